Source: an optimization exercise on an open RTL-to-GDS flow (aim: small area, a short achievable clock period and few clock cycles). Production flows keep margins and buffers that such runs may drop.
In this exercise RTL edits were held to simulation tests only and were not proved equivalent to the original.
Order is by start time. A run may have started before the one above it ended, and the first run may already hold edits.
The series may have gaps, and a smaller design here may also do less where the tests do not look.

==> flow/design.v <==
module ex_stage (
  input  logic        clk,
  input  logic        rst,
  input  logic [7:0]  aluop_i,
  input  logic [3:0]  alusel_i,
  input  logic [63:0] oprand1_i,
  input  logic [63:0] oprand2_i,
  input  logic [4:0]  reg_write_addr_i,
  input  logic        reg_write_enable_i,
  input  logic        mem_valid_i,
  input  logic        mem_rw_i,
  output logic [63:0] reg_write_data_o,
  output logic [4:0]  reg_write_addr_o,
  output logic        reg_write_enable_o,
  output logic        mem_valid_o,
  output logic        mem_rw_o,
  output logic        stall_req_o
);
  localparam logic [3:0] SEL_LOGIC = 4'd1;
  localparam logic [3:0] SEL_SHIFT = 4'd2;
  localparam logic [3:0] SEL_ARITH = 4'd3;
  localparam logic [3:0] SEL_DIV   = 4'd4;
  localparam logic [7:0] OP_AND  = 8'h01;
  localparam logic [7:0] OP_OR   = 8'h02;
  localparam logic [7:0] OP_XOR  = 8'h03;
  localparam logic [7:0] OP_SLL  = 8'h10;
  localparam logic [7:0] OP_SRL  = 8'h11;
  localparam logic [7:0] OP_SRA  = 8'h12;
  localparam logic [7:0] OP_ADD  = 8'h20;
  localparam logic [7:0] OP_SUB  = 8'h21;
  localparam logic [7:0] OP_SLT  = 8'h22;
  localparam logic [7:0] OP_SLTU = 8'h23;
  localparam logic [7:0] OP_DIVU = 8'h30;
  localparam logic [7:0] OP_REMU = 8'h31;
  localparam logic [7:0] OP_DIV  = 8'h32;
  localparam logic [7:0] OP_REM  = 8'h33;
  localparam logic [63:0] INT_MIN = 64'h8000_0000_0000_0000;
  typedef enum logic [1:0] {IDLE, BUSY, DONE} state_t;
  state_t state, state_nxt;
  logic [63:0] alu_res;
  logic        is_div;
  logic        div_zero;
  logic        div_ovf;
  logic [63:0] a_mag;
  logic [63:0] b_mag;
  logic [63:0] quo_q;
  logic [63:0] rem_q;
  logic [63:0] dvs_q;
  logic [5:0]  cnt_q;
  logic        rem_sel_q;
  logic [4:0]  addr_q;
  logic        we_q;
  logic [64:0] rem_sh;
  logic [64:0] rem_diff;
  logic [63:0] div_res;
  logic op_signed;
  logic a_neg;
  logic b_neg;
  logic q_neg_q;
  logic r_neg_q;
  always_comb begin
    alu_res = '0;
    case (alusel_i)
      SEL_LOGIC: begin
        case (aluop_i)
          OP_AND:  alu_res = oprand1_i & oprand2_i;
          OP_OR:   alu_res = oprand1_i | oprand2_i;
          OP_XOR:  alu_res = oprand1_i ^ oprand2_i;
          default: alu_res = '0;
        endcase
      end
      SEL_SHIFT: begin
        case (aluop_i)
          OP_SLL:  alu_res = oprand1_i << oprand2_i[5:0];
          OP_SRL:  alu_res = oprand1_i >> oprand2_i[5:0];
          OP_SRA:  alu_res = $signed(oprand1_i) >>> oprand2_i[5:0];
          default: alu_res = '0;
        endcase
      end
      SEL_ARITH: begin
        case (aluop_i)
          OP_ADD:  alu_res = oprand1_i + oprand2_i;
          OP_SUB:  alu_res = oprand1_i - oprand2_i;
          OP_SLT:  alu_res = {63'd0, $signed(oprand1_i) < $signed(oprand2_i)};
          OP_SLTU: alu_res = {63'd0, oprand1_i < oprand2_i};
          default: alu_res = '0;
        endcase
      end
      default: alu_res = '0;
    endcase
  end
  always_comb begin
    is_div = 1'b0;
    if (alusel_i == SEL_DIV) begin
      case (aluop_i)
        OP_DIVU, OP_REMU: is_div = 1'b1;
        OP_DIV, OP_REM:   is_div = 1'b1;
        default:          is_div = 1'b0;
      endcase
    end
  end
  always_comb begin
    div_zero = (oprand2_i == '0);
    op_signed = aluop_i[1];
    a_neg     = op_signed & oprand1_i[63];
    b_neg     = op_signed & oprand2_i[63];
    a_mag     = a_neg ? (~oprand1_i + 64'd1) : oprand1_i;
    b_mag     = b_neg ? (~oprand2_i + 64'd1) : oprand2_i;
    div_ovf   = op_signed && (oprand1_i == INT_MIN) && (oprand2_i == '1);
  end
  always_comb begin
    rem_sh   = {rem_q, quo_q[63]};
    rem_diff = rem_sh - {1'b0, dvs_q};
  end
  always_comb begin
    div_res = rem_sel_q ? rem_q : quo_q;
    if (rem_sel_q ? r_neg_q : q_neg_q)
      div_res = ~div_res + 64'd1;
  end
  always_ff @(posedge clk) begin
    if (rst) state <= IDLE;
    else     state <= state_nxt;
  end
  always_comb begin
    state_nxt = state;
    case (state)
      IDLE:    if (is_div) state_nxt = (div_zero || div_ovf) ? DONE : BUSY;
      BUSY:    if (cnt_q == 6'd63) state_nxt = DONE;
      DONE:    state_nxt = IDLE;
      default: state_nxt = IDLE;
    endcase
  end
  always_ff @(posedge clk) begin
    if (rst) begin
      quo_q     <= '0;
      rem_q     <= '0;
      dvs_q     <= '0;
      cnt_q     <= '0;
      rem_sel_q <= 1'b0;
      addr_q    <= '0;
      we_q      <= 1'b0;
      q_neg_q   <= 1'b0;
      r_neg_q   <= 1'b0;
    end else begin
      case (state)
        IDLE: begin
          if (is_div) begin
            rem_sel_q <= aluop_i[0];
            addr_q    <= reg_write_addr_i;
            we_q      <= reg_write_enable_i;
            cnt_q     <= '0;
            dvs_q     <= b_mag;
            if (div_zero) begin
              quo_q <= '1;
              rem_q <= oprand1_i;
            end else if (div_ovf) begin
              quo_q <= oprand1_i;
              rem_q <= '0;
            end else begin
              quo_q <= a_mag;
              rem_q <= '0;
            end
            q_neg_q <= !div_zero && !div_ovf && (a_neg ^ b_neg);
            r_neg_q <= !div_zero && !div_ovf && a_neg;
          end
        end
        BUSY: begin
          if (!rem_diff[64]) begin
            rem_q <= rem_diff[63:0];
            quo_q <= {quo_q[62:0], 1'b1};
          end else begin
            rem_q <= rem_sh[63:0];
            quo_q <= {quo_q[62:0], 1'b0};
          end
          if (cnt_q != 6'd63) cnt_q <= cnt_q + 6'd1;
        end
        default: ;
      endcase
    end
  end
  always_comb begin
    reg_write_data_o   = '0;
    reg_write_addr_o   = '0;
    reg_write_enable_o = 1'b0;
    mem_valid_o        = 1'b0;
    mem_rw_o           = 1'b0;
    stall_req_o        = 1'b0;
    if (!rst) begin
      case (state)
        IDLE: begin
          reg_write_addr_o = reg_write_addr_i;
          if (is_div) begin
            stall_req_o = 1'b1;
          end else begin
            reg_write_data_o   = alu_res;
            reg_write_enable_o = reg_write_enable_i;
            mem_valid_o        = mem_valid_i;
            mem_rw_o           = mem_rw_i;
          end
        end
        BUSY: begin
          stall_req_o      = 1'b1;
          reg_write_addr_o = addr_q;
        end
        DONE: begin
          reg_write_data_o   = div_res;
          reg_write_addr_o   = addr_q;
          reg_write_enable_o = we_q;
        end
        default: ;
      endcase
    end
  end
endmodule
==> flow/constraint.sdc <==
create_clock -name core_clock -period 10.0 [get_ports {clk}]
set_input_delay 2.0000 -clock core_clock [delete_from_list [all_inputs] [get_ports {clk}]]
set_output_delay 2.0000 -clock core_clock [all_outputs]
set_load 0.01 [all_outputs]
==> flow/run.sh <==
#!/bin/bash
# synth_recipe.tcl (not shown) runs the flow's synth.tcl, then flattens the netlist and writes it again
# the make line also repeats each setting of config.mk as NAME=value (left out here)
make -C /OpenROAD-flow-scripts/flow DESIGN_CONFIG=/design/flow/config.mk WORK_HOME=/design/flow/orfs CLKGATE_MAP_FILE= SYNTH_SCRIPT=/design/flow/synth_recipe.tcl finish
==> flow/config.mk <==
export PLATFORM = sky130hd
export DESIGN_NAME = ex_stage
export DESIGN_NICKNAME = ex_stage
export VERILOG_FILES = /design/flow/design.v
export SDC_FILE = /design/flow/constraint.sdc
export NUM_CORES = 4
export LEC_CHECK = 0
export CAP_MARGIN = 20
export CORE_MARGIN = 2
export CORE_UTILIZATION = 40
export SETUP_SLACK_MARGIN = 0.2
export SLEW_MARGIN = 20
==> results.cfg, run 1 <==
[status]
status = finished clean

[clock_tree]
hold_buffers = 0
cts_setup_buffers = 0
htreeDepth = 1
cts.sinks = 209
clock_path_buffers = 3
cts_root_buffer = clkbuf_16
post_cts_resized = 0
clk_latency_ns = 0.56
path_clk_slew_ns = 0.06
tritoncts = done
cts_buffers = 23

[floorplanning]
start_util_pct = 40.3
die_y_um = 319
io_pins = 223
row_count = 115
die_area_mm2 = 0.102
coreArea_mm2 = 0.0983
die_w_um = 319

[hold_path]
min_path_type = reg2reg
hold_end = addr_q[3]
holdPathStages = 2
min_from = addr_q[3]

[synthesis]
synth_top_area_cell = dfxtp_1
synth_top_area_share_pct = 10.6
synthFlopType = dfxtp_1
synth.most_common_cell = nor2_1
synth_warnings = 1
syn_inst = 5750
synth_seq_cells = 209
yosysSeqAreaShare_pct = 10.6
synth_cell_types = 102
synthesis.area_mm2 = 0.0396
synth_area_per_cell_um2 = 6.88
synth_async_sr_flop_share_pct = 0
synthTopCellsByCount = nor2_1, a21oi_1, nand2_1
synth_edf_count = 0
yosys-top-cells-area = dfxtp_1, ha_1, a21oi_1, nor2_1, mux4_2
synth_fp_nets = 6171

[timing]
finalSetupTns_ns = 0
max_freq_ghz = 0.103
finalCritPeriodShare_pct = 97.4
finalHoldViolCount = 0
rsz0062_at_grt = no
max_slew_margin_pct = 20.3
slew_violations = 0
finalSetupViolCount = 0
post-route-min-period_ns = 9.74
setup_slack_ns = 0.263
fin_skew_ns = 0.0160
tightest_slew_ns = 1.19

[routing]
ant_nets = 0
vias = 49800
vias_per_cell = 7.03
drt_iter0_markers = 7700
wirelength_um = 254000
first_pass_iters = 9
wl_per_cell_um = 35.8
drcViolationCount = 0

[cells_and_area]
fillerInstances = 10400
drive_above_1_share_pct = 10.1
multi_input_area_mm2 = 0.0324
syn2layout_area_growth_pct = 12.5
ff_latch_area_mm2 = 0.00419
fin_nets = 6186

[place]
io_buffers = 222
place_ws_ns = 0.457
dp_hpwl_um = 200000
gp_congestion = 1.11

[run]
cap_violations = 0

[global_routing]
grt_max_degree = 148
grt_pass1_vias = 46000
antenna_found_initial = 19
overflow = 0
grt_usage_pct = 48.0
grt_pass1_wl_um = 354000

[worst_setup_path]
criticalPathCategory = in2out
path_max_fanout = 8
reg2regPathDepth = 19
arrival_ns = 7.74
worst-r2r-setup-slack_ns = 4.50
endpoint_kind = output port
rr_endpoint = rem_q[40]
worstReg2RegStart = quo_q[63]
startpoint_type = input pin
required_ns = 8.00
[how the worst max path moves through the flow]
stage / start / to / slack [ns] / cells after the start
after floorplan: oprand2_i[2] / reg_write_data_o[43] / 1.13 / 18
after global placement: oprand1_i[0] / reg_write_data_o[43] / 0.39 / 17
after detailed placement: oprand1_i[0] / reg_write_data_o[54] / 0.46 / 14
after CTS: oprand1_i[0] / reg_write_data_o[43] / 0.43 / 17
after global routing: oprand2_i[8] / reg_write_data_o[43] / 0.27 / 14
final: oprand1_i[0] / reg_write_data_o[54] / 0.26 / 14
[cell usage in the layout, fill, tap and decap left out, types with 72 or more instances in the layout]
cell / n
buf_4: 267
dfxtp_1: 208
nor2_1: 691
mux2i_1: 158
o21ai_0: 347
ha_1: 267
mux4_2: 114
inv_1: 287
clkdlybuf4s50_1: 215
a21oi_1: 596
a21o_1: 72
nand2_1: 503
xnor2_1: 203
o221ai_1: 87
a221oi_1: 82
o31ai_1: 72
a211oi_1: 138
nand4_1: 90
nand3_1: 106
nor3_1: 161
[critical path, cell delays in order]
cell and delay [ns]:
clkdlybuf4s50_1 0.65, ha_1 0.38, fa_1 0.43, a21oi_1 0.20, o21ai_0 0.24, a2111oi_1 0.69, o41a_1 0.45, o31a_1 0.38
o211a_1 0.25, o21ai_0 0.22, a221o_1 0.38, a211oi_1 0.68, o21ai_0 0.24, clkdlybuf4s50_1 0.54
[cell type report]
| cell class | count | share of cell area (%) |
|---|---|---|
| Clock inverter | 8 | 0.287 |
| Sequential cell | 209 | 9.40 |
| Clock buffer | 34 | 1.56 |
| Tap cell | 1287 | 3.62 |
| Antenna cell | 13 | 0.0731 |
| Timing Repair Buffer | 496 | 9.85 |
| Multi-Input combinational cell | 4744 | 72.7 |
| Inverter | 291 | 2.46 |
[logic make-up (layout without fill, tap and decap cells)]
kind of cell               count (synthesis)  after routing  share of synthesized area, %
xor gates and xnor gates                 259            259                          5.75
and+or+nand+nor                         1930           1930                          22.5
muxes                                    308            308                          11.5
AOI/OAI and AO/OA                       1976           1976                          33.0
buffers and inverters                    797            829                          8.00
adders and majority gates                271            271                          8.62
other                                      0             13                             0
DFF                                      209            209                          10.6
[per-stage QoR]
stage | hold slack, ns | area, um2 | std cells | utilization (%)
finish | 0.452 | 44500 | 7082 | 45.3
floorplan | 0.432 | 39600 | 5750 | -
detailed placement | 0.445 | 43600 | 7026 | 44.4
global route | 0.473 | 44500 | 7072 | 45.3
global placement | 0.438 | 43600 | 7025 | 44.4
CTS | 0.452 | 44500 | 7068 | 45.2
[registers in the layout, summed over array words and instances (netlist names)]
register   cells
cnt_q          6
rem_q         64
addr_q         5
rem_sel_q      1
state          2
r_neg_q        1
q_neg_q        1
quo_q         64
we_q           1
dvs_q         64
[routing by layer]
layer	track usage, %	vias up	part of all wire [%]
li1	-	21400	-
met2	68.9	3638	40
met3	12.1	846	11
met5	0	-	0.018
met1	59.9	23900	38
met4	40.6	8	11
Testbench counts, summed over its fixed seeds: cycles 284,791.
Power of run 1 is not shown: the default activity estimate is doubtful for this run.
==> run 2: changes to the inputs <==
==> flow/design.v (replaced) <==
module ex_stage (
  input  logic        clk,
  input  logic        rst,
  input  logic [7:0]  aluop_i,
  input  logic [3:0]  alusel_i,
  input  logic [63:0] oprand1_i,
  input  logic [63:0] oprand2_i,
  input  logic [4:0]  reg_write_addr_i,
  input  logic        reg_write_enable_i,
  input  logic        mem_valid_i,
  input  logic        mem_rw_i,
  output logic [63:0] reg_write_data_o,
  output logic [4:0]  reg_write_addr_o,
  output logic        reg_write_enable_o,
  output logic        mem_valid_o,
  output logic        mem_rw_o,
  output logic        stall_req_o
);
  localparam logic [63:0] INT_MIN = 64'h8000_0000_0000_0000;
  typedef enum logic [1:0] {IDLE, BUSY, DONE} state_t;
  state_t state;
  logic [63:0] rem_q;
  logic [63:0] quo_q;
  logic [64:0] dvs_q;
  logic [4:0]  cnt_q;
  logic [63:0] a, b;
  assign a = oprand1_i;
  assign b = oprand2_i;
  logic sel_logic, sel_shift, sel_arith, is_div, busy;
  assign sel_logic = (alusel_i == 4'd1);
  assign sel_shift = (alusel_i == 4'd2);
  assign sel_arith = (alusel_i == 4'd3);
  assign is_div    = (alusel_i == 4'd4) && (aluop_i[7:2] == 6'b001100);
  assign busy      = (state == BUSY);
  function automatic logic [64:0] bk_add(logic [63:0] x, logic [63:0] y, logic cin);
    logic [63:0] g, p, p0;
    p0 = x ^ y;
    g  = x & y;
    p  = p0;
    g[0] = g[0] | (p[0] & cin);
    for (int l = 0; l < 6; l++)
      for (int i = 0; i < 64; i++)
        if (((i + 1) % (2 << l)) == 0) begin
          g[i] = g[i] | (p[i] & g[i - (1 << l)]);
          p[i] = p[i] & p[i - (1 << l)];
        end
    for (int l = 4; l >= 0; l--)
      for (int i = 0; i < 64; i++)
        if (((i + 1) % (2 << l)) == (1 << l) && i >= (2 << l)) begin
          g[i] = g[i] | (p[i] & g[i - (1 << l)]);
          p[i] = p[i] & p[i - (1 << l)];
        end
    bk_add = {g[63], p0 ^ {g[62:0], cin}};
  endfunction
  logic [63:0] logic_res;
  always_comb begin
    case (aluop_i)
      8'h01:   logic_res = a & b;
      8'h02:   logic_res = a | b;
      8'h03:   logic_res = a ^ b;
      default: logic_res = '0;
    endcase
  end
  logic        sh_left, sh_ok;
  logic [63:0] sh_in, sh_out, shift_res;
  assign sh_ok   = (aluop_i == 8'h10) || (aluop_i == 8'h11) || (aluop_i == 8'h12);
  assign sh_left = (aluop_i[1:0] == 2'b00);
  always_comb begin
    for (int i = 0; i < 64; i++) sh_in[i] = sh_left ? a[63-i] : a[i];
  end
  assign sh_out = 64'($signed({aluop_i[1] & a[63], sh_in}) >>> b[5:0]);
  always_comb begin
    for (int i = 0; i < 64; i++) shift_res[i] = sh_ok & (sh_left ? sh_out[63-i] : sh_out[i]);
  end
  logic        ar_sub;
  logic [63:0] add_a, add_b;
  logic [64:0] ar_sum;
  logic [63:0] arith_res;
  logic        ltu, lts;
  assign ar_sub = (aluop_i != 8'h20);
  assign add_a  = a;
  assign add_b  = b;
  assign ar_sum = {1'b0, add_a} + {1'b0, add_b ^ {64{ar_sub}}} + {64'd0, ar_sub};
  assign ltu    = ~ar_sum[64];
  assign lts    = (a[63] ^ b[63]) ? a[63] : ar_sum[63];
  always_comb begin
    case (aluop_i)
      8'h20, 8'h21: arith_res = ar_sum[63:0];
      8'h22:        arith_res = {63'd0, lts};
      8'h23:        arith_res = {63'd0, ltu};
      default:      arith_res = '0;
    endcase
  end
  logic [63:0] alu_res;
  always_comb begin
    alu_res = '0;
    if (sel_logic) alu_res = logic_res;
    if (sel_shift) alu_res = shift_res;
    if (sel_arith) alu_res = arith_res;
  end
  logic        op_signed, op_rem, a_neg, b_neg;
  logic [63:0] a_mag, b_mag;
  logic        div_zero, div_ovf, div_fast;
  logic [6:0]  lz_a, lz_b, lz_d;
  assign op_signed = aluop_i[1];
  assign op_rem    = aluop_i[0];
  assign a_neg     = op_signed & a[63];
  assign b_neg     = op_signed & b[63];
  assign a_mag     = a_neg ? (~a + 64'd1) : a;
  assign b_mag     = b_neg ? (~b + 64'd1) : b;
  function automatic logic [6:0] clz64(logic [63:0] v);
    clz64 = 7'd64;
    for (int i = 0; i < 64; i++) if (v[i]) clz64 = 7'(63 - i);
  endfunction
  assign lz_a = clz64(a_mag);
  assign lz_b = clz64(b_mag);
  assign lz_d = lz_b - lz_a;
  assign div_zero = (b == '0);
  assign div_ovf  = op_signed && (a == INT_MIN) && (b == '1);
  assign div_fast = div_zero | div_ovf | (lz_a > lz_b);
  logic [63:0] fast_res;
  always_comb begin
    if (div_zero)     fast_res = op_rem ? a : '1;
    else if (div_ovf) fast_res = op_rem ? '0 : a;
    else              fast_res = op_rem ? a : '0;
  end
  logic [64:0] d_init;
  assign d_init = {1'b0, b_mag} << {lz_d[5:1], 1'b1};
  logic        q0, q1;
  logic [63:0] r1, r2;
  logic [64:0] s0, s1;
  assign s0 = bk_add(rem_q, ~dvs_q[63:0], 1'b1);
  assign q0 = s0[64] & ~dvs_q[64];
  assign r1 = q0 ? s0[63:0] : rem_q;
  assign s1 = bk_add(r1, ~dvs_q[64:1], 1'b1);
  assign q1 = s1[64];
  assign r2 = q1 ? s1[63:0] : r1;
  always_ff @(posedge clk) begin
    if (rst) begin
      state <= IDLE;
    end else begin
      case (state)
        IDLE:    if (is_div && !div_fast) state <= BUSY;
        BUSY:    if (cnt_q == '0) state <= DONE;
        default: state <= IDLE;
      endcase
    end
  end
  always_ff @(posedge clk) begin
    if (busy) begin
      rem_q <= r2;
      quo_q <= {quo_q[61:0], q0, q1};
      dvs_q <= dvs_q >> 2;
      cnt_q <= cnt_q - 1'b1;
    end else begin
      rem_q <= a_mag;
      quo_q <= '0;
      dvs_q <= d_init;
      cnt_q <= lz_d[5:1];
    end
  end
  logic [63:0] div_sel, div_res;
  logic        res_neg;
  assign div_sel = op_rem ? rem_q : quo_q;
  assign res_neg = op_rem ? a_neg : (a_neg ^ b_neg);
  assign div_res = res_neg ? (~div_sel + 64'd1) : div_sel;
  always_comb begin
    reg_write_data_o   = '0;
    reg_write_addr_o   = '0;
    reg_write_enable_o = 1'b0;
    mem_valid_o        = 1'b0;
    mem_rw_o           = 1'b0;
    stall_req_o        = 1'b0;
    if (!rst) begin
      reg_write_addr_o = reg_write_addr_i;
      case (state)
        IDLE: begin
          if (is_div) begin
            stall_req_o        = !div_fast;
            reg_write_data_o   = fast_res;
            reg_write_enable_o = reg_write_enable_i & div_fast;
          end else begin
            reg_write_data_o   = alu_res;
            reg_write_enable_o = reg_write_enable_i;
            mem_valid_o        = mem_valid_i;
            mem_rw_o           = mem_rw_i;
          end
        end
        BUSY: stall_req_o = 1'b1;
        default: begin
          reg_write_data_o   = div_res;
          reg_write_enable_o = reg_write_enable_i;
        end
      endcase
    end
  end
endmodule
==> results.cfg, run 2 <==
[synthesis]
synthFlopType = dfxtp_1
synth_seq_cells = 200
synth_edf_count = 0
yosysSeqAreaShare_pct = 10.1
synthTopCellsByCount = nand2_1, a21oi_1, o21ai_0
synth_cell_types = 99
synth_async_sr_flop_share_pct = 0
synth_top_area_cell = ha_1
syn_inst = 5355
synth_fp_nets = 5908
synth_warnings = 1
synth.most_common_cell = nand2_1
synth_area_per_cell_um2 = 7.38
yosys-top-cells-area = ha_1, dfxtp_1, xnor2_1, mux2i_1, a21oi_1
synthesis.area_mm2 = 0.0395
synth_top_area_share_pct = 10.7

[worst_setup_path]
worstReg2RegStart = rem_q[0]
endpoint_kind = output port
cp_slowest_cell = clkdlybuf4s50_1
crit_start = oprand1_i[12]
required_ns = 8.00
arrival_ns = 7.84
crit_cells = 30
worst-r2r-setup-slack_ns = 1.57
cpMostUsedCell = buf_4
rr_endpoint = rem_q[14]
startpoint_type = input pin
reg2regPathDepth = 32
criticalPathCategory = in2out
endpoint = reg_write_enable_o
critPathMaxStageDelay_ns = 0.55
path_max_fanout = 6
critPathTopFamily = simple AND/OR/NAND/NOR gates
cp_num_buf_inv = 7

[timing]
max_freq_ghz = 0.102
finalSetupViolCount = 0
tightest_slew_ns = 1.25
post-route-min-period_ns = 9.84
worst_hold_slack_ns = 0.465
max_slew_margin_pct = 16.9
finalSetupTns_ns = 0
finalHoldViolCount = 0
rsz0062_at_grt = yes
finalCritPeriodShare_pct = 98.4
fin_skew_ns = 0.0176
slew_violations = 0

[routing]
route.layer.met1.wl_um = 97000
wl_met2_um = 107000
first_pass_iters = 8
vias_per_cell = 6.75
wl_met3_um = 30200
drcViolationCount = 0
vias = 50200
ant_nets = 0
wl_per_cell_um = 35.3
dr.max_layer_used = met5
wirelength_um = 263000
drt_iter0_markers = 7507

[run]
cap_violations = 0

[cells_and_area]
drive_above_1_share_pct = 21.1
reg_top3 = dvs_q: 65 flops, quo_q: 64 flops, rem_q: 64 flops
layout_commonest_cell = buf_4
largest_reg_flops = 65
fin_nets = 6691
final_cell_mix = buf_4, nand2_1, a21oi_1
top_register = dvs_q
finalNonFillerCells = 7445
syn2layout_area_growth_pct = 27.8

[clock_tree]
cts.sinks = 200
cts_root_buffer = clkbuf_16
hold_buffers = 0
tritoncts = done
clock_path_buffers = 2
path_clk_slew_ns = 0.08
cts_buffers = 17
clk_latency_ns = 0.48
htreeDepth = 4

[global_routing]
overflow = 0
antenna_found_initial = 20
grt_usage_pct = 49.4
grt_max_degree = 128
grt_pass1_vias = 46200
grt_pass1_wl_um = 358000

[hold_path]
min_path_type = reg2reg

[place]
dp_hpwl_um = 214000
io_buffers = 222
dp.cells = 7382
gp_congestion = 1.12

[floorplanning]
die_w_um = 318
row_count = 115
io_pins = 223
die_y_um = 318
start_util_pct = 40.3
coreArea_mm2 = 0.0981
die_area_mm2 = 0.101

[status]
status = finished clean
[run 2: cell types whose count changed after synthesis, moves of 63 or more]
cell	change
clkbuf_1	-93
ha_1	+69
a21oi_1	-184
a211oi_1	-64
mux2i_1	+84
nor2_1	-356
fa_1	+63
xnor2_1	+93
a22oi_1	+66
[run 2: worst reg2reg max path, delay by kind of cell (launching register included)]
| family | cells | cell delay (ns) |
|---|---|---|
| flops | 1 | 0.36 |
| buf+inv | 8 | 1.94 |
| compound gates | 16 | 3.91 |
| simple gates | 4 | 0.90 |
| fa+ha+maj | 3 | 0.87 |
| mux | 1 | 0.39 |
[run 2: worst min-delay path by stage]
| stage | depth (start not counted) | to | start | slack (ns) |
|---|---|---|---|---|
| 3_5_place_dp | 1 | quo_q[62] | quo_q[60] | 0.44 |
| 4_1_cts | 1 | quo_q[62] | quo_q[60] | 0.46 |
| 3_3_place_gp | 1 | quo_q[53] | quo_q[51] | 0.43 |
| 6_report | 1 | quo_q[62] | quo_q[60] | 0.47 |
| 2_1_floorplan | 1 | quo_q[53] | quo_q[51] | 0.43 |
| 5_1_grt | 1 | quo_q[37] | quo_q[35] | 0.49 |
[run 2: area by class of cell]
cell class | instances | area (um2)
timing repair buffer | 1155 | 9530
sequential | 200 | 4000
clock buffer | 18 | 429
antenna | 7 | 17.5
inverter | 302 | 1140
multi-input combinational | 4462 | 33600
fill | 9769 | 47600
tap | 1287 | 1610
clock inverter | 14 | 180
[run 2: per-stage QoR]
| step | setup WS [ns] | utilization, % | cell area, um2 |
|---|---|---|---|
| 6_report | 0.156 | 51.5 | 50500 |
| 5_1_grt | 0.0197 | 51.4 | 50500 |
| 4_1_cts | 0.145 | 50.8 | 49900 |
| 3_5_place_dp | -0.531 | 50.0 | 49000 |
| 3_3_place_gp | -0.658 | 50.0 | 49000 |
| 2_1_floorplan | 0.349 | - | 39500 |
[run 2: kinds of logic after synthesis]
logic type,Yosys count,synth area share [%]
compound gates,1785,29.7
xor+xnor,386,8.56
simple gates,1508,18.3
buf+inv,693,6.78
flops,200,10.1
fa+ha+maj,403,14.0
mux,380,12.5
[run 2: per-layer routing]
metal,up-vias,GRT usage [%]
met3,1028,13.2
met4,10,43.1
li1,21400,-
met2,3612,72.4
met1,24100,59.6
met5,-,0
[run 2: timing repair]
action                                  4_1_cts  5_1_grt
gates cloned                                  0        1
pin swaps                                    10       60
endpoints found under the setup margin       27       44
gates resized for setup                      55       98
endpoints found under the hold margin         0        0
setup buffers                                 9       14
Testbench counts for the RTL of run 2, summed over its fixed seeds: cycles 54,123.
Power of run 2 is not shown: the default activity estimate is doubtful for this run.
==> run 3: changes to the inputs <==
--- a/flow/design.v
+++ b/flow/design.v
@@ -52,15 +52,6 @@
         end
     bk_add = {g[63], p0 ^ {g[62:0], cin}};
   endfunction
-  logic [63:0] logic_res;
-  always_comb begin
-    case (aluop_i)
-      8'h01:   logic_res = a & b;
-      8'h02:   logic_res = a | b;
-      8'h03:   logic_res = a ^ b;
-      default: logic_res = '0;
-    endcase
-  end
   logic        sh_left, sh_ok;
   logic [63:0] sh_in, sh_out, shift_res;
   assign sh_ok   = (aluop_i == 8'h10) || (aluop_i == 8'h11) || (aluop_i == 8'h12);
@@ -70,34 +61,18 @@
   end
   assign sh_out = 64'($signed({aluop_i[1] & a[63], sh_in}) >>> b[5:0]);
   always_comb begin
-    for (int i = 0; i < 64; i++) shift_res[i] = sh_ok & (sh_left ? sh_out[63-i] : sh_out[i]);
+    for (int i = 0; i < 64; i++) shift_res[i] = sh_left ? sh_out[63-i] : sh_out[i];
   end
   logic        ar_sub;
   logic [63:0] add_a, add_b;
   logic [64:0] ar_sum;
-  logic [63:0] arith_res;
   logic        ltu, lts;
-  assign ar_sub = (aluop_i != 8'h20);
+  assign ar_sub = aluop_i[0] | aluop_i[1];    
   assign add_a  = a;
   assign add_b  = b;
   assign ar_sum = {1'b0, add_a} + {1'b0, add_b ^ {64{ar_sub}}} + {64'd0, ar_sub};
   assign ltu    = ~ar_sum[64];
   assign lts    = (a[63] ^ b[63]) ? a[63] : ar_sum[63];
-  always_comb begin
-    case (aluop_i)
-      8'h20, 8'h21: arith_res = ar_sum[63:0];
-      8'h22:        arith_res = {63'd0, lts};
-      8'h23:        arith_res = {63'd0, ltu};
-      default:      arith_res = '0;
-    endcase
-  end
-  logic [63:0] alu_res;
-  always_comb begin
-    alu_res = '0;
-    if (sel_logic) alu_res = logic_res;
-    if (sel_shift) alu_res = shift_res;
-    if (sel_arith) alu_res = arith_res;
-  end
   logic        op_signed, op_rem, a_neg, b_neg;
   logic [63:0] a_mag, b_mag;
   logic        div_zero, div_ovf, div_fast;
@@ -112,8 +87,14 @@
     clz64 = 7'd64;
     for (int i = 0; i < 64; i++) if (v[i]) clz64 = 7'(63 - i);
   endfunction
-  assign lz_a = clz64(a_mag);
-  assign lz_b = clz64(b_mag);
+  function automatic logic [6:0] lz_mag(logic [63:0] x, logic neg);
+    logic pow2;
+    pow2 = 1'b1;
+    for (int i = 0; i < 63; i++) pow2 = pow2 & (x[i+1] | ~x[i]);
+    lz_mag = clz64(x ^ {64{neg}}) - {6'd0, neg & pow2};
+  endfunction
+  assign lz_a = lz_mag(a, a_neg);
+  assign lz_b = lz_mag(b, b_neg);
   assign lz_d = lz_b - lz_a;
   assign div_zero = (b == '0);
   assign div_ovf  = op_signed && (a == INT_MIN) && (b == '1);
@@ -164,34 +145,32 @@
   assign div_sel = op_rem ? rem_q : quo_q;
   assign res_neg = op_rem ? a_neg : (a_neg ^ b_neg);
   assign div_res = res_neg ? (~div_sel + 64'd1) : div_sel;
+  logic idle, done, en_and, en_or, en_xor, en_shift, en_add, en_slt, en_sltu;
+  logic en_fast, en_alu, en_pass;
+  assign idle     = !rst && (state == IDLE);
+  assign done     = !rst && (state == DONE);
+  assign en_and   = idle && sel_logic && (aluop_i == 8'h01);
+  assign en_or    = idle && sel_logic && (aluop_i == 8'h02);
+  assign en_xor   = idle && sel_logic && (aluop_i == 8'h03);
+  assign en_shift = idle && sel_shift && sh_ok;
+  assign en_add   = idle && sel_arith && (aluop_i[7:1] == 7'b0010000);
+  assign en_slt   = idle && sel_arith && (aluop_i == 8'h22);
+  assign en_sltu  = idle && sel_arith && (aluop_i == 8'h23);
+  assign en_fast  = idle && is_div && div_fast;
+  assign en_alu   = idle && !is_div;
   always_comb begin
-    reg_write_data_o   = '0;
-    reg_write_addr_o   = '0;
-    reg_write_enable_o = 1'b0;
-    mem_valid_o        = 1'b0;
-    mem_rw_o           = 1'b0;
-    stall_req_o        = 1'b0;
-    if (!rst) begin
-      reg_write_addr_o = reg_write_addr_i;
-      case (state)
-        IDLE: begin
-          if (is_div) begin
-            stall_req_o        = !div_fast;
-            reg_write_data_o   = fast_res;
-            reg_write_enable_o = reg_write_enable_i & div_fast;
-          end else begin
-            reg_write_data_o   = alu_res;
-            reg_write_enable_o = reg_write_enable_i;
-            mem_valid_o        = mem_valid_i;
-            mem_rw_o           = mem_rw_i;
-          end
-        end
-        BUSY: stall_req_o = 1'b1;
-        default: begin
-          reg_write_data_o   = div_res;
-          reg_write_enable_o = reg_write_enable_i;
-        end
-      endcase
-    end
+    reg_write_data_o = ({64{en_and}}   & (a & b))
+                     | ({64{en_or}}    & (a | b))
+                     | ({64{en_xor}}   & (a ^ b))
+                     | ({64{en_shift}} & shift_res)
+                     | ({64{en_add}}   & ar_sum[63:0])
+                     | {63'd0, (en_slt & lts) | (en_sltu & ltu)}
+                     | ({64{en_fast}}  & fast_res)
+                     | ({64{done}}     & div_res);
+    reg_write_addr_o   = rst ? 5'd0 : reg_write_addr_i;
+    reg_write_enable_o = (en_alu | en_fast | done) & reg_write_enable_i;
+    mem_valid_o        = en_alu & mem_valid_i;
+    mem_rw_o           = en_alu & mem_rw_i;
+    stall_req_o        = !rst && ((state == BUSY) || (state == IDLE && is_div && !div_fast));
   end
 endmodule
--- a/flow/config.mk
+++ b/flow/config.mk
@@ -7,6 +7,7 @@
 export LEC_CHECK = 0
 export CAP_MARGIN = 20
 export CORE_MARGIN = 2
-export CORE_UTILIZATION = 40
-export SETUP_SLACK_MARGIN = 0.2
+export CORE_UTILIZATION = 60
+export GPL_TIMING_DRIVEN = 0
+export SETUP_SLACK_MARGIN = 0
 export SLEW_MARGIN = 20
==> results.cfg, run 3 <==
[synthesis]
synthFlopType = dfxtp_1
yosys.area_share.simple_pct = 21.6
synth-compound-area-share_pct = 27.7
synthesis.area_mm2 = 0.0393
synth_top_area_cell = ha_1
synth_async_sr_flop_share_pct = 0
synth_xor_area_share_pct = 7.97
synth_comb_area_leader = compound AO/OA/AOI/OAI gates
synth_area_per_cell_um2 = 6.89
yosysSeqAreaShare_pct = 10.2
synth_edf_count = 0
synth_warnings = 1
synth.most_common_cell = nand2_1
synth_cell_types = 90
synth.area.mux_share_pct = 11.7
yosys-top-cells-area = ha_1, mux2i_1, dfxtp_1, o21ai_0, nand2_1
synth_seq_cells = 200
synth_fa_ha_area_share_pct = 14.1
synth_fp_nets = 6262
synthTopCellsByCount = nand2_1, o21ai_0, nor2_1
synth_top_area_share_pct = 10.8
syn_inst = 5707

[clock_tree]
cts_buffers = 17
cts.sinks = 200
clock_path_buffers = 2
hold_buffers = 0
cts_root_buffer = clkbuf_16
htreeDepth = 4

[floorplanning]
row_count = 93
io_pins = 223
die_w_um = 260
die_y_um = 260
start_util_pct = 60.8

[place]
place_ws_ns = -4.97
dp_hpwl_um = 187000
gp_congestion = 1.32
io_buffers = 221
post_dp_cell_area_mm2 = 0.0427

[global_routing]
grt_usage_pct = 68.7
grt_max_degree = 21
overflow = 2
grt_pass1_vias = 49900
grt_pass1_wl_um = 338000

[status]
status = stopped before the end
failing_step = global routing (5_1_grt)
firstError = [ERROR GRT-0116] Global routing finished with congestion. Check the congestion regions in the DRC Viewer.
-- run 3: layer usage --
metal	GRT usage (%)	overflow
met1	73.8	0
met2	84.9	0
met3	52.6	0
met4	57.6	2
met5	18.8	0
-- run 3: logic make-up after synthesis --
logic type	after synthesis
AO/OA/AOI/OAI	1750
multiplexers	449
XOR/XNOR	358
flip-flops	200
AND/OR/NAND/NOR	1843
adder cells (fa/ha/maj)	405
buffers and inverters	702
-- run 3: how the worst min path moves through the flow --
stage | from | to | depth (start not counted)
floorplan | dvs_q[59] | dvs_q[57] | 2
global placement | dvs_q[60] | dvs_q[58] | 2
detailed placement | quo_q[31] | quo_q[33] | 1
CTS | dvs_q[61] | dvs_q[59] | 2
-- run 3: timing repair --
action,in CTS
resized for setup,600
setup buffers,24
setup endpoints to repair,201
pin swaps,52
-- run 3: per-stage QoR --
step           hold slack, ns  cells  util (%)  setup TNS (ns)
3_3_place_gp            0.439   6783      65.9         -686.65
4_1_cts                 0.460   6839      68.5         -119.39
2_1_floorplan           0.425   5707         -               0
3_5_place_dp            0.439   6787      66.0         -722.24
Testbench counts for the RTL of run 3, summed over its fixed seeds: cycles 54,123.
==> run 4: changes to the inputs <==
--- a/flow/design.v
+++ b/flow/design.v
@@ -84,8 +84,22 @@
   assign a_mag     = a_neg ? (~a + 64'd1) : a;
   assign b_mag     = b_neg ? (~b + 64'd1) : b;
   function automatic logic [6:0] clz64(logic [63:0] v);
-    clz64 = 7'd64;
-    for (int i = 0; i < 64; i++) if (v[i]) clz64 = 7'(63 - i);
+    logic [63:0] z;
+    logic [5:0]  c [64];
+    for (int i = 0; i < 64; i++) begin
+      z[i] = ~v[i];
+      c[i] = '0;
+    end
+    for (int l = 1; l <= 6; l++)
+      for (int g = 0; g < (64 >> l); g++) begin
+        logic       zh, zl;
+        logic [5:0] ch, cl;
+        zh = z[2*g+1]; zl = z[2*g];
+        ch = c[2*g+1]; cl = c[2*g];
+        z[g] = zh & zl;
+        c[g] = zh ? (cl | 6'(1 << (l - 1))) : ch;
+      end
+    clz64 = {z[0], c[0] & {6{~z[0]}}};
   endfunction
   function automatic logic [6:0] lz_mag(logic [63:0] x, logic neg);
     logic pow2;
--- a/flow/config.mk
+++ b/flow/config.mk
@@ -7,7 +7,6 @@
 export LEC_CHECK = 0
 export CAP_MARGIN = 20
 export CORE_MARGIN = 2
-export CORE_UTILIZATION = 60
-export GPL_TIMING_DRIVEN = 0
-export SETUP_SLACK_MARGIN = 0
+export CORE_UTILIZATION = 40
+export SETUP_SLACK_MARGIN = 0.2
 export SLEW_MARGIN = 20
==> results.cfg, run 4 <==
[status]
status = finished clean

[clock_tree]
path_clk_slew_ns = 0.08
clk_latency_ns = 0.49
cts_buffers = 17
tritoncts = done
cts_root_buffer = clkbuf_16
cts.sinks = 200
htreeDepth = 4
clock_path_buffers = 2

[timing]
rsz0062_at_grt = yes
fin_skew_ns = 0.0254
max_slew_margin_pct = 7.96
finalSetupTns_ns = 0
finalHoldViolCount = 0
finalCritPeriodShare_pct = 98.4
finalSetupViolCount = 0
slew_violations = 0
post-route-min-period_ns = 9.84
max_freq_ghz = 0.102
tightest_slew_ns = 1.37

[cells_and_area]
syn2layout_area_growth_pct = 22.9
fin_nets = 6486
drive_above_1_share_pct = 19.7
reg_top3 = dvs_q: 65 flops, quo_q: 64 flops, rem_q: 64 flops
largest_reg_flops = 65
design_area_mm2 = 0.0498
top_register = dvs_q
finalNonFillerCells = 7326
final_cell_mix = buf_4, nand2_1, a21oi_1
layout_commonest_cell = buf_4
fillerInstances = 10100

[hold_path]
holdPathStages = 1
hold_end = quo_q[45]
min_path_type = reg2reg
min_from = quo_q[43]

[synthesis]
synthesis.area_mm2 = 0.0405
synth_cell_types = 112
yosysSeqAreaShare_pct = 9.88
synth_fp_nets = 5942
yosys-top-cells-area = ha_1, dfxtp_1, mux2i_1, xnor2_1, mux4_2
synth.most_common_cell = nand2_1
synth_top_area_cell = ha_1
synthTopCellsByCount = nand2_1, o21ai_0, a21oi_1
synth_async_sr_flop_share_pct = 0
synth_edf_count = 0
syn_inst = 5387
synth_seq_cells = 200
synth_warnings = 3
synthFlopType = dfxtp_1
synth_area_per_cell_um2 = 7.52
synth_top_area_share_pct = 10.5

[floorplanning]
coreArea_mm2 = 0.100
io_pins = 223
die_y_um = 322
row_count = 116
start_util_pct = 40.4
die_w_um = 322
die_area_mm2 = 0.104

[routing]
drcViolationCount = 0
vias = 50700
ant_nets = 0
drt_iter0_markers = 8183
first_pass_iters = 7
wirelength_um = 274000
wl_per_cell_um = 37.4
vias_per_cell = 6.92

[place]
io_buffers = 222
dp_hpwl_um = 224000
post_dp_cell_area_mm2 = 0.0487
dp.cells = 7263
gp_congestion = 1.16

[worst_setup_path]
reg2regPathDepth = 30
critPathTopFamily = compound AO/OA/AOI/OAI gates
cp_slowest_cell = or4_1
critPathMaxStageDelay_ns = 0.60
worst-r2r-setup-slack_ns = 0.94
rr_endpoint = rem_q[62]
worstReg2RegStart = rem_q[0]
cp_num_buf_inv = 6
endpoint_kind = output port
arrival_ns = 7.84
path_max_fanout = 4
criticalPathCategory = in2out
required_ns = 8.00
startpoint_type = input pin

[global_routing]
grt_max_degree = 74
grt_pass1_vias = 46300
grt_use_met1_pct = 64.5
met3_usage_pct = 20.1
grt_usage_pct = 51.0
grtUsageMet2_pct = 68.9
grt_pass1_wl_um = 370000
overflow = 0
grt_busiest_layer = met2
antenna_found_initial = 44

[run]
cap_violations = 0
[run 4: worst max path at each step]
stage / from / end / cells after the start
2_1_floorplan: oprand1_i[63] / reg_write_data_o[39] / 27
3_3_place_gp: oprand1_i[63] / reg_write_data_o[55] / 27
6_report: oprand1_i[11] / reg_write_data_o[62] / 25
3_5_place_dp: oprand2_i[12] / reg_write_data_o[55] / 27
4_1_cts: oprand2_i[25] / reg_write_data_o[53] / 25
5_1_grt: oprand2_i[34] / reg_write_data_o[36] / 26
[run 4: cell families (layout without fill, tap and decap cells)]
family	count (synthesis)	after routing	synth area share, %
flops	200	200	9.88
buf+inv	699	1254	6.82
other cells	0	25	0
mux	469	469	15.0
fa+ha+maj	405	405	13.7
xor+xnor	356	356	7.69
simple gates	1583	1583	19.5
compound gates	1675	1677	27.4
[run 4: what timing repair did]
item,in CTS,in global routing
pin swaps,5,12
cloned,2,0
hold buffers,0,0
setup buffers,2,2
setup endpoints to repair,64,64
gates resized for setup,59,66
[run 4: through the flow]
| stage | hold WS, ns | util (%) | setup slack [ns] |
|---|---|---|---|
| after floorplan | 0.425 | - | 1.01 |
| after global placement | 0.433 | 48.5 | -0.406 |
| after detailed placement | 0.443 | 48.5 | -0.365 |
| after CTS | 0.462 | 49.4 | 0.200 |
| after global routing | 0.483 | 49.6 | 0.0612 |
| final | 0.460 | 49.7 | 0.164 |
[run 4: final cells by class]
class | instances | area (um2) | area share (%)
Clock buffer | 18 | 429 | 0.861
Antenna cell | 25 | 62.6 | 0.126
Timing Repair Buffer | 963 | 8200 | 16.5
Inverter | 259 | 972 | 1.95
Multi-Input combinational cell | 4490 | 34300 | 68.8
Sequential cell | 200 | 4000 | 8.04
Tap cell | 1357 | 1700 | 3.41
Clock inverter | 14 | 198 | 0.397
[run 4: layer usage]
metal	up-vias	share of wire [%]	routed length, um
met5	-	0.11	298
met4	36	9.2	25200
met3	973	14	38700
met2	4065	38	105000
met1	24500	38	105000
li1	21100	-	-
Testbench counts for the RTL of run 4, summed over its fixed seeds: cycles 54,123.
Power of run 4 is not shown: the default activity estimate is doubtful for this run.
==> run 5: changes to the inputs <==
--- a/flow/design.v
+++ b/flow/design.v
@@ -21,7 +21,7 @@
   state_t state;
   logic [63:0] rem_q;
   logic [63:0] quo_q;
-  logic [64:0] dvs_q;
+  logic [63:0] dvs_q;
   logic [4:0]  cnt_q;
   logic [63:0] a, b;
   assign a = oprand1_i;
@@ -101,33 +101,34 @@
       end
     clz64 = {z[0], c[0] & {6{~z[0]}}};
   endfunction
-  function automatic logic [6:0] lz_mag(logic [63:0] x, logic neg);
-    logic pow2;
-    pow2 = 1'b1;
-    for (int i = 0; i < 63; i++) pow2 = pow2 & (x[i+1] | ~x[i]);
-    lz_mag = clz64(x ^ {64{neg}}) - {6'd0, neg & pow2};
+  function automatic logic pow2_neg(logic [63:0] x);
+    pow2_neg = 1'b1;
+    for (int i = 0; i < 63; i++) pow2_neg = pow2_neg & (x[i+1] | ~x[i]);
   endfunction
-  assign lz_a = lz_mag(a, a_neg);
-  assign lz_b = lz_mag(b, b_neg);
-  assign lz_d = lz_b - lz_a;
+  logic [6:0] lz1_a, lz1_b;
+  assign lz1_a = clz64(a ^ {64{a_neg}});
+  assign lz1_b = clz64(b ^ {64{b_neg}});
+  assign lz_a  = lz1_a - {6'd0, a_neg & pow2_neg(a)};
+  assign lz_b  = lz1_b - {6'd0, b_neg & pow2_neg(b)};
+  assign lz_d  = (lz_a > lz_b) ? 7'd0 : lz_b - lz_a;
   assign div_zero = (b == '0);
   assign div_ovf  = op_signed && (a == INT_MIN) && (b == '1);
-  assign div_fast = div_zero | div_ovf | (lz_a > lz_b);
+  assign div_fast = div_zero | div_ovf | ({1'b0, lz1_a} > {1'b0, lz1_b} + 8'd1);
   logic [63:0] fast_res;
   always_comb begin
     if (div_zero)     fast_res = op_rem ? a : '1;
     else if (div_ovf) fast_res = op_rem ? '0 : a;
     else              fast_res = op_rem ? a : '0;
   end
-  logic [64:0] d_init;
-  assign d_init = {1'b0, b_mag} << {lz_d[5:1], 1'b1};
+  logic [63:0] d_init;
+  assign d_init = b_mag << {lz_d[5:1], 1'b0};
   logic        q0, q1;
   logic [63:0] r1, r2;
   logic [64:0] s0, s1;
-  assign s0 = bk_add(rem_q, ~dvs_q[63:0], 1'b1);
-  assign q0 = s0[64] & ~dvs_q[64];
+  assign s0 = bk_add(rem_q, ~{dvs_q[62:0], 1'b0}, 1'b1);
+  assign q0 = s0[64] & ~dvs_q[63];
   assign r1 = q0 ? s0[63:0] : rem_q;
-  assign s1 = bk_add(r1, ~dvs_q[64:1], 1'b1);
+  assign s1 = bk_add(r1, ~dvs_q, 1'b1);
   assign q1 = s1[64];
   assign r2 = q1 ? s1[63:0] : r1;
   always_ff @(posedge clk) begin
@@ -172,10 +173,14 @@
   assign en_sltu  = idle && sel_arith && (aluop_i == 8'h23);
   assign en_fast  = idle && is_div && div_fast;
   assign en_alu   = idle && !is_div;
+  logic [3:0]  lut;
+  logic [63:0] lut_res;
+  assign lut = {en_and | en_or, en_or | en_xor, en_or | en_xor, 1'b0};
   always_comb begin
-    reg_write_data_o = ({64{en_and}}   & (a & b))
-                     | ({64{en_or}}    & (a | b))
-                     | ({64{en_xor}}   & (a ^ b))
+    for (int i = 0; i < 64; i++) lut_res[i] = lut[{a[i], b[i]}];
+  end
+  always_comb begin
+    reg_write_data_o = lut_res
                      | ({64{en_shift}} & shift_res)
                      | ({64{en_add}}   & ar_sum[63:0])
                      | {63'd0, (en_slt & lts) | (en_sltu & ltu)}
--- a/flow/config.mk
+++ b/flow/config.mk
@@ -8,5 +8,5 @@
 export CAP_MARGIN = 20
 export CORE_MARGIN = 2
 export CORE_UTILIZATION = 40
-export SETUP_SLACK_MARGIN = 0.2
+export SETUP_SLACK_MARGIN = 0.6
 export SLEW_MARGIN = 20
==> results.cfg, run 5 <==
[status]
status = finished clean

[hold_path]
holdPathStages = 1
hold_end = quo_q[47]
min_from = quo_q[45]
min_path_type = reg2reg

[run]
cap_violations = 0

[synthesis]
synth_seq_cells = 199
syn_inst = 5398
synth_async_sr_flop_share_pct = 0
synth_cell_types = 84
synthTopCellsByCount = nand2_1, o21ai_0, clkbuf_1
yosys-top-cells-area = dfxtp_1, ha_1, mux2i_1, mux4_2, o21ai_0
synthFlopType = dfxtp_1
synthesis.area_mm2 = 0.0394
yosysSeqAreaShare_pct = 10.1
synth_warnings = 3
synth.most_common_cell = nand2_1
synth_fp_nets = 5832
synth_area_per_cell_um2 = 7.30
synth_top_area_share_pct = 10.1
synth_top_area_cell = dfxtp_1
synth_edf_count = 1

[clock_tree]
clock_path_buffers = 2
cts_root_buffer = clkbuf_16
htreeDepth = 4
clk_latency_ns = 0.49
cts.sinks = 199
tritoncts = done
path_clk_slew_ns = 0.08
cts_buffers = 17

[cells_and_area]
drive_above_1_share_pct = 20.1
final_cell_mix = buf_4, nand2_1, o21ai_0
reg_top3 = dvs_q: 64 flops, quo_q: 64 flops, rem_q: 64 flops
syn2layout_area_growth_pct = 22.9
layout_commonest_cell = buf_4
fillerInstances = 9840
finalNonFillerCells = 7146
fin_nets = 6270

[routing]
drcViolationCount = 0
vias_per_cell = 7.07
wl_per_cell_um = 37.5
first_pass_iters = 7
wirelength_um = 268000
vias = 50600
ant_nets = 0
drt_iter0_markers = 8663

[worst_setup_path]
worstReg2RegStart = dvs_q[6]
reg2regPathDepth = 26
arrival_ns = 7.46
worst-r2r-setup-slack_ns = 1.75
startpoint_type = input pin
path_max_fanout = 6
criticalPathCategory = in2out
required_ns = 8.00
rr_endpoint = rem_q[55]
endpoint_kind = output port

[floorplanning]
die_w_um = 318
coreArea_mm2 = 0.0980
io_pins = 223
start_util_pct = 40.2
die_area_mm2 = 0.101
die_y_um = 318
row_count = 115

[global_routing]
grt_max_degree = 93
grt_pass1_wl_um = 364000
overflow = 0
antenna_found_initial = 24
grt_pass1_vias = 46000
grt_usage_pct = 50.6

[timing]
finalHoldViolCount = 0
max_freq_ghz = 0.106
rsz0062_at_grt = yes
slew_violations = 0
fin_skew_ns = 0.0208
max_slew_margin_pct = 18.6
finalSetupViolCount = 0
finalCritPeriodShare_pct = 94.6
post-route-min-period_ns = 9.46
tightest_slew_ns = 1.22

[place]
dp.cells = 7055
io_buffers = 222
dp_hpwl_um = 215000
gp_congestion = 1.18
==> run 5: cell types whose count changed after synthesis, sizes merged, moves of 31 or more <==
cell,delta
nor2,+32
a221oi,-31
o221a,+51
xor2,+67
clkbuf,+68
xnor2,-74
ha,-120
inv,-51
buf,-32
==> run 5: worst max path at each step <==
stage | cells past startpoint | endpoint | start | slack, ns
2_1_floorplan | 20 | reg_write_data_o[0] | aluop_i[0] | 0.52
3_3_place_gp | 27 | reg_write_data_o[16] | oprand1_i[63] | -1.02
3_5_place_dp | 26 | reg_write_data_o[27] | oprand1_i[63] | -0.98
4_1_cts | 25 | reg_write_data_o[7] | oprand2_i[37] | 0.58
5_1_grt | 31 | reg_write_enable_o | oprand2_i[14] | 0.43
6_report | 26 | reg_write_data_o[49] | oprand1_i[36] | 0.54
==> run 5: area by class of cell <==
| class | instances | area, um2 | area share (%) |
|---|---|---|---|
| multi-input cells | 4521 | 33700 | 69.6 |
| repair buffers | 895 | 7720 | 15.9 |
| flip-flops and latches | 199 | 3990 | 8.25 |
| well taps | 1287 | 1610 | 3.33 |
| inverters | 202 | 761 | 1.57 |
| clock buffers | 18 | 429 | 0.886 |
| clock inverters | 14 | 170 | 0.351 |
| diodes | 10 | 25.0 | 0.0517 |
==> run 5: timing repair <==
| action | CTS | global route |
|---|---|---|
| setup endpoints to repair | 72 | 70 |
| endpoints found under the hold margin | 0 | 0 |
| resized for setup | 198 | 171 |
| pin swaps | 29 | 32 |
| cloned | 2 | 2 |
| hold buffers | 0 | 0 |
| setup buffers | 22 | 23 |
==> run 5: logic make-up after synthesis <==
kind of cell    Yosys count  synth area share, %
simple gates           1729                 21.5
xor+xnor                349                 7.76
fa+ha+maj               284                 10.3
compound gates         1707                 28.7
mux                     452                 15.1
buf+inv                 678                 6.50
flops                   199                 10.1
==> run 5: per-layer routing <==
layer  track usage [%]  routed length (um)
met4              38.2               26000
met1              63.8              100000
met5                 0                 186
met3              20.2               39700
met2              68.5              102000
==> run 5: through the flow <==
step                      TNS (ns)  cell area, um2  hold slack (ns)  worst slack (ns)  utilization (%)
final                            0           48400            0.467             0.540             49.4
after global routing             0           48400            0.488             0.430             49.4
after CTS                        0           47700            0.468             0.577             48.7
after detailed placement    -48.07           46600            0.445            -0.981             47.5
after global placement      -49.94           46600            0.444             -1.02             47.5
after floorplan                  0           39400            0.426             0.519                -
==> run 5: worst max-delay path, cell delays in order <==
cell and delay, ns:
clkdlybuf4s50_1 0.62, buf_4 0.26, nor2_1 0.08, a2111oi_0 0.46, nor4_1 0.09, o21ai_0 0.22, a211oi_1 0.12, nor4b_2 0.44
a31oi_4 0.06, buf_4 0.16, inv_1 0.05, ha_1 0.23, nor2b_1 0.14, o21a_1 0.17, o21ai_2 0.12, a21oi_2 0.09
o311ai_4 0.36, buf_6 0.16, mux2i_4 0.10, o21ai_4 0.33, buf_6 0.18, clkbuf_16 0.16, a21oi_1 0.07, a21oi_1 0.13
o211ai_1 0.25, dlygate4sd2_1 0.38
Testbench counts for the RTL of run 5, summed over its fixed seeds: cycles 54,191.
Power of run 5 is not shown: the default activity estimate is doubtful for this run.
==> run 6: changes to the inputs <==
--- a/flow/config.mk
+++ b/flow/config.mk
@@ -8,5 +8,5 @@
 export CAP_MARGIN = 20
 export CORE_MARGIN = 2
 export CORE_UTILIZATION = 40
-export SETUP_SLACK_MARGIN = 0.6
+export SETUP_SLACK_MARGIN = 1.2
 export SLEW_MARGIN = 20
==> results.cfg, run 6 <==
[timing]
rsz0062_at_grt = yes
post-route-min-period_ns = 9.20
finalSetupViolCount = 0
slew_violations = 0
finalCritPeriodShare_pct = 92.0
worst_hold_slack_ns = 0.464
tightest_slew_ns = 1.22
finalHoldViolCount = 0
max_slew_margin_pct = 17.5
fin_skew_ns = 0.0210
max_freq_ghz = 0.109
setup_slack_ns = 0.801

[cells_and_area]
reg_top3 = dvs_q: 64 flops, quo_q: 64 flops, rem_q: 64 flops
fin_nets = 6259
fillerInstances = 9758
multi_input_area_mm2 = 0.0343
layout_commonest_cell = buf_4
syn2layout_area_growth_pct = 24.2
design_area_mm2 = 0.0489
drive_above_1_share_pct = 22.2
final_cell_mix = buf_4, nand2_1, nor2_1
ff_latch_area_mm2 = 0.00399

[global_routing]
grt_max_degree = 68
grt_pass1_vias = 46200
overflow = 0
grt_usage_pct = 51.3
grt_pass1_wl_um = 369000
antenna_found_initial = 34

[worst_setup_path]
crit_start = oprand2_i[63]
critPathTopFamily = buffers and inverters
arrival_ns = 7.20
criticalPathCategory = in2out
path_max_fanout = 8
endpoint_kind = output port
required_ns = 8.00
cp_slowest_cell = or4_4
reg2regPathDepth = 26
worstReg2RegStart = dvs_q[6]
critPathMaxStageDelay_ns = 0.43
crit_cells = 32
startpoint_type = input pin
cp_num_buf_inv = 15

[hold_path]
min_path_type = reg2reg
holdPathStages = 1
min_from = quo_q[55]

[routing]
ant_nets = 0
drt_iter0_markers = 8627
drcViolationCount = 0
wl_per_cell_um = 38.2
vias = 50900
wirelength_um = 272000
vias_per_cell = 7.13
first_pass_iters = 7

[floorplanning]
die_y_um = 318
io_pins = 223
die_w_um = 318
start_util_pct = 40.2
die_area_mm2 = 0.101
coreArea_mm2 = 0.0980
row_count = 115

[synthesis]
synthesis.area_mm2 = 0.0394
syn_inst = 5398
synth_edf_count = 1
synth_top_area_share_pct = 10.1
synth_async_sr_flop_share_pct = 0
synth_fp_nets = 5832
synthFlopType = dfxtp_1
synth_cell_types = 84
synth_warnings = 3
synth_area_per_cell_um2 = 7.30
synth_top_area_cell = dfxtp_1
synth_seq_cells = 199
yosysSeqAreaShare_pct = 10.1
synth.most_common_cell = nand2_1
synthTopCellsByCount = nand2_1, o21ai_0, clkbuf_1
yosys-top-cells-area = dfxtp_1, ha_1, mux2i_1, mux4_2, o21ai_0

[place]
post_dp_cell_area_mm2 = 0.0461
io_buffers = 222
gp_congestion = 1.18
place_ws_ns = -0.988
dp_hpwl_um = 217000

[status]
status = finished clean

[clock_tree]
tritoncts = done
cts.sinks = 199
hold_buffers = 0
cts_root_buffer = clkbuf_16
clk_latency_ns = 0.49
htreeDepth = 4
cts_buffers = 17
clock_path_buffers = 2
path_clk_slew_ns = 0.09

[run]
cap_violations = 0
## run 6: cell counts after synthesis
Identical to the previous run, type by type.
## run 6: layout make-up
type                    instances  area share (%)
flip-flops and latches        199            8.17
diodes                         10          0.0512
inverters                     202            1.57
clock inverters                14           0.315
clock buffers                  17           0.870
multi-input cells            4522            70.1
repair buffers                883            15.6
well taps                    1287            3.29
## run 6: final timing paths
path	end	slack, ns
setup / recovery	reg_write_data_o[46]	0.80
hold / removal	quo_q[57]	0.46
setup reg to reg	rem_q[63]	1.57
hold reg to reg	quo_q[57]	0.46
## run 6: logic make-up (layout without fill, tap and decap cells)
kind of cell,count (synthesis),count (layout),share of synthesized area (%)
compound gates,1707,1708,28.7
fa+ha+maj,284,284,10.3
simple gates,1729,1729,21.5
other cells,0,10,0
buf+inv,678,1116,6.50
mux,452,452,15.1
xor+xnor,349,349,7.76
flops,199,199,10.1
## run 6: what timing repair did
action | in CTS | in global routing
pin swaps | 103 | 99
endpoints found under the setup margin | 110 | 85
setup buffers | 58 | 35
resized for setup | 528 | 246
cloned | 5 | 3
## run 6: worst register-to-register path, cell delays in order (launching register included)
cell and delay [ns]:
dfxtp_1 0.30, inv_1 0.33, ha_1 0.37, a2111o_1 0.39
o21ai_0 0.43, a211oi_1 0.35, a211oi_1 0.66, or4_1 0.21
a21oi_1 0.11, a21oi_4 0.52, buf_4 0.65, mux2_2 0.49
ha_1 0.32, a21oi_1 0.25, o21ai_0 0.12, a211oi_1 0.34
o221ai_1 0.18, a21oi_1 0.18, buf_4 0.19, o21ai_0 0.16
a31oi_1 0.36, inv_1 0.13, a21o_1 0.20, a21o_1 0.18
fa_1 0.40, xor2_1 0.17, a221o_1 0.31
## run 6: per-layer routing
layer  vias up  global-route usage (%)  part of all wire [%]  routed length (um)
met2      4164                    71.1                    39              105000
met4        38                    36.0                   9.0               24500
met1     24700                    65.7                    38              103000
met5         -                       0                 0.099                 269
met3       962                    18.2                    14               39400
li1      21100                       -                     -                   -
## run 6: stage by stage
step,utilization (%),cells,TNS (ns)
floorplan,-,5398,0
global placement,47.0,6992,-32.52
detailed placement,47.0,6992,-32.49
CTS,48.9,7086,0
global route,49.9,7127,0
finish,49.9,7134,0
Power of run 6 is not shown: the default activity estimate is doubtful for this run.
==> run 7: changes to the inputs <==
--- a/flow/design.v
+++ b/flow/design.v
@@ -52,6 +52,23 @@
         end
     bk_add = {g[63], p0 ^ {g[62:0], cin}};
   endfunction
+  function automatic logic [64:0] sk_add(logic [63:0] x, logic [63:0] y, logic cin);
+    logic [63:0] g, p, p0, gn, pn;
+    p0 = x ^ y;
+    g  = x & y;
+    p  = p0;
+    g[0] = g[0] | (p[0] & cin);
+    for (int l = 0; l < 6; l++) begin
+      gn = g; pn = p;
+      for (int i = 0; i < 64; i++)
+        if (i & (1 << l)) begin
+          gn[i] = g[i] | (p[i] & g[((i >> l) << l) - 1]);
+          pn[i] = p[i] & p[((i >> l) << l) - 1];
+        end
+      g = gn; p = pn;
+    end
+    sk_add = {g[63], p0 ^ {g[62:0], cin}};
+  endfunction
   logic        sh_left, sh_ok;
   logic [63:0] sh_in, sh_out, shift_res;
   assign sh_ok   = (aluop_i == 8'h10) || (aluop_i == 8'h11) || (aluop_i == 8'h12);
@@ -70,7 +87,7 @@
   assign ar_sub = aluop_i[0] | aluop_i[1];    
   assign add_a  = a;
   assign add_b  = b;
-  assign ar_sum = {1'b0, add_a} + {1'b0, add_b ^ {64{ar_sub}}} + {64'd0, ar_sub};
+  assign ar_sum = sk_add(add_a, add_b ^ {64{ar_sub}}, ar_sub);
   assign ltu    = ~ar_sum[64];
   assign lts    = (a[63] ^ b[63]) ? a[63] : ar_sum[63];
   logic        op_signed, op_rem, a_neg, b_neg;
--- a/flow/config.mk
+++ b/flow/config.mk
@@ -8,5 +8,5 @@
 export CAP_MARGIN = 20
 export CORE_MARGIN = 2
 export CORE_UTILIZATION = 40
-export SETUP_SLACK_MARGIN = 1.2
+export SETUP_SLACK_MARGIN = 0.6
 export SLEW_MARGIN = 20
==> results.cfg, run 7 <==
[cells_and_area]
multi_input_area_mm2 = 0.0324
layout_commonest_cell = buf_4
fillerInstances = 9892
design_area_mm2 = 0.0463
final_cell_mix = buf_4, nand2_1, o21ai_0
syn2layout_area_growth_pct = 19.2
drive_above_1_share_pct = 16.0
fin_nets = 6140
reg_top3 = dvs_q: 64 flops, quo_q: 64 flops, rem_q: 64 flops
ff_latch_area_mm2 = 0.00399
finalNonFillerCells = 6991

[synthesis]
synthTopCellsByCount = nand2_1, o21ai_0, a21oi_1
synth_fp_nets = 5800
synth.most_common_cell = nand2_1
synthesis.area_mm2 = 0.0388
synth_cell_types = 96
yosys-top-cells-area = dfxtp_1, ha_1, mux2i_1, o21ai_0, xnor2_1
synth_seq_cells = 199
synthFlopType = dfxtp_1
synth_edf_count = 1
synth_top_area_share_pct = 10.2
synth_top_area_cell = dfxtp_1
yosysSeqAreaShare_pct = 10.3
synth_area_per_cell_um2 = 7.23
syn_inst = 5362
synth_warnings = 3
synth_async_sr_flop_share_pct = 0

[hold_path]
min_path_type = reg2reg
min_from = quo_q[46]

[timing]
finalCritPeriodShare_pct = 95.5
slew_violations = 0
finalSetupTns_ns = 0
tightest_slew_ns = 1.10
fin_skew_ns = 0.0274
finalSetupViolCount = 0
post-route-min-period_ns = 9.55
max_slew_margin_pct = 25.8
finalHoldViolCount = 0
rsz0062_at_grt = yes
max_freq_ghz = 0.105

[worst_setup_path]
required_ns = 8.00
endpoint = reg_write_data_o[0]
criticalPathCategory = in2out
endpoint_kind = output port
arrival_ns = 7.55
worstReg2RegStart = dvs_q[1]
cp_slowest_cell = clkdlybuf4s50_1
critPathMaxStageDelay_ns = 0.72
startpoint_type = input pin
reg2regPathDepth = 24
path_max_fanout = 8
crit_chain = clkdlybuf4s50_1, buf_4, inv_1, o21ai_0, buf_4, nand3_1, a31oi_1, o21ai_0, nor2_1, a21oi_1, buf_4, o211ai_1, a31oi_1, ha_1, nor2b_1, o211ai_1, a21oi_1, o311ai_1, mux2_4, buf_4, o31ai_1, or3_1, buf_12, clkdlybuf4s50_1
crit_start = oprand1_i[5]
cpMostUsedCell = buf_4
worst-r2r-setup-slack_ns = 1.73
rr_endpoint = rem_q[44]

[clock_tree]
clk_latency_ns = 0.52
cts_buffers = 25
htreeDepth = 4
tritoncts = done
path_clk_slew_ns = 0.06
cts.sinks = 199
clock_path_buffers = 3
cts_root_buffer = clkbuf_16
hold_buffers = 0

[floorplanning]
die_w_um = 315
row_count = 114
die_area_mm2 = 0.0995
start_util_pct = 40.2
die_y_um = 315
io_pins = 223
coreArea_mm2 = 0.0964

[global_routing]
overflow = 0
grt_max_degree = 116
grt_pass1_vias = 45300
grt_usage_pct = 49.8
antenna_found_initial = 27
grt_pass1_wl_um = 350000

[place]
dp.cells = 6941
gp_congestion = 1.13
dp_hpwl_um = 207000
io_buffers = 222
post_dp_cell_area_mm2 = 0.0452

[status]
status = finished clean

[routing]
vias = 49000
first_pass_iters = 10
drcViolationCount = 0
wl_per_cell_um = 36.9
wirelength_um = 258000
vias_per_cell = 7.01
ant_nets = 0
drt_iter0_markers = 7075

[run]
cap_violations = 0
==> run 7: cell count changes in the layout (fill, tap and decap cells not counted), moves of 28 or more <==
cell and change:
o21ai_0 +86, clkdlybuf4s50_1 +84, buf_6 -70, buf_2 -45, dlygate4sd2_1 -44, buf_4 -42, o221a_2 -41, inv_1 +40
a22oi_1 +39, xnor2_1 +39, xor2_1 -34, nor4_1 -32, o21ai_2 -31, nor3_1 +28
==> run 7: cells by family after synthesis <==
family | count (synthesis) | synth area share, %
muxes | 444 | 14.4
xor gates and xnor gates | 353 | 7.97
and+or+nand+nor | 1680 | 21.1
AOI/OAI and AO/OA | 1706 | 28.6
DFF | 199 | 10.3
buffers and inverters | 692 | 6.92
adders and majority gates | 288 | 10.6
==> run 7: timing repair <==
| action | in CTS | in global routing |
|---|---|---|
| cloned | 1 | 0 |
| setup buffers | 5 | 3 |
| setup endpoints to repair | 65 | 64 |
| pin swaps | 2 | 9 |
| resized for setup | 56 | 95 |
==> run 7: how the worst min path moves through the flow <==
stage	end	slack, ns	cells after the start
after global routing	quo_q[2]	0.48	1
after CTS	quo_q[46]	0.45	1
final	quo_q[48]	0.45	1
after detailed placement	quo_q[48]	0.44	1
after global placement	quo_q[2]	0.43	1
after floorplan	quo_q[48]	0.43	1
==> run 7: layer usage <==
metal	wire [um]	GRT usage, %
met4	25800	39.4
met5	126	0
met3	31700	15.4
met2	106000	73.3
met1	94400	60.2
==> run 7: layout make-up <==
class                   count  area share (%)
multi-input cells        4471            70.1
repair buffers            769            14.2
flip-flops and latches    199            8.63
well taps                1276            3.45
inverters                 236            1.92
clock buffers              28            1.44
clock inverters             4           0.211
diodes                      8          0.0433
==> run 7: through the flow <==
step                      setup WS (ns)  hold slack, ns  utilization (%)
after CTS                         0.542           0.454             47.8
after global routing              0.420           0.477             47.9
after global placement          -0.0925           0.432             46.8
after detailed placement        -0.0799           0.440             46.8
after floorplan                    1.10           0.426                -
final                             0.447           0.453             48.0
==> run 7: worst max-delay path, delay by kind of cell <==
| family | cells | cell delay, ns |
|---|---|---|
| compound gates | 10 | 1.97 |
| fa+ha+maj | 1 | 0.25 |
| buf+inv | 8 | 2.33 |
| mux | 1 | 0.35 |
| simple gates | 4 | 0.59 |
Testbench counts for the RTL of run 7, summed over its fixed seeds: cycles 54,191.
Power of run 7 is not shown: the default activity estimate is doubtful for this run.
==> run 8: changes to the inputs <==
--- a/flow/config.mk
+++ b/flow/config.mk
@@ -8,5 +8,5 @@
 export CAP_MARGIN = 20
 export CORE_MARGIN = 2
 export CORE_UTILIZATION = 40
-export SETUP_SLACK_MARGIN = 0.6
+export SETUP_SLACK_MARGIN = 1.2
 export SLEW_MARGIN = 20
==> results.cfg, run 8 <==
[status]
status = finished clean

[clock_tree]
cts_root_buffer = clkbuf_16
path_clk_slew_ns = 0.08
clk_latency_ns = 0.47
cts.sinks = 199
tritoncts = done
clock_path_buffers = 2
htreeDepth = 4
hold_buffers = 0
cts_buffers = 17

[synthesis]
yosys.area_share.simple_pct = 21.1
synth.most_common_cell = nand2_1
synth_seq_cells = 199
synth_top_area_cell = dfxtp_1
synth.area.mux_share_pct = 14.4
synth_top_area_share_pct = 10.2
synth_xor_area_share_pct = 7.97
yosysSeqAreaShare_pct = 10.3
synth_edf_count = 1
synth_fp_nets = 5800
synth_cell_types = 96
yosys-top-cells-area = dfxtp_1, ha_1, mux2i_1, o21ai_0, xnor2_1
synth_fa_ha_area_share_pct = 10.6
synthesis.area_mm2 = 0.0388
synth_async_sr_flop_share_pct = 0
synth_warnings = 3
syn_inst = 5362
synth_area_per_cell_um2 = 7.23
synthFlopType = dfxtp_1
synth-compound-area-share_pct = 28.6
synthTopCellsByCount = nand2_1, o21ai_0, a21oi_1
synth_comb_area_leader = compound AO/OA/AOI/OAI gates

[floorplanning]
die_y_um = 315
die_w_um = 315
start_util_pct = 40.2
die_area_mm2 = 0.0995
io_pins = 223
row_count = 114
coreArea_mm2 = 0.0964

[cells_and_area]
fin_util_pct = 48.9
reg_top3 = dvs_q: 64 flops, quo_q: 64 flops, rem_q: 64 flops
multi_input_area_mm2 = 0.0330
final_cell_mix = nand2_1, buf_4, o21ai_0
layout_commonest_cell = nand2_1
fillerInstances = 9848
syn2layout_area_growth_pct = 21.6
drive_above_1_share_pct = 19.0
fin_nets = 6169
ff_latch_area_mm2 = 0.00399

[worst_setup_path]
path_max_fanout = 7
critPathTopFamily = buffers and inverters
cpMostUsedCell = buf_4
endpoint_kind = output port
cp_slowest_cell = dlygate4sd2_1
arrival_ns = 6.83
cp_num_buf_inv = 9
startpoint_type = input pin
critPathMaxStageDelay_ns = 0.52
criticalPathCategory = in2out
required_ns = 8.00

[timing]
rsz0062_at_grt = yes
tightest_slew_ns = 1.13
max_slew_margin_pct = 23.8
finalCritPeriodShare_pct = 88.3
max_freq_ghz = 0.113
finalSetupViolCount = 0
finalHoldViolCount = 0
post-route-min-period_ns = 8.83
fin_skew_ns = 0.0161
slew_violations = 0

[routing]
first_pass_iters = 6
wl_per_cell_um = 36.3
drcViolationCount = 0
vias = 49300
drt_iter0_markers = 7434
wirelength_um = 256000
vias_per_cell = 7.00
ant_nets = 0

[run]
cap_violations = 0

[place]
gp_congestion = 1.13
io_buffers = 222
dp_hpwl_um = 201000

[global_routing]
antenna_found_initial = 27
overflow = 0
grt_pass1_vias = 45300
grt_pass1_wl_um = 349000
grt_usage_pct = 49.4
grt_max_degree = 89

[hold_path]
min_path_type = reg2reg
run 8: kinds of logic after synthesis:
| group | count (synthesis) |
|---|---|
| and+or+nand+nor | 1680 |
| DFF | 199 |
| AOI/OAI and AO/OA | 1706 |
| muxes | 444 |
| adders and majority gates | 288 |
| buffers and inverters | 692 |
| xor gates and xnor gates | 353 |
run 8: final cells by class:
class	count	area share, %
diodes	21	0.111
clock buffers	21	0.977
clock inverters	11	0.241
inverters	236	1.90
multi-input cells	4471	69.9
flip-flops and latches	199	8.47
well taps	1276	3.39
repair buffers	806	15.0
run 8: what timing repair did:
item,in CTS,in global routing
pin swaps,50,61
gates cloned,4,1
setup buffers,23,43
setup endpoints to repair,78,72
gates resized for setup,350,241
run 8: layer usage:
metal / track usage [%] / vias up / share of wire, %
li1: - / 20600 / -
met1: 59.4 / 23600 / 36
met2: 71.3 / 3930 / 40
met3: 17.8 / 1126 / 13
met4: 38.1 / 20 / 9.8
met5: 1.28 / - / 0.055
run 8: final timing paths:
| kind | slack (ns) | cells past startpoint | to | startpoint |
|---|---|---|---|---|
| min reg2reg | 0.45 | 1 | quo_q[47] | quo_q[45] |
| max reg2reg | 1.63 | 24 | rem_q[62] | dvs_q[12] |
| max | 1.17 | 25 | reg_write_data_o[50] | oprand1_i[6] |
| min | 0.45 | 1 | quo_q[47] | quo_q[45] |
run 8: stage by stage:
step	cells	hold slack [ns]	instance area (um2)	setup WS, ns	TNS [ns]
floorplan	5362	0.426	38800	1.21	0
global placement	6916	0.429	45000	-0.311	-2.04
detailed placement	6917	0.441	45000	-0.0214	-0.0214
CTS	6976	0.460	46100	1.09	0
global route	7029	0.482	47100	1.09	0
finish	7041	0.455	47200	1.17	0
Power of run 8 is not shown: the default activity estimate is doubtful for this run.
==> run 9: changes to the inputs <==
--- a/flow/config.mk
+++ b/flow/config.mk
@@ -8,5 +8,5 @@
 export CAP_MARGIN = 20
 export CORE_MARGIN = 2
 export CORE_UTILIZATION = 40
-export SETUP_SLACK_MARGIN = 1.2
+export SETUP_SLACK_MARGIN = 1.6
 export SLEW_MARGIN = 20
==> results.cfg, run 9 <==
[synthesis]
yosys-top-cells-area = dfxtp_1, ha_1, mux2i_1, o21ai_0, xnor2_1
synthesis.area_mm2 = 0.0388
synth_area_per_cell_um2 = 7.23
synth_fp_nets = 5800
synth_top_area_cell = dfxtp_1
yosysSeqAreaShare_pct = 10.3
synth_edf_count = 1
synth.most_common_cell = nand2_1
synth_cell_types = 96
synthFlopType = dfxtp_1
synthTopCellsByCount = nand2_1, o21ai_0, a21oi_1
synth_top_area_share_pct = 10.2
synth_warnings = 3
synth_seq_cells = 199
synth_async_sr_flop_share_pct = 0
syn_inst = 5362

[routing]
drt_iter0_markers = 6983
vias = 49300
vias_per_cell = 7.00
drcViolationCount = 0
wl_per_cell_um = 36.8
first_pass_iters = 7
wirelength_um = 260000
ant_nets = 0

[clock_tree]
cts_buffers = 25
hold_buffers = 0
tritoncts = done
cts_root_buffer = clkbuf_16
cts.sinks = 199
clock_path_buffers = 3
clk_latency_ns = 0.52
htreeDepth = 4
path_clk_slew_ns = 0.06

[worst_setup_path]
cp_num_buf_inv = 10
arrival_ns = 6.89
required_ns = 8.00
worstReg2RegStart = dvs_q[1]
endpoint_kind = output port
critPathTopFamily = buffers and inverters
crit_chain = clkdlybuf4s50_1, nand3_1, o32ai_4, nand2_2, buf_4, nor4_4, buf_4, a211oi_2, o221ai_4, buf_6, inv_1, ha_4, o211ai_1, a21oi_2, o311ai_2, buf_4, mux2_4, a21oi_4, buf_12, buf_12, buf_16, o21ai_2, o211ai_1, buf_2
reg2regPathDepth = 24
criticalPathCategory = in2out
critPathMaxStageDelay_ns = 0.71
crit_cells = 24
cpMostUsedCell = buf_4
startpoint_type = input pin
path_max_fanout = 8
rr_endpoint = rem_q[62]
crit_start = oprand1_i[20]
cp_slowest_cell = clkdlybuf4s50_1
worst-r2r-setup-slack_ns = 1.71

[timing]
max_freq_ghz = 0.113
post-route-min-period_ns = 8.89
finalCritPeriodShare_pct = 88.9
fin_skew_ns = 0.0231
finalHoldViolCount = 0
max_slew_margin_pct = 14.4
finalSetupViolCount = 0
rsz0062_at_grt = yes
tightest_slew_ns = 1.28
slew_violations = 0

[cells_and_area]
fin_util_pct = 49.7
design_area_mm2 = 0.0479
syn2layout_area_growth_pct = 23.6
reg_top3 = dvs_q: 64 flops, quo_q: 64 flops, rem_q: 64 flops
fin_nets = 6191
layout_commonest_cell = buf_4
final_cell_mix = buf_4, nand2_1, o21ai_0
drive_above_1_share_pct = 21.0

[global_routing]
grt_max_degree = 96
grt_usage_pct = 49.9
grt_pass1_vias = 45700
antenna_found_initial = 22
overflow = 0
grt_pass1_wl_um = 352000

[place]
dp_hpwl_um = 204000
io_buffers = 222
gp_congestion = 1.11
post_dp_cell_area_mm2 = 0.0450

[floorplanning]
io_pins = 223
die_w_um = 315
die_y_um = 315
die_area_mm2 = 0.0995
start_util_pct = 40.2
coreArea_mm2 = 0.0964
row_count = 114

[hold_path]
min_path_type = reg2reg
hold_end = quo_q[48]
holdPathStages = 1
min_from = quo_q[46]

[run]
cap_violations = 0

[status]
status = finished clean
## run 9: cell counts after synthesis
No cell type changed its count.
## run 9: metrics by stage
stage / cells / TNS (ns) / hold WS, ns / setup WS (ns)
CTS: 6988 / 0 / 0.460 / 1.25
global placement: 6911 / -0.339 / 0.434 / -0.0775
floorplan: 5362 / 0 / 0.426 / 1.61
global route: 7035 / 0 / 0.479 / 1.12
finish: 7047 / 0 / 0.461 / 1.11
detailed placement: 6912 / 0 / 0.444 / 0.0621
## run 9: final cells by class
| type | instances | area (um2) |
|---|---|---|
| Fill cell | 9722 | 48500 |
| Inverter | 236 | 901 |
| Sequential cell | 199 | 3990 |
| Multi-Input combinational cell | 4471 | 33400 |
| Antenna cell | 12 | 30.0 |
| Clock buffer | 27 | 633 |
| Tap cell | 1276 | 1600 |
| Clock inverter | 6 | 158 |
| Timing Repair Buffer | 820 | 7190 |
## run 9: cells by family (layout without fill, tap and decap cells)
family	after synthesis	after routing	synth area share [%]
AO/OA/AOI/OAI	1706	1706	28.6
AND/OR/NAND/NOR	1680	1680	21.1
buffers and inverters	692	1089	6.92
multiplexers	444	444	14.4
XOR/XNOR	353	353	7.97
adder cells (fa/ha/maj)	288	288	10.6
flip-flops	199	199	10.3
other	0	12	0
## run 9: timing repair
| action | in CTS | in global routing |
|---|---|---|
| setup endpoints to repair | 120 | 127 |
| cloned | 4 | 5 |
| gates resized for setup | 525 | 306 |
| setup buffers | 39 | 42 |
| pin swaps | 52 | 86 |
## run 9: per-layer routing
| metal | share of wire [%] | routed length (um) | track usage (%) | up-vias |
|---|---|---|---|---|
| met5 | 0.052 | 134 | 0 | - |
| met4 | 11 | 27800 | 40.2 | 13 |
| met3 | 13 | 32900 | 16.6 | 1182 |
| met1 | 36 | 94000 | 59.7 | 23700 |
| met2 | 40 | 105000 | 73.1 | 3808 |
| li1 | - | - | - | 20600 |
## run 9: worst max path at each step
stage / slack [ns] / end
floorplan: 1.61 / reg_write_data_o[0]
global placement: -0.08 / reg_write_data_o[51]
detailed placement: 0.06 / reg_write_data_o[26]
CTS: 1.25 / reg_write_data_o[57]
global route: 1.12 / reg_write_data_o[32]
finish: 1.11 / reg_write_data_o[32]
Power of run 9 is not shown: the default activity estimate is doubtful for this run.
==> run 10: changes to the inputs <==
--- a/flow/config.mk
+++ b/flow/config.mk
@@ -8,5 +8,5 @@
 export CAP_MARGIN = 20
 export CORE_MARGIN = 2
 export CORE_UTILIZATION = 40
-export SETUP_SLACK_MARGIN = 1.6
+export SETUP_SLACK_MARGIN = 1.4
 export SLEW_MARGIN = 20
==> results.cfg, run 10 <==
[timing]
rsz0062_at_grt = yes
post-route-min-period_ns = 8.86
finalSetupTns_ns = 0
finalSetupViolCount = 0
slew_violations = 0
max_freq_ghz = 0.113
finalHoldViolCount = 0
worst_hold_slack_ns = 0.454
tightest_slew_ns = 1.36
fin_skew_ns = 0.0193
max_slew_margin_pct = 8.76
finalCritPeriodShare_pct = 88.6

[cells_and_area]
final_cell_mix = nand2_1, buf_4, o21ai_0, a21oi_1, nor2_1
drive_above_1_share_pct = 19.8
multi_input_area_mm2 = 0.0334
design_area_mm2 = 0.0473
syn2layout_area_growth_pct = 22.1
finalNonFillerCells = 6991
ff_latch_area_mm2 = 0.00399
layout_commonest_cell = nand2_1
fin_nets = 6124
reg_top3 = dvs_q: 64 flops, quo_q: 64 flops, rem_q: 64 flops
fillerInstances = 9888

[worst_setup_path]
path_max_fanout = 6
worstReg2RegStart = rem_q[13]
crit_start = oprand1_i[55]
critPathMaxStageDelay_ns = 0.60
startpoint_type = input pin
required_ns = 8.00
cp_slowest_cell = clkdlybuf4s15_1
arrival_ns = 6.86
endpoint_kind = output port
criticalPathCategory = in2out

[synthesis]
synth_top_area_share_pct = 10.2
synth_area_per_cell_um2 = 7.23
yosys-top-cells-area = dfxtp_1, ha_1, mux2i_1, o21ai_0, xnor2_1
synth_async_sr_flop_share_pct = 0
synth_edf_count = 1
synth_cell_types = 96
yosysSeqAreaShare_pct = 10.3
synthesis.area_mm2 = 0.0388
synth_fp_nets = 5800
synthFlopType = dfxtp_1
synth_seq_cells = 199
synthTopCellsByCount = nand2_1, o21ai_0, a21oi_1
syn_inst = 5362
synth_warnings = 3
synth.most_common_cell = nand2_1
synth_top_area_cell = dfxtp_1

[global_routing]
overflow = 0
grt_max_degree = 85
grt_pass1_vias = 44800
grt_pass1_wl_um = 350000
grt_usage_pct = 49.8
antenna_found_initial = 29

[clock_tree]
tritoncts = done
cts.sinks = 199
htreeDepth = 4
clk_latency_ns = 0.48
path_clk_slew_ns = 0.08
cts_root_buffer = clkbuf_16
cts_buffers = 17
clock_path_buffers = 2

[hold_path]
min_from = quo_q[46]
min_path_type = reg2reg

[floorplanning]
die_area_mm2 = 0.0995
coreArea_mm2 = 0.0964
die_y_um = 315
start_util_pct = 40.2
row_count = 114
die_w_um = 315
io_pins = 223

[place]
io_buffers = 222
dp_hpwl_um = 201000
post_dp_cell_area_mm2 = 0.0443
dp.cells = 6830
gp_congestion = 1.15

[routing]
ant_nets = 0
first_pass_iters = 9
wirelength_um = 258000
drcViolationCount = 0
vias = 49100
drt_iter0_markers = 7721
vias_per_cell = 7.02
wl_per_cell_um = 37.0

[run]
cap_violations = 0

[status]
status = finished clean
## run 10: worst paths after layout
kind                     endpoint  slack (ns)  cells after the start
max          reg_write_data_o[42]        1.14                     26
min                     quo_q[48]        0.45                      1
max reg2reg             rem_q[31]        1.71                     26
min reg2reg             quo_q[48]        0.45                      1
## run 10: layout make-up
cell class                 instances  area share, %
tap                             1276           3.37
inverter                         236           1.92
clock inverter                    14          0.338
timing repair buffer             761           14.3
sequential                       199           8.44
clock buffer                      18          0.928
antenna                           16         0.0846
multi-input combinational       4471           70.6
## run 10: cell families (layout without fill, tap and decap cells)
| logic type | after synthesis | after routing | share of synthesized area (%) |
|---|---|---|---|
| XOR/XNOR | 353 | 353 | 7.97 |
| buffers and inverters | 692 | 1029 | 6.92 |
| other | 0 | 16 | 0 |
| AND/OR/NAND/NOR | 1680 | 1680 | 21.1 |
| AO/OA/AOI/OAI | 1706 | 1706 | 28.6 |
| adder cells (fa/ha/maj) | 288 | 288 | 10.6 |
| multiplexers | 444 | 444 | 14.4 |
| flip-flops | 199 | 199 | 10.3 |
## run 10: critical path: cells and delay by family
family | cells | cell delay, ns
AOI/OAI and AO/OA | 12 | 1.90
adders and majority gates | 1 | 0.20
buffers and inverters | 9 | 1.71
muxes | 1 | 0.21
and+or+nand+nor | 3 | 0.81
## run 10: metal layers
metal | up-vias | wire length (um) | track usage, %
met4 | 18 | 24600 | 37.7
li1 | 20500 | - | -
met1 | 23500 | 94300 | 60.6
met5 | - | 263 | 0.994
met3 | 1141 | 35700 | 18.7
met2 | 3926 | 103000 | 70.9
## run 10: what timing repair did
action                                 in CTS  in global routing
gates cloned                                3                  4
resized for setup                         492                312
pin swaps                                  73                 91
setup endpoints to repair                 111                 86
setup buffers                              61                 44
hold buffers                                0                  0
endpoints found under the hold margin       0                  0
## run 10: stage by stage
step,utilization (%),setup slack [ns]
6_report,49.1,1.14
5_1_grt,49.1,1.12
4_1_cts,48.0,1.31
3_5_place_dp,46.0,0.0849
3_3_place_gp,46.0,0.0582
2_1_floorplan,-,1.43
Power of run 10 is not shown: the default activity estimate is doubtful for this run.

re-timing with driven ports:
How much do the figures lean on ideal ports? The routed layouts below were timed once more, with nothing changed but the port constraints.
Step 1 (the two cells are an assumption about what drives the block):
set clk [get_ports {clk}]
set_driving_cell -lib_cell sky130_fd_sc_hd__clkbuf_16 $clk
set_driving_cell -lib_cell sky130_fd_sc_hd__buf_2 [delete_from_list [all_inputs] $clk]
Step 2 moves the port delays by t, midway between the first and last clock arrival at a register: inputs arrive t later, outputs are due t later. That takes back most of the time a late clock gives input paths.
a / b / c = ideal / step 1 / step 2; a / b = the first two.
| run | shift t [ns] | setup WS [ns] | clock arrival spread, ns | worst register clock-pin slew, ns | cell pins on the clock port's net |
|---|---|---|---|---|---|
| run 1 | 0.616 | 0.263 / 0.240 / 0.240 | 0.016 / 0.016 | 0.07 / 0.07 | 1 |
| run 2 | 0.520 | 0.156 / 0.133 / 0.133 | 0.018 / 0.017 | 0.09 / 0.09 | 1 |
| run 4 | 0.538 | 0.164 / 0.127 / 0.127 | 0.026 / 0.025 | 0.10 / 0.10 | 1 |
| run 5 | 0.541 | 0.540 / 0.502 / 0.153 | 0.025 / 0.026 | 0.10 / 0.10 | 1 |
| run 6 | 0.540 | 0.801 / 0.744 / 0.672 | 0.021 / 0.021 | 0.10 / 0.10 | 1 |
| run 7 | 0.563 | 0.447 / 0.420 / 0.040 | 0.028 / 0.028 | 0.08 / 0.08 | 1 |
| run 8 | 0.516 | 1.170 / 1.148 / 0.856 | 0.016 / 0.016 | 0.08 / 0.08 | 1 |
| run 9 | 0.572 | 1.114 / 1.092 / 1.092 | 0.023 / 0.023 | 0.08 / 0.08 | 1 |
| run 10 | 0.532 | 1.141 / 1.105 / 0.844 | 0.019 / 0.019 | 0.09 / 0.09 | 1 |
After both steps setup and hold are still met in every run listed. For run 7, which loses most, drivers alone change the setup slack by -0.027 ns; drivers and shift together by -0.407 ns.
